This is an optimization exercise on Yosys and OpenROAD, whose aim is small area and a short achievable clock period, not a production implementation. Where RTL was checked, it was by simulation tests only, not by an equivalence proof against the original. Runs are listed by start time; runs that overlapped did not see each other's results, and the first one shown may already differ from the original design. Some runs may be left out. An edit can pass the tests and still lose a function that they never use. Function not checked in run 3: the RTL went through the layout flow alone. Power and IR drop assume default switching activity.

[flow/run.sh]
#!/bin/bash
# synth_recipe.tcl (not shown) runs the flow's synth.tcl, then flattens the netlist and writes it again
# the make line also repeats each setting of config.mk as NAME=value (left out here)
make -C /OpenROAD-flow-scripts/flow DESIGN_CONFIG=/design/flow/config.mk WORK_HOME=/design/flow/orfs CLKGATE_MAP_FILE= SYNTH_SCRIPT=/design/flow/synth_recipe.tcl finish
[flow/config.mk]
export PLATFORM = sky130hd
export DESIGN_NAME = stub_stream_framer
export DESIGN_NICKNAME = stub_stream_framer
export VERILOG_FILES = /design/flow/design.v
export SDC_FILE = /design/flow/constraint.sdc
export NUM_CORES = 4
export LEC_CHECK = 0
export CAP_MARGIN = 20
export CORE_MARGIN = 2
export CORE_UTILIZATION = 40
export SLEW_MARGIN = 20
[flow/constraint.sdc]
create_clock -name core_clock -period 4.2 [get_ports {clk}]
set_input_delay 0.8400 -clock core_clock [delete_from_list [all_inputs] [get_ports {clk}]]
set_output_delay 0.8400 -clock core_clock [all_outputs]
set_load 0.01 [all_outputs]
[flow/design.v]
module stub_stream_framer #(
    parameter int DEPTH = 64,
    parameter int AW    = 6
) (
    input  logic        clk,
    input  logic        reset,
    input  logic        new_event,
    input  logic [2:0]  BX,
    input  logic [47:0] in_dat,
    input  logic        in_valid,
    input  logic        in_none,
    output logic [47:0] out_dat,
    output logic        out_valid,
    input  logic        out_ready,
    output logic        out_last,
    output logic        busy,
    output logic [15:0] drop_cnt
);
    typedef enum logic [1:0] {S_IDLE, S_HOLD, S_OPEN} state_t;
    state_t       state_reg;
    logic [1:0]   hold_reg;       
    logic         pend_reg;       
    logic [2:0]   cur_bx_reg;
    logic [11:0]  cnt_reg;
    logic         ovf_reg;
    logic [15:0]  drop_cnt_reg;
    logic [48:0]  mem [DEPTH];
    logic [AW-1:0] wr_ptr_reg;
    logic [AW-1:0] rd_ptr_reg;
    logic [AW:0]   count_reg;     
    logic [47:0]  out_dat_reg;
    logic         out_last_reg;
    logic         out_valid_reg;
    logic [AW:0]   free;
    logic          wr_en;
    logic          wr_fire;
    logic          wr_last;
    logic [47:0]   wr_word;
    logic          accept;
    logic          drop;
    logic          pop;
    logic          load;
    logic [AW-1:0] rd_addr;
    logic [47:0]   header_word;
    logic [47:0]   trailer_word;
    assign free         = (AW+1)'(DEPTH) - count_reg;
    assign header_word  = {8'hA5, cur_bx_reg, 37'b0};
    assign trailer_word = {8'h5A, cur_bx_reg, ovf_reg, 24'b0, cnt_reg};
    always_comb begin
        wr_en   = 1'b0;
        wr_last = 1'b0;
        wr_word = '0;
        accept  = 1'b0;
        drop    = 1'b0;
        unique case (state_reg)
            S_HOLD: begin
                if (new_event) begin
                    wr_en   = 1'b1;
                    wr_last = 1'b1;
                    wr_word = trailer_word;
                end else if (hold_reg == 2'd0) begin
                    wr_en   = 1'b1;
                    wr_word = header_word;
                end
            end
            S_OPEN: begin
                if (new_event || pend_reg) begin
                    wr_en   = 1'b1;
                    wr_last = 1'b1;
                    wr_word = trailer_word;
                end else if (in_valid) begin
                    if (free >= (AW+1)'(3)) begin
                        wr_en   = 1'b1;
                        wr_word = in_dat;
                        accept  = 1'b1;
                    end else begin
                        drop = 1'b1;
                    end
                end else if (in_none) begin
                    wr_en   = 1'b1;
                    wr_last = 1'b1;
                    wr_word = trailer_word;
                end
            end
            default: ;
        endcase
    end
    assign wr_fire = wr_en && (count_reg != (AW+1)'(DEPTH));
    assign pop     = out_valid_reg && out_ready;
    assign rd_addr = pop ? rd_ptr_reg + AW'(1) : rd_ptr_reg;
    assign load    = pop ? (count_reg >= (AW+1)'(2))
                         : (!out_valid_reg && (count_reg != '0));
    always_ff @(posedge clk) begin
        if (reset) begin
            state_reg    <= S_IDLE;
            hold_reg     <= 2'd0;
            pend_reg     <= 1'b0;
            cur_bx_reg   <= 3'd0;
            cnt_reg      <= 12'd0;
            ovf_reg      <= 1'b0;
            drop_cnt_reg <= 16'd0;
        end else begin
            if (drop && drop_cnt_reg != 16'hFFFF) begin
                drop_cnt_reg <= drop_cnt_reg + 16'd1;
            end
            if (new_event) begin
                state_reg  <= S_HOLD;
                hold_reg   <= 2'd0;
                pend_reg   <= 1'b0;
                cur_bx_reg <= BX;
                cnt_reg    <= 12'd0;
                ovf_reg    <= 1'b0;
            end else begin
                unique case (state_reg)
                    S_IDLE: ;
                    S_HOLD: begin
                        if (hold_reg == 2'd2) begin
                            state_reg <= S_OPEN;
                        end else begin
                            hold_reg <= hold_reg + 2'd1;
                        end
                    end
                    S_OPEN: begin
                        if (pend_reg) begin
                            pend_reg  <= 1'b0;
                            state_reg <= S_IDLE;
                        end else begin
                            if (accept && cnt_reg != 12'hFFF) begin
                                cnt_reg <= cnt_reg + 12'd1;
                            end
                            if (drop) begin
                                ovf_reg <= 1'b1;
                            end
                            if (in_none) begin
                                if (in_valid) begin
                                    pend_reg <= 1'b1;
                                end else begin
                                    state_reg <= S_IDLE;
                                end
                            end
                        end
                    end
                    default: state_reg <= S_IDLE;
                endcase
            end
        end
    end
    always_ff @(posedge clk) begin
        if (wr_fire) begin
            mem[wr_ptr_reg] <= {wr_last, wr_word};
        end
    end
    always_ff @(posedge clk) begin
        if (reset) begin
            wr_ptr_reg <= '0;
            rd_ptr_reg <= '0;
            count_reg  <= '0;
        end else begin
            if (wr_fire) begin
                wr_ptr_reg <= wr_ptr_reg + AW'(1);
            end
            if (pop) begin
                rd_ptr_reg <= rd_ptr_reg + AW'(1);
            end
            case ({wr_fire, pop})
                2'b10:   count_reg <= count_reg + (AW+1)'(1);
                2'b01:   count_reg <= count_reg - (AW+1)'(1);
                default: count_reg <= count_reg;
            endcase
        end
    end
    always_ff @(posedge clk) begin
        if (reset) begin
            out_valid_reg <= 1'b0;
            out_dat_reg   <= 48'd0;
            out_last_reg  <= 1'b0;
        end else begin
            if (load) begin
                {out_last_reg, out_dat_reg} <= mem[rd_addr];
            end
            if (pop || load) begin
                out_valid_reg <= load;
            end
        end
    end
    assign out_dat   = out_dat_reg;
    assign out_last  = out_last_reg;
    assign out_valid = out_valid_reg;
    assign busy      = (state_reg != S_IDLE) || (count_reg != '0);
    assign drop_cnt  = drop_cnt_reg;
endmodule
==> results of run 1 <==
[routing by layer]
layer / global-route usage / part of all wire / up-vias
li1: - / - / 33048
met1: 0.3235 / 0.39 / 41872
met2: 0.3967 / 0.48 / 4046
met3: 0.03540 / 0.084 / 758
met4: 0.1021 / 0.046 / 2
met5: 0 / 0.000031 / -
[cell usage in the layout (no fill, tap or decap), types with 80 or more instances in the layout]
cell	instances
a32oi_1	132
nand3_1	127
o21ai_0	116
edfxtp_1	3136
mux4_2	382
a211oi_1	220
a31oi_1	102
dfxtp_1	103
nand2_1	793
clkdlybuf4s50_1	121
nor2_1	80
buf_12	277
buf_4	316
a221oi_1	81
clkbuf_16	345
mux2i_1	760
a21oi_1	110
and3_1	199
[cells by family (layout without fill, tap and decap cells)]
kind of cell | Yosys count | count (layout)
buffers and inverters | 619 | 1350
AOI/OAI and AO/OA | 1282 | 1282
muxes | 1189 | 1189
adders and majority gates | 15 | 15
xor gates and xnor gates | 37 | 37
other | 0 | 4
DFF | 3242 | 3242
and+or+nand+nor | 1522 | 1522
[worst min-delay path, stage by stage]
cell    delay [ns]
buf_2         0.14
buf_4         0.23
nor2_1        0.12
[path summary, 6_finish.rpt]
check,to,start,cells past startpoint
max,count_reg[6]$_SDFFE_PP0P_,count_reg[0]$_SDFFE_PP0P_,17
min,count_reg[6]$_SDFFE_PP0P_,reset,3
max reg2reg,count_reg[6]$_SDFFE_PP0P_,count_reg[0]$_SDFFE_PP0P_,17
min reg2reg,ovf_reg$_SDFFE_PP0P_,ovf_reg$_SDFFE_PP0P_,2
[cell type report]
type / instances / area (sq um)
Inverter: 18 / 75.07
Antenna cell: 4 / 10.01
Timing Repair Buffer: 715 / 9134
Fill cell: 27548 / 173800
Clock inverter: 189 / 1901
Multi-Input combinational cell: 4045 / 34790
Sequential cell: 3242 / 96300
Clock buffer: 428 / 9105
Tap cell: 4366 / 5463
[through the flow]
stage	cell area (sq um)	setup TNS, ns	hold slack (ns)
finish	156800	0	0.4441
floorplan	133200	-749.87	0.4252
CTS	156800	0	0.3919
global route	156800	-0.01479	0.4240
global placement	145700	-0.6786	0.4373
detailed placement	145700	-0.1926	0.4487
[power groups by stage]
stage / sequential [uW] / clock, uW / combinational, uW
after floorplan: 35800 / 0 / 3170
after global routing: 35200 / 31500 / 5320
after detailed placement: 35900 / 0 / 5030
final: 35200 / 29900 / 5070
after CTS: 35200 / 30300 / 5040
after global placement: 35900 / 0 / 4960
==> summary.txt, run 1 <==
Critical path
  • Crit path top cell by count: ha_1
  • Crit Path Class: reg2reg
  • Critical-path top delay cell: mux2_2
  • Worst endpoint required time: approximately 5 ns
  • Worst Setup Start Kind: flip-flop
  • Worst path max stage delay: 0.40 ns
  • Element type at the critical path end: flip-flop
  • Worst reg2reg setup slack: between 0.3 and 0.4 ns
  • CP arrival: approximately 4.7 ns
  • Worst Path Buf+Inv: 2
  • Worst Path Max Fanout: 4
  • Critical path's top delay family: compound AO/OA/AOI/OAI gates
  • Critical-path cell list: inv_1, ha_1, buf_4, nand3b_1, a221oi_2, a21oi_1, o211ai_1, ha_1, xor2_1, ha_1, a21oi_1, o21ai_0, a221oi_2, mux2_2, a31oi_1, xnor2_1, nor2_1

Yosys
  • Primary FF master, synth: edfxtp_1
  • Post-synthesis simple-gate area fraction: 0.05268
  • Asr flop ratio synth: 0
  • Post-synth top cells: edfxtp_1, nand2_1, mux2i_1
  • Synth Register Bits: 3242
  • Adder-Cell Fraction of Synth Area: 0.001412
  • Yosys warning total: 1
  • Main combinational cell family by area after synthesis: multiplexers
  • Sequential share of the synthesized area: 0.7243
  • Compound-Gate Fraction of Synth Area: 0.07294
  • Top post-synthesis cells by area: edfxtp_1, mux4_2, mux2i_1, nand2_1, dfxtp_1
  • Yosys top cell area share: 0.7083
  • Synth cell types: 80
  • Largest area contributor in the netlist: edfxtp_1
  • Multiplexer area fraction after synthesis: 0.1259
  • Xor-xnor portion of the synthesized cell area: 0.002437
  • Syn Area/Cell: approximately 17 sq um
  • Top-count cell post-synth: edfxtp_1
  • Syn Nets: roughly 8000
  • Cells after Synth: 7906
  • Cell Area, Synth: 133000 sq um
  • Post-synth EDFFs: roughly 3100

Detailed routing
  • DRT iter0 DRCs: approximately 9900
  • Avg WL per Cell: 32.09 um
  • Routed Antenna Nets: 0
  • First-pass iteration count of the detailed router: 6
  • DR vias: approximately 80000
  • Final WL: 417400 um
  • Drt via density: about 6
  • Drc violations: 0

Placed design
  • Pre-CTS WS: -0.1534 ns
  • Detailed placement HPWL: roughly 250000 um
  • Routability cong.: 0.8569
  • # placed instances: ~12000
  • Port Buffers: approximately 120

Power
  • Leakage: ~0.054 uW
  • Sequential share of power: 0.501
  • Sw frac: 0.2275
  • Peak supply drop: 0.3344 mV
  • Logic pwr share: 0.072
  • P per Cell Area: about 450 nW/um^2
  • Tot Pwr: roughly 70000 uW
  • Int Pwr: about 54000 uW
  • Switch Pwr: about 16000 uW
  • Clock share of power: 0.426

STA
  • Final worst setup slack: between 0.3 and 0.4 ns
  • Max Freq: approximately 0.26 GHz
  • Slew margin rel.: 0.2770
  • Final setup fails: 0
  • Worst-margin pin slew: 1.082 ns
  • Final Cycle Share: 0.9251
  • Final Hold Fails: 0
  • Period minus WS final: 3.885 ns
  • Slew Viols, Final: 0
  • Final setup skew: 0.05469 ns

Status
  • Status: no timing/DRC/antenna violations

Clocking
  • Clk Latency, worst-skew pair: ~0.94 ns
  • CTS tree: built
  • H-Tree Depth: 5
  • Post-CTS Hold Buffers: 0
  • Setup Buffers After CTS: 0
  • Max clock buf depth: 4
  • CTS resizes: 0
  • CTS buffer count: ~340
  • Clock slew at reported path FFs: around 0.060 ns
  • Root buffer cell: clkbuf_16
  • CTS Sinks: 3242

GRT
  • Grt ovf: 0
  • Total GRT Usage: 0.2423
  • Largest net degree at the start of global routing: ~110
  • First-pass GRT wire length: around 600000 um
  • Number of antenna violations at the first check in global routing: 12
  • Vias in the first global route: ~80000

Floorplan
  • Core area: between 300000 and 400000 sq um
  • Chip width: roughly 580 um
  • Initial Util: 0.4022
  • IO Pins: ~120
  • Die Area: 337000 sq um
  • Die H: 580.5 um
  • # rows: roughly 210

Cells and area
  • Share of layout cells above drive strength 1: 0.1945
  • Max reg flops: between 3000 and 4000
  • Core Util, Final: 0.4743
  • Final nets: 8433
  • Synth-to-layout area growth: 17.92%
  • Final non-filler cell total: 13007

Min path
  • Worst min-delay path class: in2reg

Flow run
  • # Max-Cap Violations: 0
==> run 2: changes to the inputs <==
==> flow/design.v (replaced) <==
module stub_stream_framer #(
    parameter int DEPTH = 64,
    parameter int AW    = 6
) (
    input  logic        clk,
    input  logic        reset,
    input  logic        new_event,
    input  logic [2:0]  BX,
    input  logic [47:0] in_dat,
    input  logic        in_valid,
    input  logic        in_none,
    output logic [47:0] out_dat,
    output logic        out_valid,
    input  logic        out_ready,
    output logic        out_last,
    output logic        busy,
    output logic [15:0] drop_cnt
);
    localparam int MD = DEPTH - 2;     
    typedef enum logic [1:0] {S_IDLE, S_HOLD, S_OPEN} state_t;
    state_t       state_reg;
    logic [1:0]   hold_reg;       
    logic         pend_reg;       
    logic [2:0]   cur_bx_reg;
    logic [11:0]  cnt_reg;
    logic         ovf_reg;
    logic [15:0]  drop_cnt_reg;
    logic         busy_reg;
    logic [AW:0]   count_reg;     
    logic [48:0]   mem [MD];
    logic [AW-1:0] wp_reg;
    logic [AW-1:0] rp_reg;
    logic [48:0]   stage_reg;
    logic          stage_v_reg;
    logic [48:0]   out_reg;
    logic          out_valid_reg;
    logic          wr_en;
    logic          wr_fire;
    logic          is_trl;
    logic          is_hdr;
    logic [47:0]   wr_word;
    logic          accept;
    logic          drop;
    logic          pop;
    logic          load_out;
    logic [AW:0]   mcount;        
    logic          m_nz;
    logic          m_full;
    logic          mem_we;
    logic          rp_inc;
    logic          nxt_valid;
    logic [AW:0]   count_nxt;
    state_t        state_nxt;
    always_comb begin
        wr_en   = 1'b0;
        accept  = 1'b0;
        drop    = 1'b0;
        unique case (state_reg)
            S_HOLD: begin
                wr_en = new_event || (hold_reg == 2'd0);
            end
            S_OPEN: begin
                if (new_event || pend_reg) begin
                    wr_en = 1'b1;
                end else if (in_valid) begin
                    if (count_reg <= (AW+1)'(DEPTH - 3)) begin
                        wr_en  = 1'b1;
                        accept = 1'b1;
                    end else begin
                        drop = 1'b1;
                    end
                end else if (in_none) begin
                    wr_en = 1'b1;
                end
            end
            default: ;
        endcase
    end
    assign is_trl  = new_event || (state_reg == S_OPEN && (pend_reg || !in_valid));
    assign is_hdr  = (state_reg == S_HOLD);
    assign wr_word = is_trl ? {8'h5A, cur_bx_reg, ovf_reg, 24'b0, cnt_reg}
                   : is_hdr ? {8'hA5, cur_bx_reg, 37'b0}
                   : in_dat;
    assign wr_fire = wr_en && (count_reg != (AW+1)'(DEPTH));
    assign mcount   = count_reg - (AW+1)'(out_valid_reg) - (AW+1)'(stage_v_reg);
    assign m_nz     = (mcount != '0);
    assign m_full   = (mcount == (AW+1)'(MD));
    assign pop      = out_valid_reg && out_ready;
    assign load_out = pop || !out_valid_reg;
    assign nxt_valid = m_nz || stage_v_reg;
    assign mem_we   = stage_v_reg && !m_full;
    assign rp_inc   = load_out && nxt_valid;
    always_comb begin
        count_nxt = count_reg;
        case ({wr_fire, pop})
            2'b10:   count_nxt = count_reg + (AW+1)'(1);
            2'b01:   count_nxt = count_reg - (AW+1)'(1);
            default: count_nxt = count_reg;
        endcase
    end
    always_comb begin
        state_nxt = state_reg;
        if (new_event) begin
            state_nxt = S_HOLD;
        end else begin
            unique case (state_reg)
                S_IDLE: ;
                S_HOLD: if (hold_reg == 2'd2) state_nxt = S_OPEN;
                S_OPEN: begin
                    if (pend_reg) state_nxt = S_IDLE;
                    else if (in_none && !in_valid) state_nxt = S_IDLE;
                end
                default: state_nxt = S_IDLE;
            endcase
        end
    end
    always_ff @(posedge clk) begin
        if (reset) begin
            state_reg    <= S_IDLE;
            hold_reg     <= 2'd0;
            pend_reg     <= 1'b0;
            cur_bx_reg   <= 3'd0;
            cnt_reg      <= 12'd0;
            ovf_reg      <= 1'b0;
            drop_cnt_reg <= 16'd0;
            busy_reg     <= 1'b0;
        end else begin
            state_reg <= state_nxt;
            busy_reg  <= (state_nxt != S_IDLE) || (count_nxt != '0);
            if (drop && drop_cnt_reg != 16'hFFFF) begin
                drop_cnt_reg <= drop_cnt_reg + 16'd1;
            end
            if (new_event) begin
                hold_reg   <= 2'd0;
                pend_reg   <= 1'b0;
                cur_bx_reg <= BX;
                cnt_reg    <= 12'd0;
                ovf_reg    <= 1'b0;
            end else begin
                unique case (state_reg)
                    S_IDLE: ;
                    S_HOLD: begin
                        if (hold_reg != 2'd2) begin
                            hold_reg <= hold_reg + 2'd1;
                        end
                    end
                    S_OPEN: begin
                        if (pend_reg) begin
                            pend_reg <= 1'b0;
                        end else begin
                            if (accept && cnt_reg != 12'hFFF) begin
                                cnt_reg <= cnt_reg + 12'd1;
                            end
                            if (drop) begin
                                ovf_reg <= 1'b1;
                            end
                            if (in_none && in_valid) begin
                                pend_reg <= 1'b1;
                            end
                        end
                    end
                    default: ;
                endcase
            end
        end
    end
    always_ff @(posedge clk) begin
        if (!(stage_v_reg && m_full)) begin
            stage_reg <= {is_trl, wr_word};
        end
    end
    always_ff @(posedge clk) begin
        if (mem_we) begin
            mem[wp_reg] <= stage_reg;
        end
    end
    always_ff @(posedge clk) begin
        if (load_out) begin
            out_reg <= m_nz ? mem[rp_reg] : stage_reg;
        end
    end
    always_ff @(posedge clk) begin
        if (reset) begin
            wp_reg        <= '0;
            rp_reg        <= '0;
            count_reg     <= '0;
            stage_v_reg   <= 1'b0;
            out_valid_reg <= 1'b0;
        end else begin
            count_reg   <= count_nxt;
            stage_v_reg <= wr_fire || (stage_v_reg && m_full);
            if (mem_we) begin
                wp_reg <= (wp_reg == AW'(MD - 1)) ? '0 : wp_reg + AW'(1);
            end
            if (rp_inc) begin
                rp_reg <= (rp_reg == AW'(MD - 1)) ? '0 : rp_reg + AW'(1);
            end
            if (load_out) begin
                out_valid_reg <= nxt_valid;
            end
        end
    end
    assign out_dat   = out_reg[47:0];
    assign out_last  = out_reg[48];
    assign out_valid = out_valid_reg;
    assign busy      = busy_reg;
    assign drop_cnt  = drop_cnt_reg;
endmodule
==> summary.txt, run 2 <==
Detailed routing
  • Drt via density: 5.727 (was 6.129)
  • Avg WL per Cell: 29.58 um (was 32.09 um)
  • Routed Antenna Nets: 0 (unchanged)
  • Final WL: 324800 um (was 417400 um)
  • DRT iter0 DRCs: 8220 (was 9880)
  • Drc violations: 0 (unchanged)
  • DR vias: 62868 (was 79726)
  • First-pass iteration count of the detailed router: 8 (was 6)

Yosys
  • Synth Register Bits: 3201 (was 3242)
  • Top-count cell post-synth: edfxtp_1 (unchanged)
  • Main combinational cell family by area after synthesis: multiplexers (unchanged)
  • Multiplexer area fraction after synthesis: 0.1451 (was 0.1259)
  • Xor-xnor portion of the synthesized cell area: 0.002911 (was 0.002437)
  • Post-synth EDFFs: 3136 (unchanged)
  • Cell Area, Synth: 123300 sq um (was 133000 sq um)
  • Largest area contributor in the netlist: edfxtp_1 (unchanged)
  • Compound-Gate Fraction of Synth Area: 0.03658 (was 0.07294)
  • Adder-Cell Fraction of Synth Area: 0.001988 (was 0.001412)
  • Cells after Synth: 5969 (was 7906)
  • Yosys warning total: 1 (unchanged)
  • Primary FF master, synth: edfxtp_1 (unchanged)
  • Post-synth top cells: edfxtp_1, mux4_2, mux2i_1 (was edfxtp_1, nand2_1, mux2i_1)
  • Post-synthesis simple-gate area fraction: 0.02654 (was 0.05268)
  • Yosys top cell area share: 0.7634 (was 0.7083)
  • Syn Area/Cell: 20.67 sq um (was 16.82 sq um)
  • Synth cell types: 75 (was 80)
  • Top post-synthesis cells by area: edfxtp_1, mux4_2, mux2i_1, a22oi_1, dfxtp_1 (was edfxtp_1, mux4_2, mux2i_1, nand2_1, dfxtp_1)
  • Asr flop ratio synth: 0 (unchanged)
  • Syn Nets: 6045 (was 7978)
  • Sequential share of the synthesized area: 0.7740 (was 0.7243)

Cells and area
  • Commonest non-fill, non-tap cell in the layout: edfxtp_1 (unchanged)
  • Final non-filler cell total: 10978 (was 13007)
  • Final nets: 6696 (was 8433)
  • Reg area: 95500 sq um (was 96300 sq um)
  • Final Cell Area: 144800 sq um (was 156800 sq um)
  • Commonest cells after routing, fill and taps aside: edfxtp_1, mux4_2, buf_4, mux2i_1, clkbuf_16 (was edfxtp_1, nand2_1, mux2i_1, mux4_2, clkbuf_16)
  • Area of the multi-input gates: 26870 sq um (was 34790 sq um)
  • # fillers: 25252 (was 27548)
  • Share of layout cells above drive strength 1: 0.2540 (was 0.1945)
  • Synth-to-layout area growth: 17.37% (was 17.92%)
  • Max reg flops: 3038 (was 3136)

Floorplan
  • Initial Util: 0.4027 (was 0.4022)
  • # rows: 203 (was 211)
  • Die H: 559.3 um (was 580.5 um)
  • Die Area: 312800 sq um (was 337000 sq um)
  • Chip width: 559.3 um (was 580.5 um)
  • IO Pins: 124 (unchanged)
  • Core area: 306300 sq um (was 330500 sq um)

Critical path
  • Worst R2R End: mem[49][43]$_DFFE_PP_ (was count_reg[6]$_SDFFE_PP0P_)
  • Crit path top cell by count: buf_4 (was ha_1)
  • Critical-path cell list: fa_1, inv_1, ha_2, or4b_4, or3_1, a221o_1, or2_1, nand4_1, buf_4, buf_4, nor2_4, buf_4, buf_12 (was inv_1, ha_1, buf_4, nand3b_1, a221oi_2, a21oi_1, o211ai_1, ha_1, xor2_1, ha_1, a21oi_1, o21ai_0, a221oi_2, mux2_2, a31oi_1, xnor2_1, nor2_1)
  • Worst Path Max Fanout: 22 (was 4)
  • CP arrival: 4.79 ns (was 4.69 ns)
  • Worst Setup Start Kind: flip-flop (unchanged)
  • Worst endpoint required time: 4.88 ns (was 5.00 ns)
  • Worst reg2reg setup slack: 0.09 ns (was 0.31 ns)
  • Reg2reg path depth: 13 (was 17)
  • RR Startpoint: out_valid_reg$_SDFFE_PP0P_ (was count_reg[0]$_SDFFE_PP0P_)
  • Element type at the critical path end: flip-flop (unchanged)
  • Worst path max stage delay: 0.57 ns (was 0.40 ns)
  • CP startpoint: out_valid_reg$_SDFFE_PP0P_ (was count_reg[0]$_SDFFE_PP0P_)
  • Crit Path Class: reg2reg (unchanged)
  • Critical-path top delay cell: fa_1 (was mux2_2)

GRT
  • First-pass GRT wire length: 462800 um (was 589100 um)
  • Largest net degree at the start of global routing: 83 (was 107)
  • Total GRT Usage: 0.2042 (was 0.2423)
  • Number of antenna violations at the first check in global routing: 18 (was 12)
  • Vias in the first global route: 62407 (was 79080)
  • Grt ovf: 0 (unchanged)

STA
  • Final Hold Fails: 0 (unchanged)
  • Max Freq: 0.2432 GHz (was 0.2574 GHz)
  • Slew margin rel.: 0.2303 (was 0.2770)
  • Worst-margin pin slew: 1.155 ns (was 1.082 ns)
  • Slew Viols, Final: 0 (unchanged)
  • Setup TNS: 0 ns (unchanged)
  • Period minus WS final: 4.112 ns (was 3.885 ns)
  • Final setup fails: 0 (unchanged)
  • Final Cycle Share: 0.9791 (was 0.9251)
  • Setup repair after global routing missed its margin: false
  • Final setup skew: 0.03764 ns (was 0.05469 ns)

Clocking
  • Root buffer cell: clkbuf_16 (unchanged)
  • CTS Sinks: 3201 (was 3242)
  • CTS buffer count: 341 (was 339)
  • Clk Latency, worst-skew pair: 0.97 ns (was 0.94 ns)
  • Max clock buf depth: 4 (unchanged)
  • Clock slew at reported path FFs: 0.06 ns (about the same)
  • CTS tree: built (unchanged)
  • H-Tree Depth: 5 (unchanged)
  • Post-CTS Hold Buffers: 0 (unchanged)

Placed design
  • # placed instances: 10360 (was 12386)
  • Detailed placement HPWL: 204200 um (was 254700 um)
  • Port Buffers: 123 (unchanged)
  • Routability cong.: 0.8465 (was 0.8569)
  • Placed cell areas: 134100 sq um (was 145700 sq um)

Min path
  • Worst min-delay path class: reg2reg (was in2reg)
  • Min-Delay Startpoint: rp_reg[5]$_SDFFE_PP0P_ (was reset)
  • Worst Hold Depth: 2 (was 3)

Power
  • Clock share of power: 0.374 (was 0.426)
  • Int Pwr: 57810 uW (was 54240 uW)
  • Peak supply drop: 0.3127 mV (was 0.3344 mV)
  • Leakage: 0.04448 uW (was 0.05353 uW)
  • P per Cell Area: 530.9 nW/um^2 (was 447.8 nW/um^2)
  • Logic pwr share: 0.154 (was 0.072)
  • Sw frac: 0.2479 (was 0.2275)
  • Sequential share of power: 0.473 (was 0.501)
  • Switch Pwr: 19060 uW (was 15970 uW)

Status
  • Status: no timing/DRC/antenna violations (unchanged)

Flow run
  • # Max-Cap Violations: 0 (unchanged)
run 2: repair_timing:
| action | in CTS | in global routing |
|---|---|---|
| setup buffers | 0 | 9 |
| gates resized for setup | 0 | 2 |
| endpoints found under the setup margin | 0 | 134 |
run 2: cells by family (layout without fill, tap and decap cells):
family | after synthesis | count (layout)
adder cells (fa/ha/maj) | 19 | 19
multiplexers | 1029 | 1029
XOR/XNOR | 41 | 41
other | 0 | 7
AO/OA/AOI/OAI | 658 | 658
buffers and inverters | 363 | 1261
AND/OR/NAND/NOR | 658 | 662
flip-flops | 3201 | 3201
run 2: power groups by stage:
stage | Sequential (uW) | Clock, uW | Combinational [uW]
CTS | 36400 | 29200 | 11900
global placement | 37000 | 0 | 11800
finish | 36300 | 28700 | 11800
floorplan | 36800 | 0 | 7010
global route | 36300 | 30400 | 12500
detailed placement | 37000 | 0 | 11900
run 2: cell type report:
type	instances	area share
diodes	7	0.0001210
clock buffers	418	0.06232
clock inverters	176	0.01024
inverters	19	0.0005013
multi-input cells	2409	0.1856
flip-flops and latches	3201	0.6596
well taps	4100	0.03543
repair buffers	648	0.04616
run 2: routing by layer:
| metal | track usage | routed length, um |
|---|---|---|
| met5 | 0 | 37 |
| met4 | 0.04857 | 6826 |
| met3 | 0.04450 | 29710 |
| met2 | 0.3108 | 150300 |
| met1 | 0.3002 | 137800 |
run 2: worst max path at each step:
stage / to / cells past startpoint / slack (ns)
6_report: mem[49][43]$_DFFE_PP_ / 13 / 0.09
5_1_grt: busy_reg$_SDFF_PP0_ / 16 / 0.0009
4_1_cts: mem[17][17]$_DFFE_PP_ / 11 / 0.04
3_5_place_dp: busy_reg$_SDFF_PP0_ / 16 / -0.30
3_3_place_gp: busy_reg$_SDFF_PP0_ / 16 / -0.36
2_1_floorplan: mem[15][0]$_DFFE_PP_ / 10 / -0.54
run 2: critical path: cells and delay by family, from the launching register on:
kind | cells | cell delay (ns)
and+or+nand+nor | 5 | 1.45
buffers and inverters | 5 | 0.91
adders and majority gates | 2 | 0.74
AOI/OAI and AO/OA | 1 | 0.35
DFF | 1 | 0.33
run 2: per-stage QoR:
step / setup slack (ns) / total power (uW) / hold slack, ns / utilization
final: 0.08797 / 76860 / 0.5000 / 0.4726
after global routing: 0.0009446 / 79260 / 0.5005 / 0.4726
after CTS: 0.03812 / 77460 / 0.4448 / 0.4720
after detailed placement: -0.3043 / 48930 / 0.4795 / 0.4377
after global placement: -0.3581 / 48870 / 0.4730 / 0.4376
after floorplan: -0.5388 / 43800 / 0.4366 / -
==> run 3: changes to the inputs <==
--- a/flow/design.v
+++ b/flow/design.v
@@ -43,9 +43,12 @@
     logic          drop;
     logic          pop;
     logic          load_out;
-    logic [AW:0]   mcount;        
-    logic          m_nz;
-    logic          m_full;
+    logic [AW-1:0] mcount_reg;    
+    logic          m_nz_reg;      
+    logic          m_full_reg;    
+    logic          can_acc_reg;   
+    logic          nfull_reg;     
+    logic [AW-1:0] mcount_nxt;
     logic          mem_we;
     logic          rp_inc;
     logic          nxt_valid;
@@ -63,7 +66,7 @@
                 if (new_event || pend_reg) begin
                     wr_en = 1'b1;
                 end else if (in_valid) begin
-                    if (count_reg <= (AW+1)'(DEPTH - 3)) begin
+                    if (can_acc_reg) begin
                         wr_en  = 1'b1;
                         accept = 1'b1;
                     end else begin
@@ -81,14 +84,11 @@
     assign wr_word = is_trl ? {8'h5A, cur_bx_reg, ovf_reg, 24'b0, cnt_reg}
                    : is_hdr ? {8'hA5, cur_bx_reg, 37'b0}
                    : in_dat;
-    assign wr_fire = wr_en && (count_reg != (AW+1)'(DEPTH));
-    assign mcount   = count_reg - (AW+1)'(out_valid_reg) - (AW+1)'(stage_v_reg);
-    assign m_nz     = (mcount != '0);
-    assign m_full   = (mcount == (AW+1)'(MD));
+    assign wr_fire = wr_en && nfull_reg;
     assign pop      = out_valid_reg && out_ready;
     assign load_out = pop || !out_valid_reg;
-    assign nxt_valid = m_nz || stage_v_reg;
-    assign mem_we   = stage_v_reg && !m_full;
+    assign nxt_valid = m_nz_reg || stage_v_reg;
+    assign mem_we   = stage_v_reg && !m_full_reg;
     assign rp_inc   = load_out && nxt_valid;
     always_comb begin
         count_nxt = count_reg;
@@ -96,6 +96,14 @@
             2'b10:   count_nxt = count_reg + (AW+1)'(1);
             2'b01:   count_nxt = count_reg - (AW+1)'(1);
             default: count_nxt = count_reg;
+        endcase
+    end
+    always_comb begin
+        mcount_nxt = mcount_reg;
+        case ({mem_we, rp_inc})
+            2'b10:   mcount_nxt = mcount_reg + AW'(1);
+            2'b01:   mcount_nxt = mcount_reg - AW'(1);
+            default: mcount_nxt = mcount_reg;
         endcase
     end
     always_comb begin
@@ -165,7 +173,7 @@
         end
     end
     always_ff @(posedge clk) begin
-        if (!(stage_v_reg && m_full)) begin
+        if (!(stage_v_reg && m_full_reg)) begin
             stage_reg <= {is_trl, wr_word};
         end
     end
@@ -176,7 +184,7 @@
     end
     always_ff @(posedge clk) begin
         if (load_out) begin
-            out_reg <= m_nz ? mem[rp_reg] : stage_reg;
+            out_reg <= m_nz_reg ? mem[rp_reg] : stage_reg;
         end
     end
     always_ff @(posedge clk) begin
@@ -184,11 +192,21 @@
             wp_reg        <= '0;
             rp_reg        <= '0;
             count_reg     <= '0;
+            mcount_reg    <= '0;
+            m_nz_reg      <= 1'b0;
+            m_full_reg    <= 1'b0;
+            can_acc_reg   <= 1'b1;
+            nfull_reg     <= 1'b1;
             stage_v_reg   <= 1'b0;
             out_valid_reg <= 1'b0;
         end else begin
             count_reg   <= count_nxt;
-            stage_v_reg <= wr_fire || (stage_v_reg && m_full);
+            mcount_reg  <= mcount_nxt;
+            m_nz_reg    <= (mcount_nxt != '0);
+            m_full_reg  <= (mcount_nxt == AW'(MD));
+            can_acc_reg <= (count_nxt <= (AW+1)'(DEPTH - 3));
+            nfull_reg   <= (count_nxt != (AW+1)'(DEPTH));
+            stage_v_reg <= wr_fire || (stage_v_reg && m_full_reg);
             if (mem_we) begin
                 wp_reg <= (wp_reg == AW'(MD - 1)) ? '0 : wp_reg + AW'(1);
             end
--- a/flow/config.mk
+++ b/flow/config.mk
@@ -7,5 +7,7 @@
 export LEC_CHECK = 0
 export CAP_MARGIN = 20
 export CORE_MARGIN = 2
-export CORE_UTILIZATION = 40
+export CORE_UTILIZATION = 55
+export PLACE_DENSITY = 0.65
+export SETUP_SLACK_MARGIN = 1.6
 export SLEW_MARGIN = 20
==> summary.txt, run 3 <==
Detailed routing
  • Avg WL per Cell: 34.90 um (was 29.58 um)
  • Drt via density: 6.551 (was 5.727)
  • First-pass iteration count of the detailed router: 5 (was 8)
  • DR vias: 62842 (was 62868)
  • Drc violations: 0 (unchanged)
  • Routed Antenna Nets: 0 (unchanged)
  • DRT iter0 DRCs: 8514 (was 8220)
  • Final WL: 334800 um (was 324800 um)

STA
  • Period minus WS final: 2.956 ns (was 4.112 ns)
  • Max Freq: 0.3383 GHz (was 0.2432 GHz)
  • Slew margin rel.: 0.2438 (was 0.2303)
  • Final setup skew: 0.07260 ns (was 0.03764 ns)
  • Final setup fails: 0 (unchanged)
  • Setup repair after global routing missed its margin: true (was false)
  • Hold slack: 0.3509 ns (was 0.5000 ns)
  • Final Cycle Share: 0.7039 (was 0.9791)
  • Final Hold Fails: 0 (unchanged)
  • Worst-margin pin slew: 1.134 ns (was 1.155 ns)
  • Setup TNS: 0 ns (unchanged)
  • Final worst setup slack: 1.244 ns (was 0.08797 ns)
  • Slew Viols, Final: 0 (unchanged)

Critical path
  • Reg2reg path depth: 14 (was 13)
  • Worst reg2reg setup slack: 1.24 ns (was 0.09 ns)
  • CP arrival: 3.81 ns (was 4.79 ns)
  • Worst endpoint required time: 5.06 ns (was 4.88 ns)
  • Element type at the critical path end: flip-flop (unchanged)
  • Worst Path Max Fanout: 4 (was 22)
  • Crit Path Class: reg2reg (unchanged)
  • Worst Setup Start Kind: flip-flop (unchanged)

Yosys
  • Post-synth EDFFs: 3136 (unchanged)
  • Top-count cell post-synth: edfxtp_1 (unchanged)
  • Synth Register Bits: 3211 (was 3201)
  • Syn Area/Cell: 21.90 sq um (was 20.67 sq um)
  • Primary FF master, synth: edfxtp_1 (unchanged)
  • Cell Area, Synth: 123000 sq um (was 123300 sq um)
  • Yosys top cell area share: 0.7659 (was 0.7634)
  • Post-synth top cells: edfxtp_1, mux4_2, mux2i_1 (unchanged)
  • Synth cell types: 70 (was 75)
  • Asr flop ratio synth: 0 (unchanged)
  • Largest area contributor in the netlist: edfxtp_1 (unchanged)
  • Cells after Synth: 5614 (was 5969)
  • Yosys warning total: 1 (unchanged)
  • Syn Nets: 5692 (was 6045)
  • Top post-synthesis cells by area: edfxtp_1, mux4_2, mux2i_1, dfxtp_1, mux2_2 (was edfxtp_1, mux4_2, mux2i_1, a22oi_1, dfxtp_1)
  • Sequential share of the synthesized area: 0.7781 (was 0.7740)

Cells and area
  • Core Util, Final: 0.6609 (was 0.4726)
  • Commonest cells after routing, fill and taps aside: edfxtp_1, mux4_2, clkbuf_16, buf_4, mux2i_1 (was edfxtp_1, mux4_2, buf_4, mux2i_1, clkbuf_16)
  • Synth-to-layout area growth: 19.49% (was 17.37%)
  • # fillers: 14245 (was 25252)
  • Commonest non-fill, non-tap cell in the layout: edfxtp_1 (unchanged)
  • Max reg flops: 3038 (unchanged)
  • Share of layout cells above drive strength 1: 0.3352 (was 0.2540)
  • Final nets: 6454 (was 6696)

Clocking
  • CTS tree: built (unchanged)
  • H-Tree Depth: 5 (unchanged)
  • Post-CTS Hold Buffers: 0 (unchanged)
  • Clock slew at reported path FFs: 0.06 ns (about the same)
  • CTS Sinks: 3211 (was 3201)
  • Max clock buf depth: 4 (unchanged)
  • Root buffer cell: clkbuf_16 (unchanged)
  • CTS buffer count: 333 (was 341)
  • Clk Latency, worst-skew pair: 0.97 ns (about the same)

Placed design
  • Routability cong.: 0.8079 (was 0.8465)
  • Detailed placement HPWL: 179400 um (was 204200 um)
  • Pre-CTS WS: 0.03508 ns (was -0.3043 ns)
  • Port Buffers: 123 (unchanged)

Floorplan
  • Die Area: 227400 sq um (was 312800 sq um)
  • IO Pins: 124 (unchanged)
  • Initial Util: 0.5531 (was 0.4027)
  • Chip width: 476.8 um (was 559.3 um)
  • # rows: 173 (was 203)
  • Core area: 222300 sq um (was 306300 sq um)
  • Die H: 476.8 um (was 559.3 um)

Status
  • Status: no timing/DRC/antenna violations (unchanged)

Min path
  • Worst min-delay path class: in2reg (was reg2reg)
  • Worst Hold Depth: 2 (unchanged)

GRT
  • Grt ovf: 0 (unchanged)
  • Number of antenna violations at the first check in global routing: 9 (was 18)
  • Vias in the first global route: 63209 (was 62407)
  • Total GRT Usage: 0.2937 (was 0.2042)
  • Largest net degree at the start of global routing: 64 (was 83)
  • First-pass GRT wire length: 470500 um (was 462800 um)

Power
  • Peak supply drop: 0.5189 mV (was 0.3127 mV)
  • Leakage: 0.04602 uW (was 0.04448 uW)
  • P per Cell Area: 549.7 nW/um^2 (was 530.9 nW/um^2)

Flow run
  • # Max-Cap Violations: 0 (unchanged)
[run 3: changes by cell type after synthesis, moves of 21 or more]
cell / before / now
mux2i_1: 373 / 176
mux4_2: 602 / 749
a22oi_1: 191 / 60
o21ai_0: 122 / 69
o21ai_1: 1 / 53
nand2_1: 152 / 109
a21oi_1: 93 / 61
buf_2: 139 / 112
o22ai_1: 52 / 78
o31ai_1: 25 / 2
a211oi_1: 26 / 47
clkbuf_1: 148 / 127
[run 3: critical path: stages, from the launching register on]
cell and delay, ns:
dfxtp_4 0.37, inv_4 0.04, buf_4 0.13, ha_4 0.26, nand3_4 0.09, ha_4 0.19
xor2_2 0.18, ha_2 0.22, buf_4 0.14, a21oi_2 0.11, xnor2_1 0.12, nor2_1 0.07
xnor2_1 0.14, or4_1 0.49, o32a_1 0.29
[run 3: routing by layer]
layer,GRT usage,vias to the layer above,share of wire
met5,0,-,0.00010
met4,0.09211,4,0.033
met3,0.05567,556,0.099
met2,0.4700,3567,0.49
met1,0.4155,33518,0.38
li1,-,25197,-
[run 3: final cells by class]
type	count	area (sq um)	share of cell area
inverter	27	130.1	0.0008857
multi-input combinational	2074	27830	0.1894
antenna	7	17.52	0.0001192
clock inverter	165	1419	0.009657
sequential	3211	95720	0.6515
clock buffer	405	8792	0.05984
tap	2975	3722	0.02534
timing repair buffer	729	9290	0.06323
[run 3: path summary, 6_finish.rpt]
check / startpoint / to
worst max-delay path: state_reg[0]$_SDFF_PP0_ / can_acc_reg$_SDFF_PP1_
worst min-delay path: reset / drop_cnt_reg[14]$_SDFFE_PP0P_
worst max register to register: state_reg[0]$_SDFF_PP0_ / can_acc_reg$_SDFF_PP1_
worst min register to register: ovf_reg$_SDFFE_PP0P_ / ovf_reg$_SDFFE_PP0P_
[run 3: kinds of logic (layout without fill, tap and decap cells)]
family                     after synthesis  after routing  synth area share
xor gates and xnor gates                42             42          0.002992
and+or+nand+nor                        544            544           0.02138
muxes                                 1004           1004            0.1588
DFF                                   3211           3211            0.7781
buffers and inverters                  329           1326           0.01228
other                                    0              7                 0
AOI/OAI and AO/OA                      463            463           0.02431
adders and majority gates               21             21          0.002198
[run 3: per-stage QoR]
step	total power (uW)	cells	instance area, sq um
finish	80770	9593	146900
CTS	79940	9488	144900
detailed placement	49230	8725	130500
global placement	49110	8723	130500
floorplan	45250	5614	123400
global route	83240	9591	146900
[run 3: report_power, final]
part	internal (uW)	switching, uW	total, uW
logic	8970	7450	16400
registers	35700	547	36200
clock network	16400	11800	28100
[run 3: repair_timing]
item,CTS,global route
gates cloned,40,13
gates resized for setup,488,200
setup buffers,153,73
pin swaps,73,94
setup endpoints to repair,1630,662
==> run 4: changes to the inputs <==
==> flow/design.v (replaced) <==
module stub_stream_framer #(
    parameter int DEPTH = 64,
    parameter int AW    = 6
) (
    input  logic        clk,
    input  logic        reset,
    input  logic        new_event,
    input  logic [2:0]  BX,
    input  logic [47:0] in_dat,
    input  logic        in_valid,
    input  logic        in_none,
    output logic [47:0] out_dat,
    output logic        out_valid,
    input  logic        out_ready,
    output logic        out_last,
    output logic        busy,
    output logic [15:0] drop_cnt
);
    localparam int MD = DEPTH - 2;     
    logic         st_hold_reg;
    logic         st_open_reg;
    logic [1:0]   hold_reg;       
    logic         pend_reg;       
    logic [2:0]   cur_bx_reg;
    logic [11:0]  cnt_reg;
    logic         ovf_reg;
    logic [15:0]  drop_cnt_reg;
    logic         busy_reg;
    logic [AW:0]   count_reg;     
    logic [48:0]   mem [MD];
    logic [AW-1:0] wp_reg;
    logic [MD-1:0] rp_reg;        
    logic [48:0]   stage_reg;
    logic          stage_v_reg;
    logic          stage_v_nxt;
    logic          mem_we_reg;
    logic [48:0]   out_reg;
    logic          out_valid_reg;
    logic          wr_en;
    logic          wr_fire;
    logic          is_trl;
    logic          is_hdr;
    logic [47:0]   wr_word;
    logic          accept;
    logic          drop;
    logic          pop;
    logic          load_out;
    logic [AW-1:0] mcount_reg;    
    logic          m_nz_reg;      
    logic          m_full_reg;    
    logic          can_acc_reg;   
    logic          nfull_reg;     
    logic [AW-1:0] mcount_nxt;
    logic          inc, dec, minc, mdec;
    logic          can_acc_nxt, nfull_nxt, cnz_nxt, m_nz_nxt, m_full_nxt;
    logic          mem_we;
    logic          rp_inc;
    logic          nxt_valid;
    logic [AW:0]   count_nxt;
    logic          st_hold_nxt;
    logic          st_open_nxt;
    logic          h0, h2, forced;
    assign h0     = (hold_reg == 2'd0);
    assign h2     = (hold_reg == 2'd2);
    assign forced = new_event || pend_reg;     
    assign accept = st_open_reg && !forced && in_valid && can_acc_reg;
    assign drop   = st_open_reg && !forced && in_valid && !can_acc_reg;
    assign wr_en  = (st_hold_reg && (new_event || h0))
                 || (st_open_reg && (forced || (in_valid ? can_acc_reg : in_none)));
    assign is_trl  = new_event || (st_open_reg && (pend_reg || !in_valid));
    assign is_hdr  = st_hold_reg;
    assign wr_word = is_trl ? {8'h5A, cur_bx_reg, ovf_reg, 24'b0, cnt_reg}
                   : is_hdr ? {8'hA5, cur_bx_reg, 37'b0}
                   : in_dat;
    assign wr_fire = wr_en && nfull_reg;
    assign pop      = out_valid_reg && out_ready;
    assign load_out = pop || !out_valid_reg;
    assign nxt_valid = m_nz_reg || stage_v_reg;
    assign mem_we   = mem_we_reg;    
    assign rp_inc   = load_out && nxt_valid;
    assign stage_v_nxt = wr_fire || (stage_v_reg && m_full_reg);
    assign inc  = wr_fire && !pop;
    assign dec  = pop && !wr_fire;
    assign minc = mem_we && !rp_inc;
    assign mdec = rp_inc && !mem_we;
    always_comb begin
        count_nxt   = inc ? count_reg + (AW+1)'(1)
                    : dec ? count_reg - (AW+1)'(1) : count_reg;
        can_acc_nxt = inc ? (count_reg <= (AW+1)'(DEPTH - 4))
                    : dec ? (count_reg <= (AW+1)'(DEPTH - 2))
                    :       (count_reg <= (AW+1)'(DEPTH - 3));
        nfull_nxt   = inc ? (count_reg != (AW+1)'(DEPTH - 1))
                    : dec ? 1'b1
                    :       (count_reg != (AW+1)'(DEPTH));
        cnz_nxt     = inc ? 1'b1
                    : dec ? (count_reg != (AW+1)'(1))
                    :       (count_reg != '0);
        mcount_nxt  = minc ? mcount_reg + AW'(1)
                    : mdec ? mcount_reg - AW'(1) : mcount_reg;
        m_nz_nxt    = minc ? 1'b1
                    : mdec ? (mcount_reg != AW'(1))
                    :        (mcount_reg != '0);
        m_full_nxt  = minc ? (mcount_reg == AW'(MD - 1))
                    : mdec ? 1'b0
                    :        (mcount_reg == AW'(MD));
    end
    assign st_hold_nxt = new_event || (st_hold_reg && !h2);
    assign st_open_nxt = !new_event && ((st_hold_reg && h2)
                      || (st_open_reg && !pend_reg && !(in_none && !in_valid)));
    always_ff @(posedge clk) begin
        if (reset) begin
            st_hold_reg  <= 1'b0;
            st_open_reg  <= 1'b0;
            hold_reg     <= 2'd0;
            pend_reg     <= 1'b0;
            cur_bx_reg   <= 3'd0;
            cnt_reg      <= 12'd0;
            ovf_reg      <= 1'b0;
            drop_cnt_reg <= 16'd0;
            busy_reg     <= 1'b0;
        end else begin
            st_hold_reg <= st_hold_nxt;
            st_open_reg <= st_open_nxt;
            busy_reg    <= st_hold_nxt || st_open_nxt || cnz_nxt;
            if (drop && drop_cnt_reg != 16'hFFFF) begin
                drop_cnt_reg <= drop_cnt_reg + 16'd1;
            end
            if (new_event) begin
                hold_reg   <= 2'd0;
                pend_reg   <= 1'b0;
                cur_bx_reg <= BX;
                cnt_reg    <= 12'd0;
                ovf_reg    <= 1'b0;
            end else begin
                if (st_hold_reg && !h2) begin
                    hold_reg <= hold_reg + 2'd1;
                end
                if (st_open_reg) begin
                    if (pend_reg) begin
                        pend_reg <= 1'b0;
                    end else begin
                        if (accept && cnt_reg != 12'hFFF) begin
                            cnt_reg <= cnt_reg + 12'd1;
                        end
                        if (drop) begin
                            ovf_reg <= 1'b1;
                        end
                        if (in_none && in_valid) begin
                            pend_reg <= 1'b1;
                        end
                    end
                end
            end
        end
    end
    always_ff @(posedge clk) begin
        if (!(stage_v_reg && m_full_reg)) begin
            stage_reg <= {is_trl, wr_word};
        end
    end
    always_ff @(posedge clk) begin
        if (mem_we) begin
            mem[wp_reg] <= stage_reg;
        end
    end
    logic [48:0]   rd_word;
    always_comb begin
        rd_word = '0;
        for (int i = 0; i < MD; i++) rd_word = rd_word | (mem[i] & {49{rp_reg[i]}});
    end
    always_ff @(posedge clk) begin
        if (reset) begin
            out_reg <= '0;
        end else if (load_out) begin
            out_reg <= m_nz_reg ? rd_word : stage_reg;
        end
    end
    always_ff @(posedge clk) begin
        if (reset) begin
            wp_reg        <= '0;
            rp_reg        <= MD'(1);
            count_reg     <= '0;
            mcount_reg    <= '0;
            m_nz_reg      <= 1'b0;
            m_full_reg    <= 1'b0;
            can_acc_reg   <= 1'b1;
            nfull_reg     <= 1'b1;
            stage_v_reg   <= 1'b0;
            mem_we_reg    <= 1'b0;
            out_valid_reg <= 1'b0;
        end else begin
            count_reg   <= count_nxt;
            mcount_reg  <= mcount_nxt;
            m_nz_reg    <= m_nz_nxt;
            m_full_reg  <= m_full_nxt;
            can_acc_reg <= can_acc_nxt;
            nfull_reg   <= nfull_nxt;
            stage_v_reg <= stage_v_nxt;
            mem_we_reg  <= stage_v_nxt && !m_full_nxt;
            if (mem_we) begin
                wp_reg <= (wp_reg == AW'(MD - 1)) ? '0 : wp_reg + AW'(1);
            end
            if (rp_inc) begin
                rp_reg <= {rp_reg[MD-2:0], rp_reg[MD-1]};
            end
            if (load_out) begin
                out_valid_reg <= nxt_valid;
            end
        end
    end
    assign out_dat   = out_reg[47:0];
    assign out_last  = out_reg[48];
    assign out_valid = out_valid_reg;
    assign busy      = busy_reg;
    assign drop_cnt  = drop_cnt_reg;
endmodule
--- a/flow/config.mk
+++ b/flow/config.mk
@@ -8,6 +8,9 @@
 export CAP_MARGIN = 20
 export CORE_MARGIN = 2
 export CORE_UTILIZATION = 55
+export CTS_CLUSTER_DIAMETER = 70
+export CTS_CLUSTER_SIZE = 25
 export PLACE_DENSITY = 0.65
-export SETUP_SLACK_MARGIN = 1.6
+export SETUP_SLACK_MARGIN = 1.9
 export SLEW_MARGIN = 20
+export TNS_END_PERCENT = 5
==> summary.txt, run 4 <==
Power
  • Logic pwr share: 0.064 (was 0.203)
  • Peak supply drop: 0.5271 mV (was 0.5189 mV)
  • P per Cell Area: 443.2 nW/um^2 (was 549.7 nW/um^2)
  • Clock share of power: 0.312 (was 0.348)
  • Sw frac: 0.2326 (was 0.2445)
  • Switch Pwr: 13590 uW (was 19750 uW)
  • Sequential share of power: 0.624 (was 0.448)
  • Tot Pwr: 58420 uW (was 80770 uW)
  • Leakage: 0.04093 uW (was 0.04602 uW)
  • Int Pwr: 44840 uW (was 61020 uW)

Clocking
  • Root buffer cell: clkbuf_16 (unchanged)
  • Post-CTS Hold Buffers: 0 (unchanged)
  • Clk Latency, worst-skew pair: 0.92 ns (was 0.97 ns)
  • CTS buffer count: 158 (was 333)
  • CTS Sinks: 3262 (was 3211)
  • Max clock buf depth: 3 (was 4)
  • H-Tree Depth: 4 (was 5)
  • CTS tree: built (unchanged)
  • Clock slew at reported path FFs: 0.10 ns (was 0.06 ns)

GRT
  • Number of antenna violations at the first check in global routing: 30 (was 9)
  • Vias in the first global route: 68589 (was 63209)
  • Largest net degree at the start of global routing: 78 (was 64)
  • First-pass GRT wire length: 619600 um (was 470500 um)
  • Grt ovf: 0 (unchanged)
  • Total GRT Usage: 0.4329 (was 0.2937)

Detailed routing
  • DR vias: 78275 (was 62842)
  • First-pass iteration count of the detailed router: 8 (was 5)
  • Drt via density: 8.078 (was 6.551)
  • Routed Antenna Nets: 0 (unchanged)
  • DRT iter0 DRCs: 18864 (was 8514)
  • Final WL: 497500 um (was 334800 um)
  • Drc violations: 0 (unchanged)
  • Avg WL per Cell: 51.34 um (was 34.90 um)

Placed design
  • Detailed placement HPWL: 246700 um (was 179400 um)
  • Routability cong.: 0.8713 (was 0.8079)
  • Port Buffers: 123 (unchanged)

Cells and area
  • Final nets: 6763 (was 6454)
  • Max reg flops: 3038 (unchanged)
  • Share of layout cells above drive strength 1: 0.1328 (was 0.3352)
  • Synth-to-layout area growth: 12.79% (was 19.49%)
  • Commonest cells after routing, fill and taps aside: edfxtp_1, a22o_1, a221oi_1, a22oi_1, buf_4 (was edfxtp_1, mux4_2, clkbuf_16, buf_4, mux2i_1)
  • Commonest non-fill, non-tap cell in the layout: edfxtp_1 (unchanged)
  • # fillers: 14648 (was 14245)

Yosys
  • Primary FF master, synth: edfxtp_1 (unchanged)
  • Yosys top cell area share: 0.7931 (was 0.7659)
  • Sequential share of the synthesized area: 0.8231 (was 0.7781)
  • Asr flop ratio synth: 0 (unchanged)
  • Largest area contributor in the netlist: edfxtp_1 (unchanged)
  • Cells after Synth: 6336 (was 5614)
  • Syn Area/Cell: 18.45 sq um (was 21.90 sq um)
  • Yosys warning total: 1 (unchanged)
  • Synth cell types: 59 (was 70)
  • Post-synth EDFFs: 3087 (was 3136)
  • Top-count cell post-synth: edfxtp_1 (unchanged)
  • Post-synth top cells: edfxtp_1, a221oi_1, a22o_1 (was edfxtp_1, mux4_2, mux2i_1)
  • Cell Area, Synth: 116900 sq um (was 123000 sq um)
  • Top post-synthesis cells by area: edfxtp_1, a221oi_1, a22o_1, dfxtp_1, a22oi_1 (was edfxtp_1, mux4_2, mux2i_1, dfxtp_1, mux2_2)
  • Synth Register Bits: 3262 (was 3211)
  • Syn Nets: 6412 (was 5692)

STA
  • Final setup fails: 0 (unchanged)
  • Worst-margin pin slew: 1.261 ns (was 1.134 ns)
  • Period minus WS final: 2.838 ns (was 2.956 ns)
  • Final Cycle Share: 0.6756 (was 0.7039)
  • Setup TNS: 0 ns (unchanged)
  • Setup repair after global routing missed its margin: true (unchanged)
  • Slew margin rel.: 0.1593 (was 0.2438)
  • Slew Viols, Final: 0 (unchanged)
  • Final Hold Fails: 0 (unchanged)
  • Final setup skew: 0.04685 ns (was 0.07260 ns)
  • Max Freq: 0.3524 GHz (was 0.3383 GHz)

Min path
  • Worst min-delay path class: reg2reg (was in2reg)
  • Min-Delay Startpoint: out_reg[43]$_SDFFE_PP0P_ (was reset)

Flow run
  • # Max-Cap Violations: 0 (unchanged)

Floorplan
  • Die H: 465.0 um (was 476.8 um)
  • Initial Util: 0.5522 (was 0.5531)
  • IO Pins: 124 (unchanged)
  • Die Area: 216200 sq um (was 227400 sq um)
  • Chip width: 465.0 um (was 476.8 um)
  • # rows: 169 (was 173)
  • Core area: 211700 sq um (was 222300 sq um)

Critical path
  • RR Startpoint: rp_reg[35]$_SDFFE_PP0P_ (was state_reg[0]$_SDFF_PP0_)
  • Crit Path Class: reg2reg (unchanged)
  • Crit path top cell by count: buf_4
  • Worst Path Buf+Inv: 2 (was 3)
  • Worst endpoint required time: 4.97 ns (was 5.06 ns)
  • CP startpoint: rp_reg[35]$_SDFFE_PP0P_ (was state_reg[0]$_SDFF_PP0_)
  • Worst Path Max Fanout: 31 (was 4)
  • Critical path's top delay family: flip-flops (was adder cells)
  • CP arrival: 3.60 ns (was 3.81 ns)
  • Worst Setup Start Kind: flip-flop (unchanged)
  • Critical-path top delay cell: dfxtp_4 (was or4_1)
  • Critical-path cell list: buf_4, a22o_1, a221oi_1, nand4_1, nor4_1, buf_4, o21ai_0 (was inv_4, buf_4, ha_4, nand3_4, ha_4, xor2_2, ha_2, buf_4, a21oi_2, xnor2_1, nor2_1, xnor2_1, or4_1, o32a_1)
  • Worst path max stage delay: 0.72 ns (was 0.49 ns)
  • Element type at the critical path end: flip-flop (unchanged)

Status
  • Status: no timing/DRC/antenna violations (unchanged)
[run 4: worst min-delay path: cells and delay by family, from the launching register on]
family / cells / cell delay (ns)
flops: 1 / 0.32
simple gates: 1 / 0.05
compound gates: 1 / 0.05
[run 4: stage by stage]
step           setup slack [ns]  hold slack (ns)  cell area (sq um)  utilization  instances
6_report                  1.362           0.4581             131800       0.6228       9690
5_1_grt                   1.507           0.4786             131700       0.6223       9642
4_1_cts                   1.351           0.4587             129900       0.6138       9535
3_5_place_dp             0.4030           0.4448             124600       0.5885       9220
3_3_place_gp             0.4541           0.4374             124600       0.5885       9220
2_1_floorplan             1.518           0.4366             117400            -       6336
[run 4: power by group through the flow]
stage | clock (uW) | combinational, uW | sequential, uW
5_1_grt | 19100 | 3830 | 36400
3_3_place_gp | 0 | 3430 | 37100
6_report | 18200 | 3760 | 36500
4_1_cts | 18000 | 3490 | 36400
2_1_floorplan | 0 | 1570 | 37100
3_5_place_dp | 0 | 3480 | 37200
[run 4: final cells by class]
| type | instances | area (sq um) | area share |
|---|---|---|---|
| repair buffers | 597 | 6857 | 0.05201 |
| well taps | 2821 | 3530 | 0.02677 |
| inverters | 21 | 78.83 | 0.0005979 |
| flip-flops and latches | 3262 | 96510 | 0.7321 |
| clock inverters | 48 | 578.1 | 0.004385 |
| diodes | 56 | 140.1 | 0.001063 |
| multi-input cells | 2647 | 19750 | 0.1498 |
| clock buffers | 238 | 4389 | 0.03329 |
[run 4: worst paths after layout]
| kind | endpoint | slack, ns | depth (start not counted) |
|---|---|---|---|
| max | out_reg[13]$_SDFFE_PP0P_ | 1.36 | 7 |
| max reg2reg | out_reg[13]$_SDFFE_PP0P_ | 1.36 | 7 |
| min reg2reg | out_reg[43]$_SDFFE_PP0P_ | 0.46 | 2 |
| min | out_reg[43]$_SDFFE_PP0P_ | 0.46 | 2 |
[run 4: logic make-up (layout without fill, tap and decap cells)]
kind of cell / after synthesis / after routing / synth area share
muxes: 12 / 12 / 0.001113
other: 0 / 56 / 0
xor gates and xnor gates: 33 / 33 / 0.002473
AOI/OAI and AO/OA: 1723 / 1723 / 0.1186
DFF: 3262 / 3262 / 0.8231
adders and majority gates: 19 / 19 / 0.002034
and+or+nand+nor: 860 / 860 / 0.03847
buffers and inverters: 427 / 904 / 0.01427
[run 4: per-layer routing]
layer	vias up	part of all wire	GRT usage	wire [um]
met3	2249	0.20	0.1568	99820
met2	9704	0.41	0.6132	202700
met4	24	0.084	0.2510	41870
met1	38943	0.31	0.5801	152500
li1	27355	-	-	-
met5	-	0.0011	0.004831	552
[run 4: what timing repair did]
action,4_1_cts,5_1_grt
resized for setup,50,111
cloned,0,2
setup endpoints to repair,2986,2700
setup buffers,29,93
pin swaps,11,11
==> run 5: changes to the inputs <==
==> flow/flow/run.sh (new file) <==
#!/bin/bash
set -euo pipefail
export BUFFER_PORTS_ARGS="-buffer_cell sky130_fd_sc_hd__buf_2"
export CTS_ARGS="-sink_clustering_enable -repair_clock_nets -dont_use_dummy_load -sink_clustering_size 25 -sink_clustering_max_diameter 70"
bash standard.sh > standard.log 2>&1
==> flow/standard.sh (new file) <==
#!/bin/bash
# synth_recipe.tcl (not shown) runs the flow's synth.tcl, then flattens the netlist and writes it again
# the make line also repeats each setting of config.mk as NAME=value (left out here)
make -C /OpenROAD-flow-scripts/flow DESIGN_CONFIG=/design/flow/config.mk WORK_HOME=/design/flow/orfs CLKGATE_MAP_FILE= SYNTH_SCRIPT=/design/flow/synth_recipe.tcl "${@:-finish}"
--- a/flow/config.mk
+++ b/flow/config.mk
@@ -11,6 +11,5 @@
 export CTS_CLUSTER_DIAMETER = 70
 export CTS_CLUSTER_SIZE = 25
 export PLACE_DENSITY = 0.65
-export SETUP_SLACK_MARGIN = 1.9
+export SETUP_SLACK_MARGIN = 1.85
 export SLEW_MARGIN = 20
-export TNS_END_PERCENT = 5
removed: flow/run.sh
==> summary.txt, run 5 <==
Yosys
  • Top post-synthesis cells by area: edfxtp_1, a221oi_1, a22o_1, dfxtp_1, a22oi_1 (unchanged)
  • Cell Area, Synth: 116900 sq um (unchanged)
  • Synth Register Bits: 3262 (unchanged)
  • Syn Nets: 6412 (unchanged)
  • Synth cell types: 59 (unchanged)
  • Post-synth top cells: edfxtp_1, a221oi_1, a22o_1 (unchanged)
  • Post-synth EDFFs: 3087 (unchanged)
  • Yosys top cell area share: 0.7931 (unchanged)
  • Sequential share of the synthesized area: 0.8231 (unchanged)
  • Cells after Synth: 6336 (unchanged)
  • Primary FF master, synth: edfxtp_1 (unchanged)
  • Top-count cell post-synth: edfxtp_1 (unchanged)
  • Yosys warning total: 1 (unchanged)
  • Largest area contributor in the netlist: edfxtp_1 (unchanged)
  • Syn Area/Cell: 18.45 sq um (unchanged)
  • Asr flop ratio synth: 0 (unchanged)

Critical path
  • Worst endpoint required time: 5.00 ns (was 4.97 ns)
  • CP arrival: 3.30 ns (was 3.60 ns)
  • Worst reg2reg setup slack: 1.71 ns (was 1.36 ns)
  • Worst R2R End: out_reg[48]$_SDFFE_PP0P_ (was out_reg[13]$_SDFFE_PP0P_)
  • RR Startpoint: rp_reg[13]$_SDFFE_PP0P_ (was rp_reg[35]$_SDFFE_PP0P_)
  • Crit Path Class: reg2reg (unchanged)
  • Element type at the critical path end: flip-flop (unchanged)
  • Worst Setup Start Kind: flip-flop (unchanged)
  • Crit path top cell by count: buf_4 (unchanged)
  • Reg2reg path depth: 7 (unchanged)
  • Critical-path top delay cell: dfxtp_4 (unchanged)
  • Worst path max stage delay: 0.60 ns (was 0.72 ns)
  • Critical-path cell list: buf_4, a22o_1, a221oi_1, nand4_1, nor4_2, buf_4, o21ai_0 (was buf_4, a22o_1, a221oi_1, nand4_1, nor4_1, buf_4, o21ai_0)
  • Worst Path Max Fanout: 18 (was 31)

Detailed routing
  • DRT iter0 DRCs: 20619 (was 18864)
  • DR vias: 79815 (was 78275)
  • Avg WL per Cell: 52.89 um (was 51.34 um)
  • Drt via density: 8.207 (was 8.078)
  • Routed Antenna Nets: 0 (unchanged)
  • Drc violations: 0 (unchanged)
  • Final WL: 514400 um (was 497500 um)
  • First-pass iteration count of the detailed router: 10 (was 8)

Power
  • Switch Pwr: 13240 uW (was 13590 uW)
  • Leakage: 0.04104 uW (was 0.04093 uW)
  • Tot Pwr: 57220 uW (was 58420 uW)
  • Sw frac: 0.2314 (was 0.2326)
  • P per Cell Area: 432.8 nW/um^2 (was 443.2 nW/um^2)
  • Peak supply drop: 0.5121 mV (was 0.5271 mV)
  • Sequential share of power: 0.634 (was 0.624)
  • Clock share of power: 0.291 (was 0.312)
  • Int Pwr: 43980 uW (was 44840 uW)
  • Logic pwr share: 0.075 (was 0.064)

Cells and area
  • Commonest cells after routing, fill and taps aside: edfxtp_1, a22o_1, a221oi_1, buf_4, a22oi_1 (was edfxtp_1, a22o_1, a221oi_1, a22oi_1, buf_4)
  • Final Cell Area: 132200 sq um (was 131800 sq um)
  • Core Util, Final: 0.6247 (was 0.6228)
  • # fillers: 14558 (was 14648)
  • Commonest non-fill, non-tap cell in the layout: edfxtp_1 (unchanged)
  • Synth-to-layout area growth: 13.12% (was 12.79%)
  • Share of layout cells above drive strength 1: 0.1686 (was 0.1328)
  • Area of the multi-input gates: 20090 sq um (was 19750 sq um)
  • Final nets: 6911 (was 6763)
  • Reg area: 96490 sq um (was 96510 sq um)
  • Max reg flops: 3038 (unchanged)

STA
  • Final setup fails: 0 (unchanged)
  • Final Hold Fails: 0 (unchanged)
  • Setup TNS: 0 ns (unchanged)
  • Setup repair after global routing missed its margin: true (unchanged)
  • Slew Viols, Final: 0 (unchanged)
  • Hold slack: 0.2200 ns (was 0.4581 ns)
  • Period minus WS final: 2.495 ns (was 2.838 ns)
  • Final setup skew: 0.09110 ns (was 0.04685 ns)
  • Worst-margin pin slew: 1.128 ns (was 1.261 ns)
  • Max Freq: 0.4008 GHz (was 0.3524 GHz)
  • Slew margin rel.: 0.2478 (was 0.1593)
  • Final Cycle Share: 0.5940 (was 0.6756)

Placed design
  • Detailed placement HPWL: 251500 um (was 246700 um)
  • Routability cong.: 0.8984 (was 0.8713)
  • Port Buffers: 123 (unchanged)
  • Placed cell areas: 123800 sq um (was 124600 sq um)

Floorplan
  • IO Pins: 124 (unchanged)
  • Initial Util: 0.5522 (unchanged)
  • Die H: 465.0 um (unchanged)
  • Core area: 211700 sq um (unchanged)
  • Chip width: 465.0 um (unchanged)
  • Die Area: 216200 sq um (unchanged)
  • # rows: 169 (unchanged)

Clocking
  • H-Tree Depth: 4 (unchanged)
  • CTS Sinks: 3262 (unchanged)
  • CTS buffer count: 161 (was 158)
  • Post-CTS Hold Buffers: 0 (unchanged)
  • Root buffer cell: clkbuf_16 (unchanged)
  • Clock slew at reported path FFs: 0.09 ns (was 0.10 ns)
  • Clk Latency, worst-skew pair: 0.91 ns (was 0.92 ns)
  • CTS tree: built (unchanged)
  • Max clock buf depth: 3 (unchanged)

GRT
  • Met2 Use GR: 0.6248 (was 0.6132)
  • Total GRT Usage: 0.4632 (was 0.4329)
  • Met1 usage: 0.5933 (was 0.5801)
  • Vias in the first global route: 69090 (was 68589)
  • First-pass GRT wire length: 654000 um (was 619600 um)
  • Number of antenna violations at the first check in global routing: 47 (was 30)
  • Met3 usage: 0.2160 (was 0.1568)
  • Largest net degree at the start of global routing: 83 (was 78)
  • Most used routing layer: met2 (unchanged)
  • Grt ovf: 0 (unchanged)

Flow run
  • # Max-Cap Violations: 0 (unchanged)

Min path
  • Worst Hold Depth: 2 (unchanged)
  • Hold Path End: stage_reg[34]$_SDFFCE_PP0N_ (was out_reg[43]$_SDFFE_PP0P_)
  • Min-Delay Startpoint: in_dat[34] (was out_reg[43]$_SDFFE_PP0P_)
  • Worst min-delay path class: in2reg (was reg2reg)

Status
  • Status: no timing/DRC/antenna violations (unchanged)
==> run 5: cell count changes in the layout (fill, tap and decap cells not counted), moves of 34 or more <==
cell	change
clkbuf_1	-71
clkdlybuf4s50_1	-82
buf_6	+39
buf_2	+119
buf_4	+68
dlymetal6s2s_1	-34
==> run 5: cell families after synthesis <==
| logic type | synth area share |
|---|---|
| AO/OA/AOI/OAI | 0.1186 |
| XOR/XNOR | 0.002473 |
| adder cells (fa/ha/maj) | 0.002034 |
| buffers and inverters | 0.01427 |
| flip-flops | 0.8231 |
| multiplexers | 0.001113 |
| AND/OR/NAND/NOR | 0.03847 |
==> run 5: critical path: cells and delay by family (launching register included) <==
| family | cells | cell delay, ns |
|---|---|---|
| AO/OA/AOI/OAI | 3 | 0.55 |
| flip-flops | 1 | 0.60 |
| buffers and inverters | 2 | 0.59 |
| AND/OR/NAND/NOR | 2 | 0.67 |
==> run 5: final cells by class <==
type / count / share of cell area
Clock buffer: 161 / 0.03047
Timing Repair Buffer: 742 / 0.05921
Tap cell: 2821 / 0.02670
Sequential cell: 3262 / 0.7298
Multi-Input combinational cell: 2647 / 0.1519
Inverter: 21 / 0.0005962
Antenna cell: 71 / 0.001344
==> run 5: stage by stage <==
step                      instances  setup slack [ns]
after floorplan                6336             1.518
after global placement         9222            0.9910
after detailed placement       9226            0.9509
after CTS                      9551             1.838
after global routing           9663             1.738
final                          9725             1.705
==> run 5: per-layer routing <==
metal | vias to the layer above | share of wire
li1 | 27539 | -
met5 | - | 0.00094
met2 | 10274 | 0.40
met1 | 39498 | 0.30
met3 | 2458 | 0.21
met4 | 46 | 0.092
==> run 5: how the worst max path moves through the flow <==
stage / startpoint / endpoint / slack (ns)
3_3_place_gp: new_event / count_reg[5]$_SDFFE_PP0P_ / 0.99
6_report: rp_reg[13]$_SDFFE_PP0P_ / out_reg[48]$_SDFFE_PP0P_ / 1.71
2_1_floorplan: out_ready / mcount_reg[5]$_SDFFE_PP0P_ / 1.52
5_1_grt: rp_reg[34]$_SDFFE_PP0P_ / out_reg[48]$_SDFFE_PP0P_ / 1.74
4_1_cts: wp_reg[3]$_SDFFE_PP0P_ / mem[13][37]$_DFFE_PP_ / 1.84
3_5_place_dp: new_event / count_reg[5]$_SDFFE_PP0P_ / 0.95
==> run 5: power by group through the flow <==
| stage | sequential, uW | combinational [uW] | clock, uW |
|---|---|---|---|
| 6_report | 36300 | 4270 | 16700 |
| 3_3_place_gp | 37200 | 3320 | 0 |
| 4_1_cts | 36200 | 3930 | 16400 |
| 2_1_floorplan | 37100 | 1570 | 0 |
| 5_1_grt | 36300 | 4310 | 17400 |
| 3_5_place_dp | 37200 | 3370 | 0 |
==> run 5: repair_timing <==
action,4_1_cts,5_1_grt
setup endpoints to repair,2635,940
pin swaps,27,25
setup buffers,163,99
resized for setup,142,81
endpoints found under the hold margin,0,0
gates cloned,1,2
==> run 6: changes to the inputs <==
==> flow/flow/run.sh (replaced) <==
#!/bin/bash
set -euo pipefail
export BUFFER_PORTS_ARGS="-buffer_cell sky130_fd_sc_hd__buf_2"
export CTS_ARGS="-sink_clustering_enable -repair_clock_nets -dont_use_dummy_load -sink_clustering_size 30 -sink_clustering_max_diameter 80"
bash standard.sh > standard.log 2>&1
--- a/flow/config.mk
+++ b/flow/config.mk
@@ -8,8 +8,8 @@
 export CAP_MARGIN = 20
 export CORE_MARGIN = 2
 export CORE_UTILIZATION = 55
-export CTS_CLUSTER_DIAMETER = 70
-export CTS_CLUSTER_SIZE = 25
+export CTS_CLUSTER_DIAMETER = 80
+export CTS_CLUSTER_SIZE = 30
 export PLACE_DENSITY = 0.65
 export SETUP_SLACK_MARGIN = 1.85
 export SLEW_MARGIN = 20
==> summary.txt, run 6 <==
Critical path
  • Worst reg2reg setup slack: 1.62 ns (was 1.71 ns)
  • CP startpoint: rp_reg[21]$_SDFFE_PP0P_ (was rp_reg[13]$_SDFFE_PP0P_)
  • Critical path's top delay family: simple AND/OR/NAND/NOR gates (unchanged)
  • Worst Path Buf+Inv: 0 (was 2)
  • CP arrival: 3.33 ns (was 3.30 ns)
  • Reg2reg path depth: 5 (was 7)
  • Element type at the critical path end: flip-flop (unchanged)
  • Worst endpoint required time: 4.95 ns (was 5.00 ns)
  • Critical-path top delay cell: nor4_4 (was dfxtp_4)
  • Critical-path cell list: a22o_1, a221oi_1, nand4_1, nor4_4, o21ai_0 (was buf_4, a22o_1, a221oi_1, nand4_1, nor4_2, buf_4, o21ai_0)
  • Worst path max stage delay: 0.68 ns (was 0.60 ns)
  • Worst R2R End: out_reg[0]$_SDFFE_PP0P_ (was out_reg[48]$_SDFFE_PP0P_)
  • Worst Path Max Fanout: 20 (was 18)
  • Crit Path Class: reg2reg (unchanged)
  • RR Startpoint: rp_reg[21]$_SDFFE_PP0P_ (was rp_reg[13]$_SDFFE_PP0P_)
  • Worst Setup Start Kind: flip-flop (unchanged)

Detailed routing
  • Avg WL per Cell: 53.19 um (was 52.89 um)
  • Drc violations: 0 (unchanged)
  • DR vias: 79627 (was 79815)
  • Final WL: 516000 um (was 514400 um)
  • Drt via density: 8.208 (was 8.207)
  • DRT iter0 DRCs: 19908 (was 20619)
  • First-pass iteration count of the detailed router: 11 (was 10)
  • Routed Antenna Nets: 0 (unchanged)

STA
  • Slew Viols, Final: 0 (unchanged)
  • Period minus WS final: 2.580 ns (was 2.495 ns)
  • Setup TNS: 0 ns (unchanged)
  • Final setup fails: 0 (unchanged)
  • Max Freq: 0.3876 GHz (was 0.4008 GHz)
  • Hold slack: 0.2314 ns (was 0.2200 ns)
  • Final Cycle Share: 0.6143 (was 0.5940)
  • Setup repair after global routing missed its margin: true (unchanged)
  • Slew margin rel.: 0.2420 (was 0.2478)
  • Final setup skew: 0.1187 ns (was 0.09110 ns)
  • Worst-margin pin slew: 1.137 ns (was 1.128 ns)
  • Final Hold Fails: 0 (unchanged)

Yosys
  • Sequential share of the synthesized area: 0.8231 (unchanged)
  • Top-count cell post-synth: edfxtp_1 (unchanged)
  • Cell Area, Synth: 116900 sq um (unchanged)
  • Cells after Synth: 6336 (unchanged)
  • Asr flop ratio synth: 0 (unchanged)
  • Yosys top cell area share: 0.7931 (unchanged)
  • Top post-synthesis cells by area: edfxtp_1, a221oi_1, a22o_1, dfxtp_1, a22oi_1 (unchanged)
  • Syn Area/Cell: 18.45 sq um (unchanged)
  • Post-synth EDFFs: 3087 (unchanged)
  • Synth cell types: 59 (unchanged)
  • Yosys warning total: 1 (unchanged)
  • Primary FF master, synth: edfxtp_1 (unchanged)
  • Post-synth top cells: edfxtp_1, a221oi_1, a22o_1 (unchanged)
  • Syn Nets: 6412 (unchanged)
  • Synth Register Bits: 3262 (unchanged)
  • Largest area contributor in the netlist: edfxtp_1 (unchanged)

Cells and area
  • Share of layout cells above drive strength 1: 0.1685 (was 0.1686)
  • Final nets: 6896 (was 6911)
  • Synth-to-layout area growth: 13.02% (was 13.12%)
  • Commonest non-fill, non-tap cell in the layout: edfxtp_1 (unchanged)
  • Max reg flops: 3038 (unchanged)
  • Commonest cells after routing, fill and taps aside: edfxtp_1, a22o_1, a221oi_1, a22oi_1, buf_4 (was edfxtp_1, a22o_1, a221oi_1, buf_4, a22oi_1)
  • Core Util, Final: 0.6241 (was 0.6247)

Floorplan
  • Initial Util: 0.5522 (unchanged)
  • IO Pins: 124 (unchanged)
  • Die H: 465.0 um (unchanged)
  • Chip width: 465.0 um (unchanged)
  • Die Area: 216200 sq um (unchanged)
  • # rows: 169 (unchanged)
  • Core area: 211700 sq um (unchanged)

Power
  • Sequential share of power: 0.648 (was 0.634)
  • Sw frac: 0.2329 (was 0.2314)
  • Switch Pwr: 13040 uW (was 13240 uW)
  • Logic pwr share: 0.077 (was 0.075)
  • Clock share of power: 0.275 (was 0.291)
  • Int Pwr: 42960 uW (was 43980 uW)
  • P per Cell Area: 423.9 nW/um^2 (was 432.8 nW/um^2)
  • Peak supply drop: 0.5158 mV (was 0.5121 mV)
  • Leakage: 0.04093 uW (was 0.04104 uW)

Clocking
  • H-Tree Depth: 4 (unchanged)
  • Clk Latency, worst-skew pair: 0.88 ns (was 0.91 ns)
  • Root buffer cell: clkbuf_16 (unchanged)
  • CTS Sinks: 3262 (unchanged)
  • Clock slew at reported path FFs: 0.11 ns (was 0.09 ns)
  • CTS buffer count: 135 (was 161)
  • Post-CTS Hold Buffers: 0 (unchanged)
  • CTS tree: built (unchanged)
  • Max clock buf depth: 3 (unchanged)

GRT
  • Total GRT Usage: 0.4654 (was 0.4632)
  • Number of antenna violations at the first check in global routing: 53 (was 47)
  • Largest net degree at the start of global routing: 83 (unchanged)
  • Vias in the first global route: 68959 (was 69090)
  • First-pass GRT wire length: 656500 um (was 654000 um)
  • Grt ovf: 0 (unchanged)

Min path
  • Worst Hold Depth: 2 (unchanged)
  • Worst min-delay path class: in2reg (unchanged)
  • Hold Path End: stage_reg[33]$_SDFFCE_PP0N_ (was stage_reg[34]$_SDFFCE_PP0N_)
  • Min-Delay Startpoint: in_dat[33] (was in_dat[34])

Status
  • Status: no timing/DRC/antenna violations (unchanged)

Placed design
  • Routability cong.: 0.8984 (unchanged)
  • Detailed placement HPWL: 251500 um (unchanged)
  • Port Buffers: 123 (unchanged)

Flow run
  • # Max-Cap Violations: 0 (unchanged)
## run 6: cell count changes in the layout (fill, tap and decap cells not counted), moves of 9 or more
cell	delta
buf_4	-12
clkbuf_16	-22
a221oi_1	-12
buf_12	+15
diode_2	-9
a221oi_2	+12
## run 6: metrics by stage
step | instance area, sq um | setup slack (ns) | instances | power, uW
final | 132100 | 1.620 | 9701 | 56000
after global routing | 132000 | 1.768 | 9651 | 56770
after CTS | 130400 | 1.808 | 9551 | 55270
after detailed placement | 123800 | 0.9509 | 9226 | 40530
after global placement | 123800 | 0.9910 | 9222 | 40470
after floorplan | 117400 | 1.518 | 6336 | 38640
## run 6: how the worst max path moves through the flow
| stage | endpoint | slack [ns] | depth (start not counted) |
|---|---|---|---|
| after floorplan | mcount_reg[5]$_SDFFE_PP0P_ | 1.52 | 10 |
| after global placement | count_reg[5]$_SDFFE_PP0P_ | 0.99 | 11 |
| after detailed placement | count_reg[5]$_SDFFE_PP0P_ | 0.95 | 11 |
| after CTS | mem[1][21]$_DFFE_PP_ | 1.81 | 3 |
| after global routing | out_reg[0]$_SDFFE_PP0P_ | 1.77 | 5 |
| final | out_reg[0]$_SDFFE_PP0P_ | 1.62 | 5 |
## run 6: what timing repair did
action / CTS / global route
resized for setup: 154 / 102
setup buffers: 186 / 83
gates cloned: 4 / 3
pin swaps: 32 / 36
setup endpoints to repair: 2724 / 734
## run 6: metal layers
| metal | part of all wire | vias to the layer above | GRT usage |
|---|---|---|---|
| met3 | 0.20 | 2449 | 0.2230 |
| met1 | 0.30 | 39502 | 0.5936 |
| met4 | 0.093 | 64 | 0.3185 |
| li1 | - | 27498 | - |
| met5 | 0.0012 | - | 0.004172 |
| met2 | 0.40 | 10114 | 0.6277 |
## run 6: worst reg2reg max path, stage by stage (launching register included)
cell      delay [ns]
dfxtp_4         0.52
a22o_1          0.36
a221oi_1        0.26
nand4_1         0.50
nor4_4          0.68
o21ai_0         0.15
## run 6: power by group through the flow
stage / sequential, uW / combinational (uW) / clock, uW
detailed placement: 37200 / 3370 / 0
global placement: 37200 / 3320 / 0
CTS: 36300 / 3920 / 15100
floorplan: 37100 / 1570 / 0
global route: 36300 / 4350 / 16100
finish: 36300 / 4330 / 15400
## run 6: area by class of cell
type / instances / area [sq um]
Clock buffer: 135 / 3378
Sequential cell: 3262 / 96490
Antenna cell: 62 / 155.1
Fill cell: 14565 / 79560
Inverter: 21 / 78.83
Multi-Input combinational cell: 2647 / 20190
Tap cell: 2821 / 3530
Timing Repair Buffer: 753 / 8290
## run 6: cell families (layout without fill, tap and decap cells)
group                    after synthesis  in the layout  share of synthesized area
multiplexers                          12             12                   0.001113
other                                  0             62                          0
AND/OR/NAND/NOR                      860            860                    0.03847
AO/OA/AOI/OAI                       1723           1723                     0.1186
flip-flops                          3262           3262                     0.8231
buffers and inverters                427            909                    0.01427
adder cells (fa/ha/maj)               19             19                   0.002034
XOR/XNOR                              33             33                   0.002473

static timing again, ports no longer ideal:
The flow's constraints put no driver on any port. The routed layouts listed below were extracted and timed again, unchanged, in two steps. Step 1, drivers: a clkbuf_16 drives clk and a buf_2 each remaining input, both assumed. Step 2 also shifts input and output timing later by t, the mid clock arrival at the registers, as if the neighbouring blocks saw the same clock. a / b / c = ideal / step 1 / step 2; a / b = the first two.
run	t (ns)	setup slack, ns	worst setup path at the end
run 1	1.012	0.315 / 0.315 / -0.176	input to register
run 2	1.035	0.088 / 0.088 / -0.356	input to register
run 3	1.040	1.244 / 1.244 / 0.296	input to register
run 4	0.982	1.362 / 1.362 / 0.818	input to register
run 5	0.966	1.705 / 1.670 / 1.270	input to register
run 6	0.934	1.620 / 1.620 / 1.280	input to register
With both steps, setup timing fails in run 1 and run 2, where it was met with ideal ports. For run 3, which loses most, drivers alone change the setup slack by 0.000 ns; drivers and shift together by -0.948 ns.
